What follows belongs to an exercise in optimizing a design on an open flow for small area and a short achievable clock period; a production flow would make more cautious choices. Only simulation tests tie the RTL to the original design; equivalence was not proved. Runs are listed by start time; runs that overlapped did not see each other's results, and the first one shown may already differ from the original design. The series may have gaps, and a smaller design here may also do less where the tests do not look. Power figures rest on the tool's default switching activity, not on a simulated workload.

**design/flow/run.sh**
```bash
#!/bin/bash
# synth_recipe.tcl (not shown) runs the flow's synth.tcl, then flattens the netlist and writes it again
# the make line also repeats each setting of config.mk as NAME=value (left out here)
make -C /OpenROAD-flow-scripts/flow DESIGN_CONFIG=/design/flow/config.mk WORK_HOME=/design/flow/orfs CLKGATE_MAP_FILE= SYNTH_SCRIPT=/design/flow/synth_recipe.tcl finish
```
**design/flow/config.mk**
```make
export PLATFORM = sky130hd
export DESIGN_NAME = vstore_buf
export DESIGN_NICKNAME = vstore_buf
export VERILOG_FILES = /design/flow/design.v
export SDC_FILE = /design/flow/constraint.sdc
export NUM_CORES = 4
export LEC_CHECK = 0
export CAP_MARGIN = 20
export CORE_MARGIN = 2
export CORE_UTILIZATION = 40
export SLEW_MARGIN = 20
```
**design/flow/constraint.sdc**
```tcl
create_clock -name core_clock -period 9.0 [get_ports {clk}]
set_input_delay 1.8000 -clock core_clock [delete_from_list [all_inputs] [get_ports {clk}]]
set_output_delay 1.8000 -clock core_clock [all_outputs]
set_load 0.01 [all_outputs]
```
**design/flow/design.v**
```verilog
package vstore_pkg;
    localparam logic [31:0]   RST_WORD = 32'hbeefdead;
    localparam logic [1023:0] RST_REP  = {32{RST_WORD}};
    function automatic logic [31:0] ptr_age(
        input logic [31:0] ptr,
        input logic [31:0] base,
        input int unsigned w
    );
        ptr_age = (ptr - base) & ((32'd1 << w) - 32'd1);
    endfunction
endpackage
module vstore_fwd
#(
    parameter int DEPTH  = 8,
    parameter int ADDR_W = 16,
    parameter int BE_W   = 4,
    parameter int IDX_W  = $clog2(DEPTH)
) (
    input  logic                     ld_en,
    input  logic [ADDR_W-1:0]        ld_addr,
    input  logic [BE_W-1:0]          ld_be,
    input  logic [IDX_W:0]           ld_tail,
    input  logic [IDX_W:0]           head,
    input  logic [DEPTH-1:0]         filled,
    input  logic [DEPTH*ADDR_W-1:0]  e_addr,
    input  logic [DEPTH*BE_W-1:0]    e_be,
    input  logic [DEPTH*BE_W*8-1:0]  e_data,
    output logic [BE_W-1:0]          ld_hit_be,
    output logic [BE_W*8-1:0]        ld_data,
    output logic                     ld_stall
);
    localparam int DW = BE_W * 8;
    logic [31:0]      span;
    logic [IDX_W-1:0] idx;
    logic             stall;
    always_comb begin
        ld_hit_be = '0;
        ld_data   = '0;
        stall     = 1'b0;
        idx       = '0;
        span      = vstore_pkg::ptr_age(32'(ld_tail), 32'(head), IDX_W + 1);
        for (int k = 0; k < DEPTH; k++) begin
            idx = head[IDX_W-1:0] + IDX_W'(k);
            if (32'(k) < span) begin
                if (!filled[idx])
                    stall = 1'b1;
                if (e_addr[idx*ADDR_W +: ADDR_W] == ld_addr) begin
                    for (int b = 0; b < BE_W; b++) begin
                        if (e_be[idx*BE_W + b] && ld_be[b]) begin
                            ld_hit_be[b]     = 1'b1;
                            ld_data[b*8 +: 8] = e_data[idx*DW + b*8 +: 8];
                        end
                    end
                end
            end
        end
        if (!ld_en || stall) begin
            ld_hit_be = '0;
            ld_data   = '0;
        end
        ld_stall = ld_en && stall;
    end
endmodule
module vstore_buf
#(
    parameter int DEPTH  = 8,
    parameter int ADDR_W = 16,
    parameter int DATA_W = 32,
    parameter int BE_W   = DATA_W / 8,
    parameter int IDX_W  = $clog2(DEPTH)
) (
    input  logic              clk,
    input  logic              nrst,
    input  logic              flush,
    input  logic              alloc_en,
    output logic              alloc_ready,
    output logic [IDX_W-1:0]  alloc_idx,
    output logic [IDX_W:0]    tail_ptr,
    input  logic              fill_en,
    input  logic [IDX_W-1:0]  fill_idx,
    input  logic [ADDR_W-1:0] fill_addr,
    input  logic [BE_W-1:0]   fill_be,
    input  logic [DATA_W-1:0] fill_data,
    input  logic              commit_en,
    output logic              commit_err,
    input  logic              ld_en,
    input  logic [ADDR_W-1:0] ld_addr,
    input  logic [BE_W-1:0]   ld_be,
    input  logic [IDX_W:0]    ld_tail,
    output logic [BE_W-1:0]   ld_hit_be,
    output logic [DATA_W-1:0] ld_data,
    output logic              ld_stall,
    output logic              mem_req,
    output logic [ADDR_W-1:0] mem_addr,
    output logic [BE_W-1:0]   mem_be,
    output logic [DATA_W-1:0] mem_data,
    input  logic              mem_ack,
    output logic              empty,
    output logic [IDX_W:0]    count
);
    localparam logic [DATA_W-1:0] RST_D = vstore_pkg::RST_REP[DATA_W-1:0];
    logic [IDX_W:0]           head, cmt, tail, cmt_nx;
    logic [DEPTH-1:0]         filled;
    logic [DEPTH*ADDR_W-1:0]  e_addr;
    logic [DEPTH*BE_W-1:0]    e_be;
    logic [DEPTH*DATA_W-1:0]  e_data;
    logic                     full, alloc_fire, fill_ok;
    logic                     commit_ok, drain;
    logic [IDX_W-1:0]         head_i, cmt_i, tail_i;
    assign head_i = head[IDX_W-1:0];
    assign cmt_i  = cmt[IDX_W-1:0];
    assign tail_i = tail[IDX_W-1:0];
    always_comb begin
        count       = tail - head;
        full        = (count == (IDX_W+1)'(DEPTH));
        empty       = (count == '0);
        alloc_ready = !full;
        alloc_idx   = tail_i;
        tail_ptr    = tail;
        alloc_fire  = alloc_en && !full && !flush;
        fill_ok     = fill_en && !flush &&
                      (vstore_pkg::ptr_age(32'(fill_idx), 32'(cmt_i), IDX_W) <
                       vstore_pkg::ptr_age(32'(tail), 32'(cmt), IDX_W + 1));
        commit_ok   = commit_en && (cmt != tail) && filled[cmt_i];
        cmt_nx      = cmt + (IDX_W+1)'(commit_ok);
        mem_req     = (head != cmt);
        drain       = mem_req && mem_ack;
        mem_addr    = '0;
        mem_be      = '0;
        mem_data    = '0;
        if (mem_req) begin
            mem_addr = e_addr[head_i*ADDR_W +: ADDR_W];
            mem_be   = e_be[head_i*BE_W +: BE_W];
            mem_data = e_data[head_i*DATA_W +: DATA_W];
        end
    end
    always_ff @(posedge clk or negedge nrst) begin
        if (!nrst) begin
            head       <= '0;
            cmt        <= '0;
            tail       <= '0;
            commit_err <= 1'b0;
        end else begin
            head       <= head + (IDX_W+1)'(drain);
            cmt        <= cmt_nx;
            tail       <= flush ? cmt_nx : tail + (IDX_W+1)'(alloc_fire);
            commit_err <= commit_en && !commit_ok;
        end
    end
    always_ff @(posedge clk or negedge nrst) begin
        if (!nrst) begin
            filled <= '0;
            e_addr <= '0;
            e_be   <= '0;
            e_data <= {DEPTH{RST_D}};
        end else begin
            if (alloc_fire)
                filled[tail_i] <= 1'b0;
            if (fill_ok) begin
                filled[fill_idx]                  <= 1'b1;
                e_addr[fill_idx*ADDR_W +: ADDR_W] <= fill_addr;
                e_be[fill_idx*BE_W +: BE_W]       <= fill_be;
                e_data[fill_idx*DATA_W +: DATA_W] <= fill_data;
            end
        end
    end
    vstore_fwd #(
        .DEPTH  (DEPTH),
        .ADDR_W (ADDR_W),
        .BE_W   (BE_W),
        .IDX_W  (IDX_W)
    ) u_fwd (
        .ld_en     (ld_en),
        .ld_addr   (ld_addr),
        .ld_be     (ld_be),
        .ld_tail   (ld_tail),
        .head      (head),
        .filled    (filled),
        .e_addr    (e_addr),
        .e_be      (e_be),
        .e_data    (e_data),
        .ld_hit_be (ld_hit_be),
        .ld_data   (ld_data),
        .ld_stall  (ld_stall)
    );
endmodule
```
==> results.txt, run 1 <==
required time worst endpoint 7.20 ns; Core Util, Final 0.454; Synth Net Count 3,837; Synth warnings 2; P_sw 8.49 mW; RePlAce Congestion 0.967; main combinational cell family by area after synthesis multiplexers; root buf cell clkbuf_16; most frequent cells in the layout nand2_1, mux4_2, mux2i_1; Avg Cell Area, Syn 10.6 um^2; sw frac 0.461; static leakage 16.9 nW; adder-cell area share of the yosys netlist 0.0119; total grt overflow 0; WP depth 13; CTS buffer count 52; hold path cells 2; Ports 191; share of cells above drive strength 1 0.253; WP buf/inv 3; Final Hold Viols 0; vias per cell 6.72; Slew Viols, Final 0; clk slew on worst S/H paths 0.06 ns; period utilisation layout 0.958; ANT nets after route 0; vias in the first global route 32.5k; Power, Total 18.4 mW; pwr dens 418 mW/mm^2; drt drc 0; Crit path max-delay family compound AO/OA/AOI/OAI gates; ys flop type dfrtp_1; antenna violations before repair 7; distinct cell type count of the synthesized netlist 84; Max clock buf depth 3; Area Growth Syn to Fin 12.0%; outcome no timing/DRC/antenna violations; # fillers 9,025; Post-Route WL 145,000 um; P_int 9.91 mW; Max Cap Viol 0; Crit Path Category reg -> out; critical path, cell by cell inv_1, ha_4, buf_4, mux4_2, xnor2_1, nand4_1, a2111oi_0, o22ai_1, nor3_2, a21oi_1, o2111a_1, a211oi_1, clkdlybuf4s50_1; most common cell after layout, fill and taps aside nand2_1; cells on worst reg2reg path 13; sequential power share 0.236; Simple-Gate Fraction of Synth Area 0.129; slowest CP cell nor3_2; post-route setup TNS 0 ns; VDD IR-drop max 0.000601 V; H-tree depth 2; Post-synth EDFFs 0; first-pass GRT wire length 218,000 um; DP Area 0.0423 mm^2; CP startpoint kind flop; core box area 0.0970 mm^2; cell area after layout 0.0440 mm^2; minimum clock period 8.62 ns; Crit path arrival time 6.82 ns; Die ar. 0.101 mm^2; crit-path max cell delay 0.78 ns; TritonCTS Sinks 437; Die X 317 um; Final nets 3,850; non-filler instance count after layout 5,050; Compound-Gate Fraction of Synth Area 0.142; mux contribution to synthesized area 0.350; placed insts 4,950; Skew-Pair Late Insertion Delay 0.64 ns; Die Ht 317 um; Port Buffer Count 190; Crit Path Max Fanout 28; DR pass1 iterations 7; Worst Max-Slew Pin Slew 1.21 ns; XOR/XNOR share of the synthesized area 0.0359; Syn Inst Count 3,715; ys async rst share 1.00; Worst setup EP type primary output; post-synthesis sequential area ratio 0.284; RSZ-0062 raised after global routing no; TritonCTS clock tree built; fmax 116 MHz; Yosys reg bits 437; Via Count 33.9k; final setup fails 0; Initial Util 0.405; GR Util All Layers 0.283; slew margin rel. 0.193; mapped cell area 0.0393 mm^2; post-DR wirelength/cell 28.8 um; clock skew 0.0237 ns; Worst Hold Class reg -> reg; hpwl dp 93,100 um; initial drt markers 4,396; # rows 114; power share of the clock group 0.115; largest net degree at the start of global routing 179; hold_buf cts 0; Gate power share 0.649
-- final timing paths --
path                                 start          end  slack, ns
worst min-delay path            e_data[83]   e_data[83]       0.50
max in group asynchronous             nrst  e_data[222]       6.50
worst max-delay path               head[1]   ld_data[0]       0.38
worst min register to register  e_data[83]   e_data[83]       0.50
min in group asynchronous             nrst  e_addr[107]       1.10
worst max register to register     tail[0]   e_addr[76]       4.56
-- power by group through the flow --
stage / sequential [mW] / clock [mW] / combinational (mW)
detailed placement: 4.30 / 0 / 11.7
global placement: 4.26 / 0 / 11.7
global route: 4.48 / 2.23 / 12.7
finish: 4.34 / 2.12 / 11.9
floorplan: 3.78 / 0 / 9.04
CTS: 4.29 / 2.14 / 11.8
-- through the flow --
stage          hold slack, ns  setup slack (ns)
3_5_place_dp            0.497             0.608
5_1_grt                 0.522            0.0161
3_3_place_gp            0.487             0.619
2_1_floorplan           0.473             0.728
4_1_cts                 0.504             0.345
6_report                0.499             0.376
-- logic make-up after synthesis --
group                      after synthesis
buffers and inverters                  374
and+or+nand+nor                       1106
xor gates and xnor gates               158
adders and majority gates               35
muxes                                  821
AOI/OAI and AO/OA                      784
DFF                                    437
-- sequential cells by signal, summed over array words and instances, names as in the netlist --
| name | count |
|---|---|
| e_data | 256 |
| filled | 8 |
| head | 4 |
| commit_err | 1 |
| tail | 4 |
| e_be | 32 |
| cmt | 4 |
| e_addr | 128 |
-- worst reg2reg max path, delay by kind of cell (launching register included) --
family          cells  cell delay, ns
compound gates      4            1.14
fa+ha+maj           3            0.90
buf+inv             3            0.27
flops               1            0.47
simple gates        3            1.53
-- layout make-up --
| type | count | area [um^2] | share of cell area |
|---|---|---|---|
| Tap cell | 1276 | 1600 | 0.0363 |
| Antenna cell | 4 | 10.0 | 0.000228 |
| Clock inverter | 21 | 215 | 0.00489 |
| Multi-Input combinational cell | 2904 | 26600 | 0.605 |
| Sequential cell | 437 | 11200 | 0.254 |
| Timing Repair Buffer | 294 | 2790 | 0.0634 |
| Inverter | 39 | 148 | 0.00336 |
| Clock buffer | 75 | 1450 | 0.0329 |
-- synthesized netlist by cell type, drive strengths merged (6+ instances only) --
library cell	count	area [um^2]
nand2b	67	419
o22ai	26	163
nand2	638	2390
a22oi	29	218
a21oi	58	290
o21ai	247	1240
nand4	25	163
a211o	8	70.1
inv	36	135
clkbuf	158	593
a221oi	16	146
a21o	11	82.6
nand3	71	355
a211oi	28	210
o2111a	6	67.6
a22o	232	2030
and3	17	106
a2111oi	20	175
and2	14	87.6
nor4	21	224
dfstp	192	5040
or3	10	62.6
nor3	45	225
buf	177	1070
xnor2	117	1030
a221o	8	80.1
ha	31	388
o21a	12	90.1
nor2	101	379
mux4	435	9800
xor2	41	378
or4	8	63.8
nor2b	69	432
mux2i	299	2990
o221ai	17	149
mux2	87	980
dfrtp	245	6130
a21boi	12	90.1
-- per-layer routing --
layer	wire length [um]	up-vias	global-route usage	part of all wire
met2	64200	1935	0.422	0.44
met4	5960	8	0.110	0.041
met1	60000	17400	0.402	0.41
met5	52	-	0	0.00036
met3	15000	309	0.0601	0.10
li1	-	14300	-	-
-- what timing repair did --
item,CTS,global route
setup buffers,0,0
endpoints found under the setup margin,0,1
resized for setup,0,1
==> run 2, diff against run 1 <==
==> design/flow/design.v (replaced) <==
package vstore_pkg;
    localparam logic [31:0]   RST_WORD = 32'hbeefdead;
    localparam logic [1023:0] RST_REP  = {32{RST_WORD}};
    function automatic logic [31:0] ptr_age(
        input logic [31:0] ptr,
        input logic [31:0] base,
        input int unsigned w
    );
        ptr_age = (ptr - base) & ((32'd1 << w) - 32'd1);
    endfunction
endpackage
module vstore_fwd
#(
    parameter int DEPTH  = 8,
    parameter int ADDR_W = 16,
    parameter int BE_W   = 4,
    parameter int IDX_W  = $clog2(DEPTH)
) (
    input  logic                        ld_en,
    input  logic [ADDR_W-1:0]           ld_addr,
    input  logic [BE_W-1:0]             ld_be,
    input  logic [IDX_W:0]              ld_tail,
    input  logic [IDX_W:0]              head,
    input  logic [DEPTH-1:0]            filled,
    input  logic [DEPTH-1:0][ADDR_W-1:0] e_addr,
    input  logic [DEPTH-1:0][BE_W-1:0]   e_be,
    input  logic [DEPTH-1:0][BE_W*8-1:0] e_data,
    output logic [BE_W-1:0]             ld_hit_be,
    output logic [BE_W*8-1:0]           ld_data,
    output logic                        ld_stall
);
    logic [DEPTH-1:0] ge_h, inwin, eq;
    logic [DEPTH-1:0] yng [DEPTH];
    logic [IDX_W:0]   span;
    logic             stall, ok;
    always_comb begin
        span = ld_tail - head;
        for (int i = 0; i < DEPTH; i++) begin
            ge_h[i]  = IDX_W'(i) >= head[IDX_W-1:0];
            inwin[i] = span[IDX_W] ||
                       (IDX_W'(IDX_W'(i) - head[IDX_W-1:0]) < span[IDX_W-1:0]);
            eq[i]    = e_addr[i] == ld_addr;
        end
        for (int i = 0; i < DEPTH; i++)
            for (int j = 0; j < DEPTH; j++)
                if (j > i)      yng[i][j] = !(ge_h[j] && !ge_h[i]);
                else if (j < i) yng[i][j] = ge_h[i] && !ge_h[j];
                else            yng[i][j] = 1'b0;
        stall = |(inwin & ~filled);
        ok    = ld_en && !stall;
        ld_stall = ld_en && stall;
    end
    for (genvar b = 0; b < BE_W; b++) begin : g_byte
        logic [DEPTH-1:0] m, sel;
        logic [7:0]       d;
        always_comb begin
            d = '0;
            for (int i = 0; i < DEPTH; i++)
                m[i] = eq[i] && inwin[i] && e_be[i][b];
            for (int i = 0; i < DEPTH; i++) begin
                sel[i] = m[i] && !(|(m & yng[i]));
                d = d | ({8{sel[i]}} & e_data[i][b*8 +: 8]);
            end
            ld_hit_be[b]      = ok && ld_be[b] && (|m);
            ld_data[b*8 +: 8] = {8{ok && ld_be[b]}} & d;
        end
    end
endmodule
module vstore_buf
#(
    parameter int DEPTH  = 8,
    parameter int ADDR_W = 16,
    parameter int DATA_W = 32,
    parameter int BE_W   = DATA_W / 8,
    parameter int IDX_W  = $clog2(DEPTH)
) (
    input  logic              clk,
    input  logic              nrst,
    input  logic              flush,
    input  logic              alloc_en,
    output logic              alloc_ready,
    output logic [IDX_W-1:0]  alloc_idx,
    output logic [IDX_W:0]    tail_ptr,
    input  logic              fill_en,
    input  logic [IDX_W-1:0]  fill_idx,
    input  logic [ADDR_W-1:0] fill_addr,
    input  logic [BE_W-1:0]   fill_be,
    input  logic [DATA_W-1:0] fill_data,
    input  logic              commit_en,
    output logic              commit_err,
    input  logic              ld_en,
    input  logic [ADDR_W-1:0] ld_addr,
    input  logic [BE_W-1:0]   ld_be,
    input  logic [IDX_W:0]    ld_tail,
    output logic [BE_W-1:0]   ld_hit_be,
    output logic [DATA_W-1:0] ld_data,
    output logic              ld_stall,
    output logic              mem_req,
    output logic [ADDR_W-1:0] mem_addr,
    output logic [BE_W-1:0]   mem_be,
    output logic [DATA_W-1:0] mem_data,
    input  logic              mem_ack,
    output logic              empty,
    output logic [IDX_W:0]    count
);
    logic [IDX_W:0]                head, cmt, tail, cmt_nx, ucnt;
    logic [DEPTH-1:0]              filled, we, hsel;
    logic [DEPTH-1:0][ADDR_W-1:0]  e_addr;
    logic [DEPTH-1:0][BE_W-1:0]    e_be;
    logic [DEPTH-1:0][DATA_W-1:0]  e_data;
    logic                          full, alloc_fire, fill_go;
    logic                          commit_ok, drain;
    logic [IDX_W-1:0]              head_i, cmt_i, tail_i;
    assign head_i = head[IDX_W-1:0];
    assign cmt_i  = cmt[IDX_W-1:0];
    assign tail_i = tail[IDX_W-1:0];
    always_comb begin
        count       = tail - head;
        full        = count[IDX_W];
        empty       = (count == '0);
        alloc_ready = !full;
        alloc_idx   = tail_i;
        tail_ptr    = tail;
        alloc_fire  = alloc_en && !full && !flush;
        ucnt        = tail - cmt;
        fill_go     = fill_en && !flush && (IDX_W+1)'(IDX_W'(fill_idx - cmt_i)) < ucnt;
        for (int i = 0; i < DEPTH; i++)
            we[i] = fill_go && (fill_idx == IDX_W'(i));
        commit_ok   = commit_en && (cmt != tail) && filled[cmt_i];
        cmt_nx      = cmt + (IDX_W+1)'(commit_ok);
        mem_req     = (head != cmt);
        drain       = mem_req && mem_ack;
        for (int i = 0; i < DEPTH; i++)
            hsel[i] = mem_req && (head_i == IDX_W'(i));
        mem_addr    = '0;
        mem_be      = '0;
        mem_data    = '0;
        for (int i = 0; i < DEPTH; i++) begin
            mem_addr = mem_addr | ({ADDR_W{hsel[i]}} & e_addr[i]);
            mem_be   = mem_be   | ({BE_W{hsel[i]}}   & e_be[i]);
            mem_data = mem_data | ({DATA_W{hsel[i]}} & e_data[i]);
        end
    end
    always_ff @(posedge clk or negedge nrst) begin
        if (!nrst) begin
            head       <= '0;
            cmt        <= '0;
            tail       <= '0;
            commit_err <= 1'b0;
        end else begin
            head       <= head + (IDX_W+1)'(drain);
            cmt        <= cmt_nx;
            tail       <= flush ? cmt_nx : tail + (IDX_W+1)'(alloc_fire);
            commit_err <= commit_en && !commit_ok;
        end
    end
    always_ff @(posedge clk or negedge nrst) begin
        if (!nrst) begin
            filled <= '0;
        end else begin
            for (int i = 0; i < DEPTH; i++) begin
                if (alloc_fire && tail_i == IDX_W'(i))
                    filled[i] <= 1'b0;
                if (we[i])
                    filled[i] <= 1'b1;
            end
        end
    end
    always_ff @(posedge clk) begin
        for (int i = 0; i < DEPTH; i++) begin
            if (we[i]) begin
                e_addr[i] <= fill_addr;
                e_be[i]   <= fill_be;
                e_data[i] <= fill_data;
            end
        end
    end
    vstore_fwd #(
        .DEPTH  (DEPTH),
        .ADDR_W (ADDR_W),
        .BE_W   (BE_W),
        .IDX_W  (IDX_W)
    ) u_fwd (
        .ld_en     (ld_en),
        .ld_addr   (ld_addr),
        .ld_be     (ld_be),
        .ld_tail   (ld_tail),
        .head      (head),
        .filled    (filled),
        .e_addr    (e_addr),
        .e_be      (e_be),
        .e_data    (e_data),
        .ld_hit_be (ld_hit_be),
        .ld_data   (ld_data),
        .ld_stall  (ld_stall)
    );
endmodule
==> run 2 against run 1 <==
  * Worst setup slack got worse by 0.036 ns
  * Total power fell by 56%
  * Worst hold slack improved by 0.079 ns
  * Sequential share of layout area rose by 23 points
  * Global-route usage fell by 0.83 points
  * Sequential power fell by 42%
  * Die area fell by 42%
  * Design area fell by 39%
  * Non-clock buffer count fell by 39
  * Largest power group unchanged
  * Critical path depth rose by 1
  * Highest routed layer unchanged
  * Critical endpoint is now ld_data[8]
  * Area after synthesis fell by 43%
==> results.txt, run 2 <==
outcome no timing/DRC/antenna violations; Max clock buf depth 3; Die ar. 0.0580 mm^2; Skew-Pair Late Insertion Delay 0.59 ns; VDD IR-drop max 0.000270 V; slowest CP cell nor4_2; Place WS 0.448 ns; placed insts 2,613; post-DR wirelength/cell 30.1 um; Area Growth Syn to Fin 19.3%; RSZ-0062 raised after global routing no; critical path, cell by cell clkdlybuf4s50_1, nand2b_4, fa_1, xor2_1, inv_1, ha_1, a21oi_1, o211ai_1, a41oi_1, nand3_1, nor4_2, a31oi_1, a31oi_1, clkdlybuf4s50_1; P_sw 3.32 mW; vias in the first global route 18.1k; GR Util All Layers 0.274; Slew Viols, Final 0; post-synthesis sequential area ratio 0.580; drt drc 0; Final nets 2,040; post-route setup TNS 0 ns; DP Area 0.0253 mm^2; core box area 0.0553 mm^2; Initial Util 0.406; largest net degree at the start of global routing 54; non-filler instance count after layout 2,699; hpwl dp 49,900 um; vias per cell 6.68; Post-synth EDFFs 416; Post-Route WL 81,200 um; most frequent cells in the layout edfxtp_1, clkdlybuf4s50_1, xnor2_1; cell with the most instances after synthesis edfxtp_1; Max Cap Viol 0; Largest regs e_data (256), e_addr (128), e_be (32); Post-CTS Setup Inserts 0; Synth Net Count 1,857; slew margin rel. 0.251; CP startpoint kind input pin; Avg Cell Area, Syn 13.0 um^2; CTS buffer count 47; TritonCTS clock tree built; Gate power share 0.462; Power, Total 8.13 mW; cell area after layout 0.0268 mm^2; Worst Max-Slew Pin Slew 1.12 ns; required time worst endpoint 7.20 ns; Die X 241 um; post-synth top area share 0.557; first-pass GRT wire length 117,000 um; clk slew on worst S/H paths 0.06 ns; max reg flops 256; final worst slack 0.340 ns; Crit Path Max Fanout 8; Yosys top cell by area edfxtp_1; crit-path max cell delay 0.92 ns; sw frac 0.409; Port Buffer Count 190; Worst setup EP type primary output; static leakage 8.59 nW; minimum clock period 8.66 ns; initial drt markers 2,939; Final Hold Viols 0; Die Ht 241 um; Crit Path Category in -> out; worst hold margin 0.578 ns; ys async rst share 0.0481; Ports 191; Synth warnings 3; Crit path arrival time 6.86 ns; power share of the clock group 0.227; Reg with most FFs e_data; Area contributors post-synth edfxtp_1, xnor2_1, a222oi_1, dfrtp_1, nand3_1; # fillers 4,912; root buf cell clkbuf_16; pwr dens 304 mW/mm^2; clock skew 0.0156 ns; CTS resizes 0; share of cells above drive strength 1 0.110; Worst Hold Class reg -> reg; DR pass1 iterations 7; Core Util, Final 0.484; antenna violations before repair 4; Syn Inst Count 1,732; period utilisation layout 0.962; fmax 115 MHz; Post-synth top cells edfxtp_1, xnor2_1, a222oi_1; Yosys reg bits 437; most common cell after layout, fill and taps aside edfxtp_1; RePlAce Congestion 0.928; # rows 86; ys flop type edfxtp_1; final setup fails 0; total grt overflow 0; sequential power share 0.311; mapped cell area 0.0224 mm^2; Via Count 18.0k; ANT nets after route 0; distinct cell type count of the synthesized netlist 89; H-tree depth 2; hold_buf cts 0; P_int 4.81 mW; TritonCTS Sinks 437
run 2: cell count changes in the layout (fill, tap and decap cells not counted), moves of 226 or more:
cell and delta:
a22o_1 -231, mux2i_1 -299, o21ai_0 -226, edfxtp_1 +416, nand2_1 -538, mux4_2 -433
run 2: cell families after synthesis:
kind of cell               share of synthesized area
muxes                                        0.00301
and+or+nand+nor                                0.113
DFF                                            0.580
adders and majority gates                     0.0248
AOI/OAI and AO/OA                              0.189
buffers and inverters                         0.0308
xor gates and xnor gates                      0.0589
run 2: cell type report:
| cell class | instances | area, um^2 | area share |
|---|---|---|---|
| Antenna cell | 2 | 5.00 | 0.000187 |
| Clock buffer | 54 | 1200 | 0.0449 |
| Clock inverter | 29 | 231 | 0.00865 |
| Inverter | 32 | 120 | 0.00449 |
| Multi-Input combinational cell | 1142 | 8840 | 0.330 |
| Sequential cell | 437 | 13000 | 0.486 |
| Tap cell | 748 | 936 | 0.0350 |
| Timing Repair Buffer | 255 | 2410 | 0.0902 |
run 2: power groups by stage:
| stage | clock [mW] | sequential (mW) | combinational, mW |
|---|---|---|---|
| after floorplan | 0 | 2.53 | 2.03 |
| after global placement | 0 | 2.56 | 3.63 |
| after detailed placement | 0 | 2.57 | 3.64 |
| after CTS | 1.87 | 2.53 | 3.67 |
| after global routing | 1.94 | 2.54 | 3.94 |
| final | 1.84 | 2.53 | 3.75 |
run 2: worst max-delay path, delay by kind of cell:
kind	cells	cell delay, ns
AOI/OAI and AO/OA	5	1.49
buffers and inverters	3	1.14
and+or+nand+nor	3	1.23
xor gates and xnor gates	1	0.49
adders and majority gates	2	0.69
run 2: final timing paths:
kind	from	endpoint	slack (ns)	cells after the start
worst max-delay path	ld_tail[0]	ld_data[8]	0.34	14
worst min-delay path	filled[1]	filled[1]	0.58	2
worst max register to register	tail[0]	e_data[121]	4.56	13
worst min register to register	filled[1]	filled[1]	0.58	2
max in group asynchronous	nrst	filled[4]	6.66	1
min in group asynchronous	nrst	tail[3]	1.75	1
run 2: layer usage:
metal,GRT usage,wire length [um]
met2,0.429,36400
met4,0.106,2980
met5,0,27
met1,0.366,32000
met3,0.0722,9800
==> run 3, diff against run 2 <==
--- a/design/flow/design.v
+++ b/design/flow/design.v
@@ -29,38 +29,34 @@
     output logic [BE_W*8-1:0]           ld_data,
     output logic                        ld_stall
 );
-    logic [DEPTH-1:0] ge_h, inwin, eq;
-    logic [DEPTH-1:0] yng [DEPTH];
-    logic [IDX_W:0]   span;
-    logic             stall, ok;
+    logic [DEPTH-1:0] ge_h, lt_t, inwin, eq;
+    logic             wrap, stall, ok;
     always_comb begin
-        span = ld_tail - head;
+        wrap = ld_tail[IDX_W] ^ head[IDX_W];
         for (int i = 0; i < DEPTH; i++) begin
             ge_h[i]  = IDX_W'(i) >= head[IDX_W-1:0];
-            inwin[i] = span[IDX_W] ||
-                       (IDX_W'(IDX_W'(i) - head[IDX_W-1:0]) < span[IDX_W-1:0]);
+            lt_t[i]  = IDX_W'(i) <  ld_tail[IDX_W-1:0];
+            inwin[i] = wrap ? (ge_h[i] | lt_t[i]) : (ge_h[i] & lt_t[i]);
             eq[i]    = e_addr[i] == ld_addr;
         end
-        for (int i = 0; i < DEPTH; i++)
-            for (int j = 0; j < DEPTH; j++)
-                if (j > i)      yng[i][j] = !(ge_h[j] && !ge_h[i]);
-                else if (j < i) yng[i][j] = ge_h[i] && !ge_h[j];
-                else            yng[i][j] = 1'b0;
-        stall = |(inwin & ~filled);
-        ok    = ld_en && !stall;
+        stall    = |(inwin & ~filled);
+        ok       = ld_en && !stall;
         ld_stall = ld_en && stall;
     end
     for (genvar b = 0; b < BE_W; b++) begin : g_byte
-        logic [DEPTH-1:0] m, sel;
+        logic [DEPTH-1:0] m, mlo, mhi, sel;
         logic [7:0]       d;
         always_comb begin
+            for (int i = 0; i < DEPTH; i++)
+                m[i] = eq[i] && inwin[i] && e_be[i][b];
+            mlo = m & lt_t;
+            mhi = m & ~lt_t;
+            for (int i = 0; i < DEPTH; i++)
+                sel[i] = (|mlo) ? (mlo[i] && !(|(mlo >> (i + 1))))
+                                : (mhi[i] && !(|(mhi >> (i + 1))));
             d = '0;
             for (int i = 0; i < DEPTH; i++)
-                m[i] = eq[i] && inwin[i] && e_be[i][b];
-            for (int i = 0; i < DEPTH; i++) begin
-                sel[i] = m[i] && !(|(m & yng[i]));
                 d = d | ({8{sel[i]}} & e_data[i][b*8 +: 8]);
-            end
             ld_hit_be[b]      = ok && ld_be[b] && (|m);
             ld_data[b*8 +: 8] = {8{ok && ld_be[b]}} & d;
         end
--- a/design/flow/config.mk
+++ b/design/flow/config.mk
@@ -8,4 +8,5 @@
 export CAP_MARGIN = 20
 export CORE_MARGIN = 2
 export CORE_UTILIZATION = 40
+export SETUP_SLACK_MARGIN = 2
 export SLEW_MARGIN = 20
==> run 3 against run 2 <==
  * Sequential cell count stayed put
  * Routed wire length up 1.9%
  * Count of clock-buffer cells in the layout grew 4
  * Worst hold slack got worse by 0.0098 ns
  * Register-to-register slack about the same
  * Largest power group unchanged
  * Critical endpoint is now ld_data[18]
==> results.txt, run 3 <==
outcome no timing/DRC/antenna violations; P_sw 2.61 mW; power share of the clock group 0.259; ANT nets after route 0; core box area 0.0541 mm^2; static leakage 9.28 nW; Die ar. 0.0569 mm^2; Power, Total 7.25 mW; Max Cap Viol 0; critical path, cell by cell clkdlybuf4s15_2, xnor2_1, nand4_1, nor4_4, buf_4, buf_4, and2_1, nand4_1, o22ai_2, a32oi_1, a41oi_1, clkdlybuf4s50_1; P_int 4.63 mW; largest net degree at the start of global routing 54; Crit Path Category in -> out; final setup fails 0; Area Growth Syn to Fin 26.2%; VDD IR-drop max 0.000173 V; slowest CP cell clkdlybuf4s50_1; RePlAce Congestion 0.953; Reg with most FFs e_data; Compound-Gate Fraction of Synth Area 0.173; crit-path max cell delay 0.59 ns; sw frac 0.360; required time worst endpoint 7.20 ns; Crit Path Max Fanout 8; Largest regs e_data (256), e_addr (128), e_be (32); Crit path arrival time 5.23 ns; cell area after layout 0.0277 mm^2; most frequent cells in the layout edfxtp_1, a22oi_1, clkdlybuf4s50_1; DR pass1 iterations 6; first-pass GRT wire length 119,000 um; most common cell after layout, fill and taps aside edfxtp_1; ys flop type edfxtp_1; Final Hold Viols 0; Worst Max-Slew Pin Slew 1.15 ns; WP buf/inv 4; adder-cell area share of the yosys netlist 0.0138; main combinational cell family by area after synthesis compound AO/OA/AOI/OAI gates; Avg Cell Area, Syn 12.9 um^2; CP startpoint kind input pin; # fillers 4,593; register area 0.0130 mm^2; root buf cell clkbuf_16; Place WS 0.779 ns; Crit path max-delay family buffers and inverters; post-synthesis sequential area ratio 0.592; share of cells above drive strength 1 0.179; Die X 238 um; Synth Net Count 1,806; distinct cell type count of the synthesized netlist 88; post-synth top area share 0.568; drt drc 0; Die Ht 238 um; cell with the most instances after synthesis edfxtp_1; Max clock buf depth 3; TritonCTS clock tree built; final worst slack 1.97 ns; post-DR wirelength/cell 30.9 um; Simple-Gate Fraction of Synth Area 0.124; clock skew 0.0241 ns; Skew-Pair Late Insertion Delay 0.61 ns; clk slew on worst S/H paths 0.06 ns; Initial Util 0.406; Gate power share 0.390; Via Count 18.1k; TritonCTS Sinks 437; H-tree depth 2; GR Util All Layers 0.285; Post-synth top cells edfxtp_1, a22oi_1, nand3_1; Synth warnings 2; period utilisation layout 0.781; Core Util, Final 0.512; Worst Hold Class reg -> reg; fmax 142 MHz; pwr dens 261 mW/mm^2; minimum clock period 7.03 ns; Yosys top cell by area edfxtp_1; XOR/XNOR share of the synthesized area 0.0577; vias per cell 6.76; slew margin rel. 0.232; antenna violations before repair 5; Slew Viols, Final 0; post-route setup TNS 0 ns; DP Area 0.0248 mm^2; Post-synth EDFFs 416; Worst setup EP type primary output; Yosys reg bits 437; max reg flops 256; Port Buffer Count 190; footprint of the multi-input gates 0.00939 mm^2; Post-Route WL 82,800 um; Ports 191; vias in the first global route 17.7k; Final nets 2,046; mux contribution to synthesized area 0.0108; CTS buffer count 47; hpwl dp 50,700 um; initial drt markers 2,535; mapped cell area 0.0220 mm^2; ys async rst share 0.0481; # rows 85; Syn Inst Count 1,701; total grt overflow 0; RSZ-0062 raised after global routing yes; Area contributors post-synth edfxtp_1, a22oi_1, xnor2_1, dfrtp_1, xor2_1; sequential power share 0.351
run 3: cell types whose count changed after synthesis, moves of 43 or more:
cell      change
a31oi_1      -49
xnor2_1      -58
a221oi_1     +43
xor2_1       +50
a22oi_1     +113
a222oi_1     -98
run 3: cell type report:
cell class / instances / share of cell area
clock inverter: 29 / 0.00916
antenna: 4 / 0.000361
tap: 696 / 0.0314
inverter: 35 / 0.00474
timing repair buffer: 295 / 0.103
sequential: 437 / 0.469
multi-input combinational: 1125 / 0.338
clock buffer: 58 / 0.0439
run 3: kinds of logic (layout without fill, tap and decap cells):
kind of cell / count (synthesis) / count (layout)
simple gates: 474 / 475
compound gates: 462 / 462
flops: 437 / 437
xor+xnor: 144 / 144
buf+inv: 141 / 417
fa+ha+maj: 23 / 24
mux: 20 / 20
other cells: 0 / 4
run 3: final timing paths:
| check | start | to | slack [ns] | depth (start not counted) |
|---|---|---|---|---|
| worst min register to register | filled[0] | filled[0] | 0.57 | 2 |
| max in group asynchronous | nrst | filled[3] | 7.51 | 1 |
| worst max register to register | tail[0] | e_data[84] | 4.56 | 12 |
| worst min-delay path | filled[0] | filled[0] | 0.57 | 2 |
| worst max-delay path | ld_addr[8] | ld_data[18] | 1.97 | 12 |
| min in group asynchronous | nrst | head[2] | 1.15 | 1 |
run 3: what timing repair did:
action,in CTS,in global routing
hold buffers,0,0
pin swaps,18,19
cloned,3,0
hold endpoints to repair,0,0
gates resized for setup,163,79
setup buffers,37,15
setup endpoints to repair,36,31
run 3: worst register-to-register path: stages (launching register included):
cell     delay [ns]
dfrtp_1        0.48
inv_1          0.19
ha_1           0.17
inv_1          0.05
fa_1           0.47
inv_1          0.04
ha_1           0.27
a21o_1         0.15
a21oi_1        0.16
o211a_1        0.20
nor2b_1        0.25
and3_2         0.99
buf_4          0.63
run 3: through the flow:
| stage | cells | hold WS, ns |
|---|---|---|
| 3_3_place_gp | 2532 | 0.528 |
| 5_1_grt | 2677 | 0.589 |
| 4_1_cts | 2659 | 0.566 |
| 2_1_floorplan | 1701 | 0.482 |
| 6_report | 2679 | 0.568 |
| 3_5_place_dp | 2532 | 0.545 |
run 3: routing by layer:
metal | global-route usage | vias up | share of wire
met4 | 0.107 | 0 | 0.038
met5 | 0 | - | 0
met3 | 0.0556 | 260 | 0.11
met1 | 0.401 | 9047 | 0.40
met2 | 0.438 | 1335 | 0.45
li1 | - | 7471 | -
run 3: power by group through the flow:
stage	combinational, mW	sequential [mW]	clock (mW)
after floorplan	1.37	2.52	0
after global placement	2.68	2.58	0
after detailed placement	2.69	2.58	0
after CTS	2.77	2.54	1.89
after global routing	2.98	2.56	1.97
final	2.83	2.55	1.87
==> run 4, diff against run 3 <==
--- a/design/flow/config.mk
+++ b/design/flow/config.mk
@@ -8,5 +8,5 @@
 export CAP_MARGIN = 20
 export CORE_MARGIN = 2
 export CORE_UTILIZATION = 40
-export SETUP_SLACK_MARGIN = 2
+export SETUP_SLACK_MARGIN = 3.5
 export SLEW_MARGIN = 20
==> run 4 against run 3 <==
  * First-iteration DRC count rose by 4.9%
  * Largest power group unchanged
  * Design area rose by 11%
  * Count of clock-buffer cells in the layout fell by 1
  * Critical path depth rose by 2
  * Via count rose by 4.1%
  * Total power rose by 5.1%
  * Final cell count rose by 4.9%
  * Global-route usage rose by 1.4 points
==> results.txt, run 4 <==
minimum clock period 6.29 ns; outcome no timing/DRC/antenna violations; P_int 4.87 mW; post-route setup TNS 0 ns; most common cell after layout, fill and taps aside edfxtp_1; hold_buf cts 0; clk slew on worst S/H paths 0.06 ns; main combinational cell family by area after synthesis compound AO/OA/AOI/OAI gates; vias per cell 6.71; Place WS 1.12 ns; TritonCTS Sinks 437; Post-synth top cells edfxtp_1, a22oi_1, nand3_1; root buf cell clkbuf_16; max reg flops 256; hpwl dp 51,400 um; final setup fails 0; Initial Util 0.406; required time worst endpoint 7.20 ns; cell with the most instances after synthesis edfxtp_1; Reg with most FFs e_data; most frequent CP cell buf_4; Worst setup EP type primary output; share of cells above drive strength 1 0.322; mapped cell area 0.0220 mm^2; post-synthesis sequential area ratio 0.592; Slew Viols, Final 0; Max clock buf depth 3; RePlAce Congestion 0.934; Power, Total 7.62 mW; Final nets 2,183; Port Buffer Count 190; CP startpoint kind input pin; crit-path max cell delay 0.37 ns; adder-cell area share of the yosys netlist 0.0138; post-synth top area share 0.568; Ports 191; Synth warnings 2; DR pass1 iterations 6; Die X 238 um; critical path, cell by cell buf_12, xor2_2, nor4_4, buf_4, and4_4, buf_4, a32oi_4, nand3_4, buf_4, a21oi_4, buf_12, a221oi_1, a41oi_2, buf_2; H-tree depth 2; WP buf/inv 6; CTS buffer count 47; Largest regs e_data (256), e_addr (128), e_be (32); Post-synth EDFFs 416; mux contribution to synthesized area 0.0108; VDD IR-drop max 0.000179 V; Ant. Diodes 0; register area 0.0130 mm^2; first-pass GRT wire length 125,000 um; ANT nets after route 0; GR Util All Layers 0.299; sw frac 0.361; RSZ-0062 raised after global routing yes; # rows 85; Simple-Gate Fraction of Synth Area 0.124; Worst Max-Slew Pin Slew 1.10 ns; # fillers 4,251; post-DR wirelength/cell 31.0 um; distinct cell type count of the synthesized netlist 88; TritonCTS clock tree built; Die ar. 0.0569 mm^2; period utilisation layout 0.699; Post-Route WL 87,200 um; Worst Hold Class reg -> reg; core box area 0.0541 mm^2; vias in the first global route 18.6k; worst hold margin 0.545 ns; Area Growth Syn to Fin 40.1%; initial drt markers 2,658; Max Cap Viol 0; footprint of the multi-input gates 0.0111 mm^2; Yosys reg bits 437; largest net degree at the start of global routing 54; drt drc 0; Skew-Pair Late Insertion Delay 0.62 ns; sequential power share 0.336; Area contributors post-synth edfxtp_1, a22oi_1, xnor2_1, dfrtp_1, xor2_1; Crit path max-delay family buffers and inverters; fmax 159 MHz; cell area after layout 0.0308 mm^2; slowest CP cell a221oi_1; clock skew 0.0413 ns; Avg Cell Area, Syn 12.9 um^2; ys flop type edfxtp_1; Yosys top cell by area edfxtp_1; P_sw 2.75 mW; Syn Inst Count 1,701; XOR/XNOR share of the synthesized area 0.0577; DP Area 0.0254 mm^2; Crit Path Category in -> out; static leakage 10.3 nW; ys async rst share 0.0481; final worst slack 2.71 ns; total grt overflow 0; Crit path arrival time 4.49 ns; Via Count 18.9k; slew margin rel. 0.268; pwr dens 247 mW/mm^2; Final Hold Viols 0; Crit Path Max Fanout 8; Die Ht 238 um; most frequent cells in the layout edfxtp_1, a22oi_1, buf_4; antenna violations before repair 3; Compound-Gate Fraction of Synth Area 0.173; Gate power share 0.413; power share of the clock group 0.251; Synth Net Count 1,806
==> run 4: cell counts after synthesis <==
No cell type changed its count.
==> run 4: power by group through the flow <==
stage               Clock, mW  Sequential (mW)  Combinational, mW
CTS                      1.92             2.56               3.05
detailed placement          0             2.59               2.73
floorplan                   0             2.52               1.42
global route             2.00             2.58               3.29
finish                   1.91             2.56               3.15
global placement            0             2.58               2.72
==> run 4: worst min-delay path, cell delays in order, from the launching register on <==
cell and delay [ns]:
dfrtp_1 0.36, o21ai_0 0.09, nand2b_1 0.06
==> run 4: cells by family after synthesis <==
logic type / Yosys count
buf+inv: 141
compound gates: 462
mux: 20
xor+xnor: 144
flops: 437
simple gates: 474
fa+ha+maj: 23
==> run 4: worst paths after layout <==
check / to / start / cells past startpoint / slack [ns]
setup / recovery: ld_data[17] / ld_addr[7] / 14 / 2.71
hold / removal: filled[5] / filled[5] / 2 / 0.54
setup reg to reg: e_data[124] / tail[0] / 12 / 5.18
hold reg to reg: filled[5] / filled[5] / 2 / 0.54
max in group asynchronous: head[1] / nrst / 1 / 7.46
min in group asynchronous: head[0] / nrst / 1 / 1.14
==> run 4: repair_timing <==
| item | CTS | global route |
|---|---|---|
| setup buffers | 148 | 35 |
| setup endpoints to repair | 308 | 281 |
| endpoints found under the hold margin | 0 | 0 |
| resized for setup | 553 | 119 |
| gates cloned | 12 | 2 |
| pin swaps | 146 | 80 |
==> run 4: final cells by class <==
type	instances	area share
timing repair buffer	421	0.136
multi-input combinational	1136	0.359
clock inverter	27	0.00866
clock buffer	57	0.0401
sequential	437	0.423
tap	696	0.0283
inverter	35	0.00439
==> run 4: metal layers <==
| metal | global-route usage | part of all wire | vias to the layer above | wire (um) |
|---|---|---|---|---|
| met1 | 0.394 | 0.38 | 9397 | 33300 |
| li1 | - | - | 7772 | - |
| met5 | 0 | 0.00044 | - | 38 |
| met2 | 0.475 | 0.46 | 1347 | 40100 |
| met3 | 0.0606 | 0.10 | 335 | 9090 |
| met4 | 0.138 | 0.054 | 6 | 4670 |
==> run 4: metrics by stage <==
stage,util,instances
2_1_floorplan,-,1701
6_report,0.569,2809
3_5_place_dp,0.470,2528
4_1_cts,0.553,2772
3_3_place_gp,0.470,2528
5_1_grt,0.569,2809
==> run 5, diff against run 4 <==
==> design/flow/flow/run.sh (new file) <==
#!/bin/bash
# Own layout flow: the standard synthesis unchanged, then the standard
# ORFS layout with the ports buffered by plain buffers (buf_2) instead of
# the delay buffers buffer_ports would pick, and delay cells kept out of
# the resizer's choices. Each make run logs to a file of its own here.
set -uo pipefail
cd "$(dirname "$0")/.."
bash standard.sh synth > flow_synth.log 2>&1 || exit 1
export DONT_USE_CELLS="sky130_fd_sc_hd__clkdlybuf4s* sky130_fd_sc_hd__dlygate4sd*"
bash standard.sh "BUFFER_PORTS_ARGS=-buffer_cell sky130_fd_sc_hd__buf_2" finish > flow_layout.log 2>&1 || exit 1
==> design/flow/standard.sh (new file) <==
#!/bin/bash
# synth_recipe.tcl (not shown) runs the flow's synth.tcl, then flattens the netlist and writes it again
# the make line also repeats each setting of config.mk as NAME=value (left out here)
make -C /OpenROAD-flow-scripts/flow DESIGN_CONFIG=/design/flow/config.mk WORK_HOME=/design/flow/orfs CLKGATE_MAP_FILE= SYNTH_SCRIPT=/design/flow/synth_recipe.tcl "${@:-finish}"
--- a/design/flow/config.mk
+++ b/design/flow/config.mk
@@ -8,5 +8,5 @@
 export CAP_MARGIN = 20
 export CORE_MARGIN = 2
 export CORE_UTILIZATION = 40
-export SETUP_SLACK_MARGIN = 3.5
+export SETUP_SLACK_MARGIN = 3
 export SLEW_MARGIN = 20
removed: design/flow/run.sh
==> run 5 against run 4 <==
  * Routed wire length down 2.1%
  * Sequential share of layout area rose by 2.6 points
  * Clock power shrank 4%
  * Worst setup slack improved by 0.018 ns
  * Die area did not move
  * Synthesized cell count unchanged
  * Combinational power down 17%
  * Area after synthesis unchanged
  * Non-clock buffer count shrank 63
  * Largest cell class unchanged
  * Largest power group unchanged
==> results.txt, run 5 <==
Final Hold Viols 0; Post-synth EDFFs 416; clk slew on worst S/H paths 0.06 ns; ANT nets after route 0; required time worst endpoint 7.20 ns; Port Buffer Count 190; cell with the most instances after synthesis edfxtp_1; # rows 85; clock skew 0.0102 ns; Die X 238 um; placed insts 2,517; Worst Max-Slew Pin Slew 1.13 ns; Syn Inst Count 1,701; Reg with most FFs e_data; TritonCTS clock tree built; worst hold margin 0.588 ns; Via Count 18.6k; Area contributors post-synth edfxtp_1, a22oi_1, xnor2_1, dfrtp_1, xor2_1; post-synthesis sequential area ratio 0.592; TritonCTS Sinks 437; Slew Viols, Final 0; first-pass GRT wire length 123,000 um; Die ar. 0.0569 mm^2; Post-synth top cells edfxtp_1, a22oi_1, nand3_1; largest net degree at the start of global routing 54; mapped cell area 0.0220 mm^2; slew margin rel. 0.247; core box area 0.0541 mm^2; Initial Util 0.406; post-route setup TNS 0 ns; hpwl dp 50,600 um; root buf cell clkbuf_16; RSZ-0062 raised after global routing yes; ys async rst share 0.0481; most frequent cells in the layout edfxtp_1, buf_2, a22oi_1; non-filler instance count after layout 2,744; GR Util All Layers 0.293; H-tree depth 2; initial drt markers 2,557; VDD IR-drop max 0.000190 V; RePlAce Congestion 0.938; Final nets 2,114; Max clock buf depth 3; most common cell after layout, fill and taps aside edfxtp_1; total grt overflow 0; Largest regs e_data (256), e_addr (128), e_be (32); fmax 159 MHz; Crit Path Category in -> out; max reg flops 256; Die Ht 238 um; Post-Route WL 85,400 um; Area Growth Syn to Fin 31.8%; Synth Net Count 1,806; CTS buffer count 48; drt drc 0; vias per cell 6.76; Skew-Pair Late Insertion Delay 0.59 ns; Max Cap Viol 0; pwr dens 242 mW/mm^2; Worst Hold Class reg -> reg; CP startpoint kind input pin; period utilisation layout 0.697; DR pass1 iterations 8; Avg Cell Area, Syn 12.9 um^2; post-synth top area share 0.568; static leakage 9.84 nW; Yosys reg bits 437; ys flop type edfxtp_1; Yosys top cell by area edfxtp_1; Core Util, Final 0.535; minimum clock period 6.27 ns; share of cells above drive strength 1 0.356; Worst setup EP type primary output; antenna violations before repair 4; post-DR wirelength/cell 31.1 um; final setup fails 0; Synth warnings 2; Ports 191; Crit path arrival time 4.47 ns; distinct cell type count of the synthesized netlist 88; vias in the first global route 18.2k; Crit Path Max Fanout 8; outcome no timing/DRC/antenna violations
## run 5: changes by cell type in the layout (fill, tap and decap cells not counted), sizes merged, moves of 3 or more
cell and delta:
buf +68, clkbuf +7, clkdlybuf4s50 -130, nor2 -3
diode +5, clkinvlp -3
## run 5: path summary, 6_finish.rpt
kind / startpoint / slack (ns) / cells after the start / end
worst max register to register: tail[0] / 4.53 / 12 / e_data[28]
min in group asynchronous: nrst / 1.17 / 1 / tail[3]
worst max-delay path: ld_addr[11] / 2.73 / 14 / ld_data[8]
worst min-delay path: cmt[3] / 0.59 / 1 / cmt[3]
max in group asynchronous: nrst / 7.50 / 1 / filled[4]
worst min register to register: cmt[3] / 0.59 / 1 / cmt[3]
## run 5: repair_timing
item,in CTS,in global routing
setup endpoints to repair,36,36
pin swaps,100,91
setup buffers,97,33
resized for setup,302,156
cloned,5,3
hold buffers,0,0
## run 5: layer usage
layer | part of all wire | vias to the layer above | track usage
met5 | 0 | - | 0
met3 | 0.12 | 299 | 0.0620
li1 | - | 7604 | -
met4 | 0.045 | 0 | 0.126
met1 | 0.39 | 9232 | 0.405
met2 | 0.45 | 1425 | 0.447
## run 5: kinds of logic after synthesis
family                     count (synthesis)  synth area share
and+or+nand+nor                          474             0.124
AOI/OAI and AO/OA                        462             0.173
DFF                                      437             0.592
xor gates and xnor gates                 144            0.0577
buffers and inverters                    141            0.0286
adders and majority gates                 23            0.0138
muxes                                     20            0.0108
## run 5: where the power goes
group	switching [mW]	internal, mW
clock	0.795	1.05
sequential	0.177	2.39
combinational	1.66	0.939
## run 5: critical path, stage by stage
cell and delay [ns]:
buf_12 0.13, xnor2_4 0.18, nand4_1 0.23, nor4_4 0.39, buf_6 0.17, buf_4 0.15, buf_4 0.13, a32oi_4 0.08
nand4_1 0.21, a21oi_4 0.05, buf_12 0.15, a222oi_1 0.41, a41oi_1 0.18, buf_2 0.18
## run 5: per-stage QoR
step	setup WS, ns	cell area, um^2	power [mW]
floorplan	1.50	22000	3.89
global placement	1.73	23700	4.89
detailed placement	1.76	23700	4.91
CTS	2.68	27700	6.90
global route	2.68	29000	7.25
finish	2.73	29000	7.01
## run 5: cell type report
class,instances,area [um^2]
multi-input cells,1129,10800
diodes,5,12.5
flip-flops and latches,437,13000
well taps,696,871
repair buffers,358,2760
clock inverters,22,149
inverters,35,131
fillers,4415,25200
clock buffers,62,1270
==> run 6, diff against run 5 <==
--- a/design/flow/design.v
+++ b/design/flow/design.v
@@ -43,17 +43,21 @@
         ok       = ld_en && !stall;
         ld_stall = ld_en && stall;
     end
+    logic [DEPTH-1:0] yng [DEPTH];
+    always_comb
+        for (int i = 0; i < DEPTH; i++)
+            for (int j = 0; j < DEPTH; j++)
+                if (j > i)      yng[i][j] = !(ge_h[j] && !ge_h[i]);
+                else if (j < i) yng[i][j] = ge_h[i] && !ge_h[j];
+                else            yng[i][j] = 1'b0;
     for (genvar b = 0; b < BE_W; b++) begin : g_byte
-        logic [DEPTH-1:0] m, mlo, mhi, sel;
+        logic [DEPTH-1:0] m, sel;
         logic [7:0]       d;
         always_comb begin
             for (int i = 0; i < DEPTH; i++)
                 m[i] = eq[i] && inwin[i] && e_be[i][b];
-            mlo = m & lt_t;
-            mhi = m & ~lt_t;
             for (int i = 0; i < DEPTH; i++)
-                sel[i] = (|mlo) ? (mlo[i] && !(|(mlo >> (i + 1))))
-                                : (mhi[i] && !(|(mhi >> (i + 1))));
+                sel[i] = m[i] && !(|(m & yng[i]));
             d = '0;
             for (int i = 0; i < DEPTH; i++)
                 d = d | ({8{sel[i]}} & e_data[i][b*8 +: 8]);
--- a/design/flow/config.mk
+++ b/design/flow/config.mk
@@ -7,6 +7,9 @@
 export LEC_CHECK = 0
 export CAP_MARGIN = 20
 export CORE_MARGIN = 2
-export CORE_UTILIZATION = 40
-export SETUP_SLACK_MARGIN = 3
+export CORE_UTILIZATION = 60
+export CTS_CLUSTER_DIAMETER = 80
+export CTS_CLUSTER_SIZE = 25
+export PLACE_DENSITY = 0.75
+export SETUP_SLACK_MARGIN = 2.5
 export SLEW_MARGIN = 20
==> run 6 against run 5 <==
  * Global-route usage rose by 8.7 points
  * First-iteration DRC count rose by 34%
  * Area after synthesis fell by 0.93%
  * Sequential cell count did not move
  * Routed wire length fell by 13%
  * Sequential power barely moved
  * Utilization rose by 16 points
  * Design area fell by 14%
==> results.txt, run 6 <==
Worst Hold Class reg -> reg; vias per cell 7.71; Via Count 17.6k; most frequent cells in the layout edfxtp_1, buf_2, xnor2_1, a222oi_1, nand3_1; Area Growth Syn to Fin 14.1%; most common cell after layout, fill and taps aside edfxtp_1; # fillers 2,463; ANT nets after route 0; Final nets 1,915; root buf cell clkbuf_16; max reg flops 256; period utilisation layout 0.723; antenna violations before repair 2; largest net degree at the start of global routing 54; post-route setup TNS 0 ns; placed insts 2,197; DR pass1 iterations 13; Worst Max-Slew Pin Slew 1.15 ns; slew margin rel. 0.234; core box area 0.0357 mm^2; required time worst endpoint 7.20 ns; static leakage 8.26 nW; Crit Path Max Fanout 9; crit-path max cell delay 0.86 ns; drt drc 0; TritonCTS Sinks 437; mapped cell area 0.0218 mm^2; ys async rst share 0.0481; non-filler instance count after layout 2,278; Area contributors post-synth edfxtp_1, a222oi_1, xnor2_1, a22oi_1, nand3_1; Die X 195 um; cell with the most instances after synthesis edfxtp_1; CTS buffer count 24; Worst setup EP type primary output; Ant. Diodes 0; Final Hold Viols 0; Avg Cell Area, Syn 13.5 um^2; RSZ-0062 raised after global routing yes; Crit Path Category in -> out; Skew-Pair Late Insertion Delay 0.58 ns; outcome no timing/DRC/antenna violations; vias in the first global route 17.1k; Yosys reg bits 437; Post-synth EDFFs 416; Slew Viols, Final 0; post-synth top area share 0.574; GR Util All Layers 0.380; critical path, cell by cell buf_2, xnor2_4, nor3_1, nand2_1, a32oi_2, a2111oi_4, buf_4, a22oi_1, a41oi_2, buf_2; clock skew 0.0202 ns; initial drt markers 3,428; ys flop type edfxtp_1; Die Ht 195 um; share of cells above drive strength 1 0.246; Reg with most FFs e_data; post-synthesis sequential area ratio 0.598; Largest regs e_data (256), e_addr (128), e_be (32); TritonCTS clock tree built; Yosys top cell by area edfxtp_1; # rows 69; Initial Util 0.611; Post-Route WL 74,200 um; hold_buf cts 0; Ports 191; minimum clock period 6.51 ns; hpwl dp 45,200 um; Synth Net Count 1,722; Die ar. 0.0378 mm^2; total grt overflow 0; Max clock buf depth 3; Core Util, Final 0.697; most frequent CP cell buf_2; RePlAce Congestion 1.05; first-pass GRT wire length 107,000 um; Port Buffer Count 190; Max Cap Viol 0; distinct cell type count of the synthesized netlist 94; VDD IR-drop max 0.000216 V; fmax 154 MHz; Post-synth top cells edfxtp_1, xnor2_1, a222oi_1; H-tree depth 1; post-DR wirelength/cell 32.6 um; Synth warnings 3; Syn Inst Count 1,610; Crit path arrival time 4.71 ns; final setup fails 0; pwr dens 263 mW/mm^2; slowest CP cell nor3_1; clk slew on worst S/H paths 0.09 ns; CP startpoint kind input pin
## run 6: changes by cell type after synthesis, sizes merged, moves of 28 or more
cell,change
a221oi,-45
a222oi,+118
a22o,-34
a22oi,-88
and3,-32
nand3,+28
xnor2,+53
xor2,-49
## run 6: routing by layer
layer  GRT usage  vias up  wire length, um  share of wire
li1            -     7118                -              -
met3      0.0887      303            11400           0.15
met4       0.152        4             3140          0.042
met2       0.590     1676            33100           0.45
met1       0.521     8453            26600           0.36
met5           0        -               24        0.00032
## run 6: kinds of logic after synthesis
group,share of synthesized area
XOR/XNOR,0.0599
AO/OA/AOI/OAI,0.177
multiplexers,0.00310
AND/OR/NAND/NOR,0.116
buffers and inverters,0.0288
adder cells (fa/ha/maj),0.0180
flip-flops,0.598
## run 6: final timing paths
kind                       slack, ns        from     endpoint  depth (start not counted)
setup / recovery                2.49  ld_tail[3]  ld_data[27]                         10
hold / removal                  0.57      cmt[3]       cmt[3]                          1
setup reg to reg                4.60     tail[0]  e_data[147]                         12
hold reg to reg                 0.57      cmt[3]       cmt[3]                          1
max in group asynchronous       7.44        nrst      head[1]                          1
min in group asynchronous       1.18        nrst       cmt[0]                          1
## run 6: timing repair
item | 4_1_cts | 5_1_grt
setup buffers | 33 | 7
gates cloned | 0 | 1
endpoints found under the setup margin | 36 | 35
pin swaps | 18 | 13
gates resized for setup | 32 | 76
## run 6: worst max-delay path, delay by kind of cell
family | cells | cell delay (ns)
XOR/XNOR | 1 | 0.22
AND/OR/NAND/NOR | 2 | 1.27
AO/OA/AOI/OAI | 4 | 0.87
buffers and inverters | 3 | 0.53
## run 6: final cells by class
class | instances | area (um^2) | area share
inverter | 38 | 143 | 0.00574
clock inverter | 12 | 109 | 0.00438
clock buffer | 28 | 647 | 0.0260
timing repair buffer | 264 | 1590 | 0.0638
sequential | 437 | 13000 | 0.524
tap | 461 | 577 | 0.0232
multi-input combinational | 1038 | 8770 | 0.353
## run 6: stage by stage
step | hold slack [ns] | power, mW | instance area (um^2) | setup WS [ns]
floorplan | 0.489 | 4.14 | 21800 | 1.55
global placement | 0.537 | 5.17 | 23200 | 1.76
detailed placement | 0.537 | 5.19 | 23200 | 1.69
CTS | 0.570 | 6.40 | 24400 | 2.40
global route | 0.615 | 6.75 | 24900 | 2.42
finish | 0.573 | 6.54 | 24900 | 2.49
## run 6: where the power goes
part	internal [mW]	total (mW)	leakage, nW	switching, mW
Combinational	0.919	2.78	3.89	1.86
Clock	0.533	1.20	0.368	0.669
Sequential	2.40	2.56	4.00	0.159
Total	3.85	6.54	8.26	2.69
==> run 7, diff against run 6 <==
--- a/design/flow/config.mk
+++ b/design/flow/config.mk
@@ -13,3 +13,4 @@
 export PLACE_DENSITY = 0.75
 export SETUP_SLACK_MARGIN = 2.5
 export SLEW_MARGIN = 20
+export TNS_END_PERCENT = 5
==> run 7 against run 6 <==
  * Area after synthesis unchanged
  * Worst hold slack worse by 0.0045 ns
  * Non-clock buffer count down 6
  * Critical path depth down 1
  * Utilization down 0.72 points
  * Fmax down 0.64%
  * Sequential cell count unchanged
  * Worst setup slack worse by 0.042 ns
  * Routed wire length down 0.67%
  * Design area down 1.0%
  * Highest routed layer unchanged
  * Global-route usage up 0.12 points
==> results.txt, run 7 <==
slew margin rel. 0.266; Yosys top cell by area edfxtp_1; largest net degree at the start of global routing 54; Post-Route WL 73,700 um; critical path, cell by cell buf_2, xnor2_4, nor3_1, a31oi_2, o22ai_1, a2111oi_4, a222oi_1, a41oi_1, buf_2; Final Hold Viols 0; TritonCTS clock tree built; post-synthesis sequential area ratio 0.598; minimum clock period 6.55 ns; RePlAce Congestion 1.05; outcome no timing/DRC/antenna violations; vias in the first global route 17.4k; Max Cap Viol 0; root buf cell clkbuf_16; Core Util, Final 0.690; Final nets 1,909; hold_buf cts 0; Crit Path Max Fanout 9; Max clock buf depth 3; final setup fails 0; met1 usage 0.512; RSZ-0062 raised after global routing yes; clock skew 0.0275 ns; CTS buffer count 24; Reg with most FFs e_data; slowest CP cell a2111oi_4; mapped cell area 0.0218 mm^2; final worst slack 2.45 ns; max reg flops 256; hpwl dp 45,400 um; Via Count 17.4k; TritonCTS Sinks 437; ANT nets after route 0; most common cell after layout, fill and taps aside edfxtp_1; VDD IR-drop max 0.000279 V; static leakage 8.11 nW; ys flop type edfxtp_1; Largest regs e_data (256), e_addr (128), e_be (32); Post-synth top cells edfxtp_1, xnor2_1, a222oi_1; crit-path max cell delay 0.69 ns; post-DR wirelength/cell 32.4 um; # fillers 2,490; P_int 3.84 mW; drt drc 0; cell with the most instances after synthesis edfxtp_1; Area Growth Syn to Fin 12.9%; post-synth top area share 0.574; Port Buffer Count 190; Avg Cell Area, Syn 13.5 um^2; period utilisation layout 0.728; Area contributors post-synth edfxtp_1, a222oi_1, xnor2_1, a22oi_1, nand3_1; Initial Util 0.611; sequential power share 0.392; Crit Path Category in -> out; Synth Net Count 1,722; Worst setup EP type primary output; Die Ht 195 um; Ports 191; initial drt markers 3,184; ys async rst share 0.0481; most frequent CP cell buf_2; GRT busiest layer met2; Place WS 1.71 ns; fmax 153 MHz; P_sw 2.69 mW; Die ar. 0.0378 mm^2; Die X 195 um; pwr dens 265 mW/mm^2; DR pass1 iterations 10; Post-synth EDFFs 416; met3 Track Usage GR 0.0973; required time worst endpoint 7.20 ns; distinct cell type count of the synthesized netlist 94; first-pass GRT wire length 108,000 um; Yosys reg bits 437; clk slew on worst S/H paths 0.10 ns; most frequent cells in the layout edfxtp_1, buf_2, xnor2_1; Syn Inst Count 1,610; Power, Total 6.53 mW; # rows 69; Crit path arrival time 4.75 ns; H-tree depth 1; Synth warnings 3; share of cells above drive strength 1 0.228; Worst Hold Class reg -> reg; antenna violations before repair 3; Slew Viols, Final 0; GR Util All Layers 0.381; post-route setup TNS 0 ns; CP startpoint kind input pin; sw frac 0.412; core box area 0.0357 mm^2; met2 GRT Util 0.591; Skew-Pair Late Insertion Delay 0.59 ns; power share of the clock group 0.183; Gate power share 0.424; Worst Max-Slew Pin Slew 1.10 ns; vias per cell 7.67; total grt overflow 0
run 7: cell counts after synthesis:
Identical to the previous run, type by type.
run 7: logic make-up (layout without fill, tap and decap cells):
group                    after synthesis  in the layout  share of synthesized area
flip-flops                           437            437                      0.598
AO/OA/AOI/OAI                        430            430                      0.177
AND/OR/NAND/NOR                      426            426                      0.116
XOR/XNOR                             148            148                     0.0599
buffers and inverters                135            334                     0.0288
adder cells (fa/ha/maj)               30             30                     0.0180
multiplexers                           4              4                    0.00310
other                                  0              2                          0
run 7: layout make-up:
cell class | count | area [um^2] | share of cell area
flip-flops and latches | 437 | 13000 | 0.529
multi-input cells | 1038 | 8570 | 0.348
repair buffers | 258 | 1540 | 0.0627
clock buffers | 28 | 637 | 0.0259
well taps | 461 | 577 | 0.0234
inverters | 38 | 143 | 0.00580
clock inverters | 10 | 106 | 0.00432
diodes | 2 | 5.00 | 0.000203
run 7: final timing paths:
kind | slack, ns | cells past startpoint | to | startpoint
setup / recovery | 2.45 | 9 | ld_data[30] | ld_tail[3]
hold / removal | 0.57 | 2 | filled[0] | filled[0]
setup reg to reg | 4.91 | 13 | e_data[7] | tail[0]
hold reg to reg | 0.57 | 2 | filled[0] | filled[0]
max in group asynchronous | 7.48 | 1 | head[1] | nrst
min in group asynchronous | 1.16 | 1 | tail[3] | nrst
run 7: metrics by stage:
step | cell area (um^2) | std cells | hold slack, ns
after floorplan | 21800 | 1610 | 0.489
after global placement | 23200 | 2196 | 0.530
after detailed placement | 23200 | 2196 | 0.547
after CTS | 24300 | 2260 | 0.568
after global routing | 24600 | 2270 | 0.595
final | 24600 | 2272 | 0.569
run 7: critical path: cells and delay by family:
kind | cells | cell delay, ns
buffers and inverters | 2 | 0.34
AOI/OAI and AO/OA | 5 | 1.89
and+or+nand+nor | 1 | 0.30
xor gates and xnor gates | 1 | 0.42
run 7: power groups by stage:
stage / registers [mW] / clock network (mW) / logic [mW]
global placement: 2.59 / 0 / 2.59
global route: 2.58 / 1.27 / 2.89
detailed placement: 2.60 / 0 / 2.63
CTS: 2.56 / 1.20 / 2.67
finish: 2.56 / 1.20 / 2.77
floorplan: 2.54 / 0 / 1.60
run 7: routing by layer:
| layer | routed length (um) | vias to the layer above |
|---|---|---|
| li1 | - | 7105 |
| met2 | 33100 | 1574 |
| met3 | 10500 | 329 |
| met5 | 15 | - |
| met4 | 3430 | 4 |
| met1 | 26700 | 8408 |
run 7: timing repair:
action | CTS | global route
setup buffers | 26 | 10
setup endpoints to repair | 36 | 36
gates resized for setup | 24 | 39
pin swaps | 14 | 11
==> run 8, diff against run 7 <==
--- a/design/flow/design.v
+++ b/design/flow/design.v
@@ -30,13 +30,16 @@
     output logic                        ld_stall
 );
     logic [DEPTH-1:0] ge_h, lt_t, inwin, eq;
-    logic             wrap, stall, ok;
+    logic             wrap, lt_h, stall, ok;
     always_comb begin
         wrap = ld_tail[IDX_W] ^ head[IDX_W];
         for (int i = 0; i < DEPTH; i++) begin
             ge_h[i]  = IDX_W'(i) >= head[IDX_W-1:0];
             lt_t[i]  = IDX_W'(i) <  ld_tail[IDX_W-1:0];
-            inwin[i] = wrap ? (ge_h[i] | lt_t[i]) : (ge_h[i] & lt_t[i]);
+        end
+        lt_h = |(~lt_t & ~ge_h);
+        for (int i = 0; i < DEPTH; i++) begin
+            inwin[i] = wrap ? (ge_h[i] | lt_t[i] | !lt_h) : (ge_h[i] & lt_t[i]) | lt_h;
             eq[i]    = e_addr[i] == ld_addr;
         end
         stall    = |(inwin & ~filled);
==> run 8 against run 7 <==
  * Clock skew is 0.0036 ns higher
  * Global-route usage increased by 4.1 points
  * Synthesized cell count is 7.2% higher
  * Critical endpoint is now ld_data[17]
==> results.txt, run 8 <==
outcome no timing/DRC/antenna violations; Slew Viols, Final 0; Skew-Pair Late Insertion Delay 0.59 ns; Gate power share 0.472; Reg with most FFs e_data; max reg flops 256; P_sw 3.10 mW; RSZ-0062 raised after global routing yes; GR Util All Layers 0.422; TritonCTS clock tree built; Crit path arrival time 4.86 ns; CTS buffer count 25; share of cells above drive strength 1 0.321; Crit Path Category in -> out; Via Count 19.6k; fmax 150 MHz; Crit Path Max Fanout 8; Worst Max-Slew Pin Slew 1.13 ns; Largest regs e_data (256), e_addr (128), e_be (32); Area Growth Syn to Fin 23.3%; post-DR wirelength/cell 34.2 um; Synth warnings 3; post-synth top area share 0.559; first-pass GRT wire length 120,000 um; Yosys reg bits 437; ys async rst share 0.0481; initial drt markers 3,722; Ports 191; post-synthesis sequential area ratio 0.583; placed insts 2,319; Post-synth EDFFs 416; antenna violations before repair 4; Syn Inst Count 1,726; RePlAce Congestion 1.10; Final nets 2,114; Die X 197 um; Yosys top cell by area edfxtp_1; Post-synth top cells edfxtp_1, xnor2_1, a222oi_1; clock skew 0.0311 ns; most frequent CP cell buf_4; static leakage 9.21 nW; VDD IR-drop max 0.000231 V; Worst setup EP type primary output; core box area 0.0366 mm^2; post-route setup TNS 0 ns; Worst Hold Class reg -> reg; Power, Total 7.21 mW; final setup fails 0; worst hold margin 0.565 ns; Max Cap Viol 0; Crit path max-delay family compound AO/OA/AOI/OAI gates; minimum clock period 6.66 ns; crit-path max cell delay 0.38 ns; ys flop type edfxtp_1; slew margin rel. 0.244; Avg Cell Area, Syn 12.9 um^2; DP Area 0.0238 mm^2; Die ar. 0.0388 mm^2; clk slew on worst S/H paths 0.10 ns; DR pass1 iterations 10; hold_buf cts 0; Initial Util 0.610; Final Hold Viols 0; vias per cell 7.88; cell with the most instances after synthesis edfxtp_1; Port Buffer Count 190; # rows 70; period utilisation layout 0.740; CP startpoint kind input pin; drt drc 0; distinct cell type count of the synthesized netlist 99; hpwl dp 50,600 um; mapped cell area 0.0223 mm^2; # fillers 2,320; Die Ht 197 um; Area contributors post-synth edfxtp_1, a222oi_1, xnor2_1, dfrtp_1, nand3_1; P_int 4.11 mW; slowest CP cell a31oi_4; pwr dens 262 mW/mm^2; power share of the clock group 0.175; non-filler instance count after layout 2,488; largest net degree at the start of global routing 54; register area 0.0130 mm^2; H-tree depth 1; Post-Route WL 85,100 um; critical path, cell by cell clkbuf_4, xnor2_1, nand4_1, nor4_4, buf_4, o41a_1, o211ai_1, buf_4, a31oi_4, nor4b_2, a31oi_1, a41oi_1, buf_2; sequential power share 0.353; ANT nets after route 0; required time worst endpoint 7.20 ns; WP buf/inv 4; sw frac 0.430; root buf cell clkbuf_16; most common cell after layout, fill and taps aside edfxtp_1; cell area after layout 0.0275 mm^2; most frequent cells in the layout edfxtp_1, buf_2, buf_4; total grt overflow 0; footprint of the multi-input gates 0.0104 mm^2; vias in the first global route 18.7k; TritonCTS Sinks 437; Synth Net Count 1,837; Max clock buf depth 3
## run 8: cell count changes in the layout (fill, tap and decap cells not counted), sizes merged, moves of 23 or more
cell / previous run / this run
buf: 257 / 341
nand3: 123 / 89
nand2: 81 / 113
nor2: 32 / 55
a22oi: 87 / 55
## run 8: cell type report
type / instances / area share
inverter: 57 / 0.00795
multi-input combinational: 1132 / 0.377
timing repair buffer: 350 / 0.0908
clock buffer: 31 / 0.0251
clock inverter: 12 / 0.00486
sequential: 437 / 0.473
antenna: 1 / 0.0000908
tap: 468 / 0.0213
## run 8: what timing repair did
item / CTS / global route
setup endpoints to repair: 37 / 36
gates resized for setup: 145 / 181
pin swaps: 41 / 77
setup buffers: 69 / 51
gates cloned: 3 / 2
## run 8: worst register-to-register path: stages, from the launching register on
cell and delay, ns:
dfrtp_1 0.50, inv_1 0.20, ha_1 0.18, inv_1 0.06
fa_1 0.48, inv_1 0.04, ha_1 0.28, a21o_1 0.15
a21oi_1 0.13, nor2_1 0.06, nor3b_1 0.21, nor2b_1 0.27
nor3b_4 0.21, buf_4 0.87
## run 8: final timing paths
path	slack, ns	end	cells past startpoint	start
min in group asynchronous	1.15	cmt[2]	1	nrst
min	0.57	cmt[3]	1	cmt[3]
max in group asynchronous	7.50	head[1]	1	nrst
max	2.34	ld_data[17]	13	ld_addr[9]
min reg2reg	0.57	cmt[3]	1	cmt[3]
max reg2reg	4.91	e_be[0]	13	tail[0]
## run 8: cells by family (layout without fill, tap and decap cells)
logic type,after synthesis,count (layout),synth area share
buf+inv,161,450,0.0311
compound gates,478,481,0.192
flops,437,437,0.583
xor+xnor,148,148,0.0580
simple gates,474,475,0.118
mux,4,4,0.00303
other cells,0,1,0
fa+ha+maj,24,24,0.0145
## run 8: layer usage
layer	wire, um	up-vias	global-route usage
met3	13400	398	0.115
met4	4120	6	0.185
met5	30	-	0
met1	30400	9502	0.592
met2	37200	1926	0.622
li1	-	7779	-
## run 8: stage by stage
stage | util | worst slack (ns)
2_1_floorplan | - | 1.08
6_report | 0.752 | 2.34
4_1_cts | 0.713 | 2.43
3_5_place_dp | 0.650 | 1.18
5_1_grt | 0.752 | 2.27
3_3_place_gp | 0.650 | 1.24
## run 8: power by group through the flow
stage | clock network [mW] | logic, mW | registers [mW]
4_1_cts | 1.26 | 3.05 | 2.53
6_report | 1.27 | 3.41 | 2.54
3_3_place_gp | 0 | 2.74 | 2.58
3_5_place_dp | 0 | 2.77 | 2.58
5_1_grt | 1.33 | 3.51 | 2.56
2_1_floorplan | 0 | 1.67 | 2.52

[static timing again, ports no longer ideal]
The results above use ideal ports. As a check the final layouts listed here were re-extracted and re-timed, cells and wires unchanged.
Step 1 sets driving cells, clkbuf_16 on the clock port and buf_2 on the other inputs (assumed; they add their load-dependent delay and slew).
Step 2, shift: input delay + t, output delay - t, t = (earliest + latest rising clock arrival at the registers) / 2. This alone moves slack from input paths to output paths.
Three values: no drivers, after step 1, after step 2; two values: the first two.
run | t (ns) | setup WS [ns] | cell pins on the clock port's net
run 1 | 0.697 | 0.376 / 0.307 / 0.468 | 1
run 2 | 0.637 | 0.340 / 0.310 / 0.310 | 1
run 3 | 0.657 | 1.967 / 1.926 / 1.926 | 1
run 4 | 0.657 | 2.712 / 2.631 / 2.631 | 1
run 5 | 0.645 | 2.730 / 2.654 / 2.654 | 1
run 6 | 0.627 | 2.491 / 2.469 / 2.469 | 1
run 7 | 0.631 | 2.450 / 2.428 / 2.428 | 1
run 8 | 0.629 | 2.340 / 2.280 / 2.280 | 1
After both steps every run listed still meets setup and hold. For run 4, which loses most, drivers alone change the setup slack by -0.081 ns; drivers and shift together by -0.081 ns.
